This is an optimization exercise on Yosys and OpenROAD, whose aim is small area, not a production implementation.
Where RTL was checked, it was by simulation tests only, not by an equivalence proof against the original.
Order is by start time. A run may have started before the one above it ended, and the first run may already hold edits.
The series may have gaps, and a smaller design here may also do less where the tests do not look.
Function not checked in runs 2 and 3: the RTL went through the layout flow alone.

**flow/run.sh**
```bash
#!/bin/bash
# synth_recipe.tcl (not shown) runs the flow's synth.tcl, then flattens the netlist and writes it again
# the make line also repeats each setting of config.mk as NAME=value (left out here)
make -C /OpenROAD-flow-scripts/flow DESIGN_CONFIG=/design/flow/config.mk WORK_HOME=/design/flow/orfs CLKGATE_MAP_FILE= SYNTH_SCRIPT=/design/flow/synth_recipe.tcl finish
```
**flow/config.mk**
```make
export PLATFORM = sky130hd
export DESIGN_NAME = snn_input_mem
export DESIGN_NICKNAME = snn_input_mem
export VERILOG_FILES = /design/flow/design.v
export SDC_FILE = /design/flow/constraint.sdc
export NUM_CORES = 4
export LEC_CHECK = 0
export CAP_MARGIN = 20
export CORE_MARGIN = 2
export CORE_UTILIZATION = 40
export SLEW_MARGIN = 20
```
**flow/constraint.sdc**
```tcl
create_clock -name core_clock -period 12.0 [get_ports {clk}]
set_input_delay 2.4000 -clock core_clock [delete_from_list [all_inputs] [get_ports {clk}]]
set_output_delay 2.4000 -clock core_clock [all_outputs]
set_load 0.01 [all_outputs]
```
**flow/design.v**
```verilog
module snn_input_mem #(
  parameter int WIDTH_PKT  = 32,
  parameter int WIDTH_DATA = 13,
  parameter int WIDTH_FW   = 7,
  parameter int DEPTH_F    = 5,
  parameter int DEPTH_I    = 25
) (
  input  logic                  clk,
  input  logic                  rst_n,
  input  logic                  filt_wr_valid,
  output logic                  filt_wr_ready,
  input  logic [4:0]            filt_wr_addr,
  input  logic [WIDTH_FW-1:0]   filt_wr_data,
  input  logic                  ifm_wr_valid,
  output logic                  ifm_wr_ready,
  input  logic [9:0]            ifm_wr_addr,
  input  logic                  ifm_wr_data,
  output logic                  filt_pkt_valid,
  input  logic                  filt_pkt_ready,
  output logic [WIDTH_PKT-1:0]  filt_pkt_data,
  output logic                  ifm_pkt_valid,
  input  logic                  ifm_pkt_ready,
  output logic [WIDTH_PKT-1:0]  ifm_pkt_data,
  output logic                  filt_state,
  output logic                  ifm_state
);
  localparam int NF = DEPTH_F * DEPTH_F;    
  localparam int NI = DEPTH_I * DEPTH_I;    
  localparam int NB = (NI + 31) / 32;       
  localparam logic [4:0] WC_LAST = 5'b10100;
  localparam logic [9:0] PC_LAST = 10'b0100111101;
  logic alive;
  always_ff @(posedge clk or negedge rst_n) begin
    if (!rst_n) alive <= 1'b0;
    else        alive <= 1'b1;
  end
  logic                filt_st;             
  logic [4:0]          wcnt;                
  logic [2:0]          frow, fcol;          
  logic [WIDTH_FW-1:0] filt_mem [NF];
  logic [NF-1:0]       filt_flag;           
  logic                filt_we, filt_last_wr, filt_pkt_fire, filt_last_pkt;
  assign filt_we       = filt_wr_valid && !filt_st && alive && (filt_wr_addr < 5'(NF));
  assign filt_last_wr  = (wcnt == WC_LAST);
  assign filt_pkt_fire = filt_st && filt_pkt_ready;
  assign filt_last_pkt = (frow == 3'(DEPTH_F - 1)) && (fcol == 3'(DEPTH_F - 1));
  always_ff @(posedge clk or negedge rst_n) begin
    if (!rst_n) begin
      filt_st   <= 1'b0;
      wcnt      <= '0;
      frow      <= '0;
      fcol      <= '0;
      filt_flag <= '0;
    end else begin
      if (filt_we) begin
        wcnt <= filt_last_wr ? 5'd0 : {wcnt[3:0], ~(wcnt[4] ^ wcnt[2])};
        filt_flag[filt_wr_addr] <= 1'b1;
        if (filt_last_wr) filt_st <= 1'b1;
      end
      if (filt_pkt_fire) begin
        if (fcol == 3'(DEPTH_F - 1)) begin
          fcol <= '0;
          frow <= filt_last_pkt ? 3'd0 : frow + 3'd1;
        end else begin
          fcol <= fcol + 3'd1;
        end
        if (filt_last_pkt) filt_st <= 1'b0;
      end
    end
  end
  always_ff @(posedge clk) begin
    if (filt_we) filt_mem[filt_wr_addr] <= filt_wr_data;
  end
  logic [WIDTH_FW-1:0] filt_w;
  always_comb begin
    filt_w = '0;
    for (int r = 0; r < DEPTH_F; r++)
      for (int c = 0; c < DEPTH_F; c++)
        if (filt_st && frow == 3'(r) && fcol == 3'(c) && filt_flag[r*DEPTH_F+c])
          filt_w = filt_w | filt_mem[r*DEPTH_F+c];
  end
  assign filt_wr_ready  = !filt_st && alive;
  assign filt_pkt_valid = filt_st;
  assign filt_pkt_data  = {2'b00, filt_st ? frow : 3'd0, filt_st ? fcol : 3'd0,
                           {(WIDTH_PKT - 8 - WIDTH_FW){1'b0}}, filt_w};
  assign filt_state     = filt_st;
  logic          ifm_st;
  logic [9:0]    pcnt;                      
  logic [4:0]    irow;
  logic [NB-1:0] ifm_flag;                  
  logic [NI-1:0] imem;
  logic          ifm_we, ifm_last_wr, ifm_pkt_fire, ifm_last_pkt;
  assign ifm_we       = ifm_wr_valid && !ifm_st && alive && (ifm_wr_addr < 10'(NI));
  assign ifm_last_wr  = (pcnt == PC_LAST);
  assign ifm_pkt_fire = ifm_st && ifm_pkt_ready;
  assign ifm_last_pkt = (irow == 5'(DEPTH_I - 1));
  always_ff @(posedge clk or negedge rst_n) begin
    if (!rst_n) begin
      ifm_st   <= 1'b0;
      pcnt     <= '0;
      irow     <= '0;
      ifm_flag <= '0;
    end else begin
      if (ifm_we) begin
        pcnt <= ifm_last_wr ? 10'd0 : {pcnt[8:0], ~(pcnt[9] ^ pcnt[6])};
        ifm_flag[ifm_wr_addr[9:5]] <= 1'b1;
        if (ifm_last_wr) ifm_st <= 1'b1;
      end
      if (ifm_pkt_fire) begin
        irow <= ifm_last_pkt ? 5'd0 : irow + 5'd1;
        if (ifm_last_pkt) ifm_st <= 1'b0;
      end
    end
  end
  logic [NB-1:0] blk1, blk0, blkz;
  logic [31:0]   bsel;
  always_comb begin
    for (int k = 0; k < NB; k++) begin
      blk1[k] = ifm_we && ifm_wr_addr[9:5] == 5'(k) &&  ifm_wr_data;
      blk0[k] = ifm_we && ifm_wr_addr[9:5] == 5'(k) && !ifm_wr_data;
      blkz[k] = ifm_we && ifm_wr_addr[9:5] == 5'(k) && !ifm_flag[k];
    end
    for (int j = 0; j < 32; j++) bsel[j] = (ifm_wr_addr[4:0] == 5'(j));
  end
  logic [NI-1:0] imem_d;
  always_comb begin
    for (int a = 0; a < NI; a++)
      imem_d[a] = (blk1[a/32] && bsel[a%32]) ||
                  (imem[a] && !(blk0[a/32] && bsel[a%32]) && !blkz[a/32]);
  end
  always_ff @(posedge clk) imem <= imem_d;
  logic [DEPTH_I-1:0] ifm_bits;
  always_comb begin
    ifm_bits = '0;
    for (int r = 0; r < DEPTH_I; r++)
      for (int c = 0; c < DEPTH_I; c++)
        if (ifm_st && irow == 5'(r) && ifm_flag[(r*DEPTH_I+c)/32])
          ifm_bits[c] = ifm_bits[c] | imem[r*DEPTH_I+c];
  end
  assign ifm_wr_ready  = !ifm_st && alive;
  assign ifm_pkt_valid = ifm_st;
  assign ifm_pkt_data  = {1'b0, ifm_st, ifm_st ? irow : 5'd0, ifm_bits};
  assign ifm_state     = ifm_st;
endmodule
```
==> results.txt, run 1 <==
vias in the first global route=33,444; Post-CTS Resized=0; top achievable clock speed=132.8 MHz; share of async-settable or async-resettable flops after synthesis=0.08467; count of hold-fix buffers inserted at cts=0; drt via density=6.592; number of design rule violations left after detail routing=0; Placement Cell Area=0.04004 sq mm; startpoint type of the worst setup path=register; post-route design area=0.04334 sq mm; Hold Fails Final Rpt=0; pins over their slew limit=0; Worst Max-Slew Pin Slew=1311 ps; Setup CP Type=reg2out; combinational family with the most area after synthesis=compound AO/OA/AOI/OAI gates; layout net count=4,281; unrepaired setup endpoints after global routing=false; sequential area share after synthesis=0.5099; clock tree from TritonCTS=done; pin count of the biggest net entering global routing=56; y dimension of the die=314.1 um; Initial DRC Count=6,521; simple-gate share of the synthesized area=0.09743; final setup violation count=0; drt first pass iters=9; data arrival at the endpoint of the critical path=5130 ps; number of enable-type register cells in the synthesized netlist=175; xor and xnor fraction of the mapped netlist area=0.001366; gpl congestion=1.013; status=complete, no violations; number of placed cells counting well taps=5,394; Hold Path Stages=2; critical path required time=9600 ps; syn avg cell area=8.780 sq um; commonest register cell after synthesis=dfxtp_1; Min Clock Period, post-route=7528 ps; post-synthesis mux area share=0.002049; worst min path class=reg2reg; Synthesis Warnings=1; average routed wire per standard cell=32.80 um; number of rows created at floorplan=113; compound-gate portion of the synthesized area=0.2688; clock transition at the registers of the reported paths=70 ps; area of the core=0.09515 sq mm; clock tree sinks=874; crit share post-route=0.6274; relative max-transition margin=0.1261; count of port buffers added during placement=78; Worst Hold Margin=447.0 ps; layout cell share with drive strength beyond 1=0.07546; clock tree buffer depth=3; synthesized netlist cell count=4,382; setup tns final=0 ps; final std cells w/o fill=5,574; netlist area before placement=0.03847 sq mm; via count=36,746; growth of design area from synthesis to finish=12.64%; number of buffers created by CTS=94; critical path fanouts, max=20; final worst clock skew=51.76 ps; Initial Util=0.4043; Yosys cell types=62; buffer count from post-CTS setup fixing=0; Seq cells post-synth=874; dpl hpwl=108,000 um; global-route wire length before repair=254,500 um; commonest cells after routing, fill and taps aside=648 x inv_1, 641 x a21oi_1, 625 x o22ai_1, 625 x dfxtp_1, 208 x a22oi_1; maxcap violations=0; adder-cell area share of the yosys netlist=0.008456; CTS Root Buffer Type=clkbuf_16; Overflow after GRT=0; depth of the CTS H-tree=3; initial antenna violation count=4; most common cell after layout, fill and taps aside=inv_1; die area=0.09868 sq mm; category of the worst setup path capture point=output pin; Routed WL=182,800 um; count of pins on the block boundary=99; depth of the worst register-to-register path=5; Total Routing Usage GR=0.3593; worst skew pair latency=700 ps; DIE WIDTH=314.1 um; residual antenna-violating net count after detailed routing=0
-- kinds of logic (layout without fill, tap and decap cells) --
kind of cell             Yosys count  in the layout
flip-flops                       874            874
buffers and inverters           1112           1018
adder cells (fa/ha/maj)           26             26
other                              2             23
AO/OA/AOI/OAI                   1670           1670
AND/OR/NAND/NOR                  685            685
multiplexers                       7              7
XOR/XNOR                           6              6
-- registers in the layout, indices dropped and copies added, names as in the netlist --
register,count
pcnt,10
filt_mem,175
fcol,3
alive,1
ifm_st,1
filt_flag,25
frow,3
ifm_flag,20
irow,5
imem,625
wcnt,5
filt_st,1
-- final cells by class --
| class | count | area, sq um |
|---|---|---|
| Fill cell | 9062 | 51820 |
| Clock inverter | 46 | 546.8 |
| Multi-Input combinational cell | 2415 | 14780 |
| Sequential cell | 874 | 19620 |
| Inverter | 648 | 2432 |
| Clock buffer | 131 | 2705 |
| Timing Repair Buffer | 193 | 1662 |
| Antenna cell | 2 | 5.005 |
| Tap cell | 1265 | 1583 |
-- metrics by stage --
step	setup WS, ps	util
floorplan	7063	-
global placement	5398	0.4207
detailed placement	5354	0.4208
CTS	4640	0.4550
global route	4521	0.4554
finish	4472	0.4554
-- cells in the mapped netlist (all sizes together) (4+ instances only) --
library cell  instances  area share
a2111oi              41      0.0093
a21o                 42      0.0082
a21oi               641       0.083
a221oi               22      0.0055
a222oi               18      0.0047
a22o                 29      0.0066
a22oi               208       0.041
a32oi                13      0.0030
and2                 33      0.0054
and3                106       0.017
and3b                 9      0.0020
and4                 27      0.0061
and4b                 5      0.0013
buf                  42      0.0074
clkbuf              422       0.041
dfrtp                74       0.048
dfxtp               625        0.33
edfxtp              175        0.14
ha                   26      0.0085
inv                 648       0.063
mux2                  7      0.0020
nand2               169       0.016
nand2b               10      0.0016
nand3                80       0.010
nand3b                8      0.0016
nand4                39      0.0065
nand4b                8      0.0018
nor2                 56      0.0055
nor2b                16      0.0026
nor3                 65      0.0085
nor3b                10      0.0020
nor4                  6     0.00098
nor4bb                4      0.0010
o21ai                10      0.0013
o22ai               625        0.10
o31ai                 4     0.00078
or3                  11      0.0018
or4                  19      0.0038
xnor2                 5      0.0011
-- final timing paths --
path / endpoint / startpoint / slack [ps]
worst max-delay path: ifm_pkt_data[18] / irow[0] / 4470
worst max register to register: imem[233] / ifm_st / 7920
worst min register to register: imem[440] / imem[440] / 450
min in group asynchronous: filt_flag[16] / rst_n / 1620
max in group asynchronous: ifm_flag[7] / rst_n / 9260
worst min-delay path: imem[440] / imem[440] / 450
-- layer usage --
layer  vias to the layer above  wire length, um  track usage
met1                     17343            68240       0.4714
met5                         -               21            0
met3                       805            27980       0.1242
met4                         4            14110       0.2336
li1                      15382                -            -
met2                      3212            72470       0.4995
-- worst max-delay path, stage by stage (launching register included) --
cell and delay, ps:
dfrtp_1 450, inv_1 100, ha_1 470, nor2b_1 250
buf_4 240, and3_1 200, buf_4 240, a2111oi_0 1090
nand4_1 280, or3_1 550, clkdlybuf4s50_1 550
Power of run 1 is not shown: the default activity estimate is doubtful for this run.
==> run 2, diff against run 1 <==
--- a/flow/design.v
+++ b/flow/design.v
@@ -71,13 +71,18 @@
   always_ff @(posedge clk) begin
     if (filt_we) filt_mem[filt_wr_addr] <= filt_wr_data;
   end
+  logic [NF-1:0]       fsel;
   logic [WIDTH_FW-1:0] filt_w;
   always_comb begin
-    filt_w = '0;
     for (int r = 0; r < DEPTH_F; r++)
       for (int c = 0; c < DEPTH_F; c++)
-        if (filt_st && frow == 3'(r) && fcol == 3'(c) && filt_flag[r*DEPTH_F+c])
-          filt_w = filt_w | filt_mem[r*DEPTH_F+c];
+        fsel[r*DEPTH_F+c] = filt_st && frow == 3'(r) && fcol == 3'(c) &&
+                            filt_flag[r*DEPTH_F+c];
+    for (int b = 0; b < WIDTH_FW; b++) begin
+      logic [NF-1:0] col;
+      for (int e = 0; e < NF; e++) col[e] = filt_mem[e][b];
+      filt_w[b] = |(fsel & col);
+    end
   end
   assign filt_wr_ready  = !filt_st && alive;
   assign filt_pkt_valid = filt_st;
@@ -112,30 +117,35 @@
       end
     end
   end
-  logic [NB-1:0] blk1, blk0, blkz;
-  logic [31:0]   bsel;
+  logic [NB-1:0] blk1_n, blk0_n, blkz;
+  logic [31:0]   bsel_n;
   always_comb begin
     for (int k = 0; k < NB; k++) begin
-      blk1[k] = ifm_we && ifm_wr_addr[9:5] == 5'(k) &&  ifm_wr_data;
-      blk0[k] = ifm_we && ifm_wr_addr[9:5] == 5'(k) && !ifm_wr_data;
-      blkz[k] = ifm_we && ifm_wr_addr[9:5] == 5'(k) && !ifm_flag[k];
+      blk1_n[k] = !(ifm_we && ifm_wr_addr[9:5] == 5'(k) &&  ifm_wr_data);
+      blk0_n[k] = !(ifm_we && ifm_wr_addr[9:5] == 5'(k) && !ifm_wr_data);
+      blkz[k]   =   ifm_we && ifm_wr_addr[9:5] == 5'(k) && !ifm_flag[k];
     end
-    for (int j = 0; j < 32; j++) bsel[j] = (ifm_wr_addr[4:0] == 5'(j));
+    for (int j = 0; j < 32; j++) bsel_n[j] = (ifm_wr_addr[4:0] != 5'(j));
   end
   logic [NI-1:0] imem_d;
   always_comb begin
     for (int a = 0; a < NI; a++)
-      imem_d[a] = (blk1[a/32] && bsel[a%32]) ||
-                  (imem[a] && !(blk0[a/32] && bsel[a%32]) && !blkz[a/32]);
+      imem_d[a] = !((bsel_n[a%32] || blk1_n[a/32]) &&
+                    (!((bsel_n[a%32] || blk0_n[a/32]) && imem[a]) || blkz[a/32]));
   end
   always_ff @(posedge clk) imem <= imem_d;
+  logic [DEPTH_I-1:0] rsel;
   logic [DEPTH_I-1:0] ifm_bits;
   always_comb begin
-    ifm_bits = '0;
-    for (int r = 0; r < DEPTH_I; r++)
-      for (int c = 0; c < DEPTH_I; c++)
-        if (ifm_st && irow == 5'(r) && ifm_flag[(r*DEPTH_I+c)/32])
-          ifm_bits[c] = ifm_bits[c] | imem[r*DEPTH_I+c];
+    for (int r = 0; r < DEPTH_I; r++) rsel[r] = ifm_st && irow == 5'(r);
+    for (int c = 0; c < DEPTH_I; c++) begin
+      logic [DEPTH_I-1:0] sel, col;
+      for (int r = 0; r < DEPTH_I; r++) begin
+        sel[r] = rsel[r] && ifm_flag[(r*DEPTH_I+c)/32];
+        col[r] = imem[r*DEPTH_I+c];
+      end
+      ifm_bits[c] = |(sel & col);
+    end
   end
   assign ifm_wr_ready  = !ifm_st && alive;
   assign ifm_pkt_valid = ifm_st;
==> flow/flow/run.sh (new file) <==
#!/bin/bash
# Own flow: the standard layout, except that synthesis maps the logic with
# an area-oriented ABC script (flow/area.abc) instead of ORFS's speed script.
# Registers, their names and cell types are those of the standard synthesis:
# only the abc call's -script argument is replaced.
set -euo pipefail
W=$PWD
cat > "$W/own_synth.tcl" <<EOF
proc abc {args} {
  set i [lsearch -exact \$args -script]
  if {\$i >= 0} { lset args [expr {\$i + 1}] {$W/flow/area.abc} }
  set j [lsearch -exact \$args -D]
  if {\$j >= 0} { set args [lreplace \$args \$j [expr {\$j + 1}]] }
  yosys abc {*}\$args
}
source {$W/synth_recipe.tcl}
EOF
make -C "$FLOW_HOME" DESIGN_CONFIG="$W/config.mk" WORK_HOME="$W/orfs" CLKGATE_MAP_FILE= \
  SYNTH_SCRIPT="$W/own_synth.tcl" finish > "$W/make_finish.log" 2>&1
R=$W/orfs/results/$FLOW_PLATFORM/snn_input_mem/base
: # left out here: write the final layout as DEF
==> flow/flow/area.abc (new file) <==
&get -n
 &st
 &dch -f
 &nf -R 1000
 &put
==> flow/standard.sh (new file) <==
#!/bin/bash
# synth_recipe.tcl (not shown) runs the flow's synth.tcl, then flattens the netlist and writes it again
# the make line also repeats each setting of config.mk as NAME=value (left out here)
make -C /OpenROAD-flow-scripts/flow DESIGN_CONFIG=/design/flow/config.mk WORK_HOME=/design/flow/orfs CLKGATE_MAP_FILE= SYNTH_SCRIPT=/design/flow/synth_recipe.tcl "${@:-finish}"
removed: flow/run.sh
==> results.txt, run 2 <==
status=complete, no violations; end point of the most critical hold path=filt_flag[8]; CTS Root Buffer Type=clkbuf_16; synthesized netlist cell count=3,198; layout cell share with drive strength beyond 1=0.08187; met3 track demand over resource=0.08332; Min Clock Period, post-route=7134 ps; share of async-settable or async-resettable flops after synthesis=0.08467; Total Routing Usage GR=0.3114; global-route layer with the greatest usage=met2; commonest cells after routing, fill and taps aside=629 x o21ai_0, 625 x dfxtp_1, 462 x o211ai_1, 195 x a22oi_1, 175 x edfxtp_1; GR Layer Usage met2=0.4548; via count=31,476; pin count of the biggest net entering global routing=75; commonest register cell after synthesis=dfxtp_1; sequential area share after synthesis=0.5720; unrepaired setup endpoints after global routing=false; buffer count from post-CTS setup fixing=0; Synthesis Warnings=1; Yosys top cell area share=0.3648; count of pins on the block boundary=99; worst skew pair latency=690 ps; number of design rule violations left after detail routing=0; growth of design area from synthesis to finish=17.88%; final setup violation count=0; number of placed cells counting well taps=4,509; setup tns final=0 ps; startpoint type of the worst setup path=register; dpl hpwl=84,680 um; Initial DRC Count=4,178; clock transition at the registers of the reported paths=60 ps; category of the worst setup path capture point=output pin; layout net count=3,513; flip-flop count of the largest register after layout=625; global-route wire length before repair=205,400 um; Post-CTS Resized=0; data arrival at the endpoint of the critical path=4730 ps; Yosys cell types=50; y dimension of the die=296.8 um; met1 layer usage reported by global route=0.4183; initial antenna violation count=5; depth of the CTS H-tree=3; most common cell after layout, fill and taps aside=o21ai_0; beginning of the worst register-to-register path=ifm_st; average routed wire per standard cell=30.41 um; launch instance of the worst min-delay path=filt_flag[8]; Worst Setup Slack post-DPL=5203 ps; vias in the first global route=29,393; Setup CP Type=reg2out; Hold Path Stages=1; Overflow after GRT=0; final worst clock skew=29.09 ps; clock tree buffer depth=3; gpl congestion=0.9899; final std cells w/o fill=4,675; critical path fanouts, max=16; clock tree from TritonCTS=done; Worst Max-Slew Pin Slew=1154 ps; cell type with the highest aggregate area in the netlist=dfxtp_1; leading post-synthesis cells by instance count=629 x o21ai_0, 625 x dfxtp_1, 462 x o211ai_1; count of hold-fix buffers inserted at cts=0; area of the core=0.08501 sq mm; leading post-synthesis cells by cell area=dfxtp_1 36%, edfxtp_1 15%, o211ai_1 10%, o21ai_0 9.2%, dfrtp_1 5.4%; count of port buffers added during placement=78; Largest Register=imem; pins over their slew limit=0; number of rows created at floorplan=107; Routed WL=142,200 um; Seq cells post-synth=874; clock tree sinks=874; Hold Fails Final Rpt=0; top achievable clock speed=140.2 MHz; number of enable-type register cells in the synthesized netlist=175; largest registers=imem: 625 flops, filt_mem: 175 flops, filt_flag: 25 flops; maxcap violations=0; depth of the worst register-to-register path=7; worst min path class=reg2reg; critical path required time=9600 ps; library cell with the highest instance count after synthesis=o21ai_0; final setup slack of the worst path=4866 ps; Initial Util=0.4034; syn avg cell area=10.72 sq um; drt first pass iters=12; minimum setup slack among reg-to-reg paths=7870 ps; crit share post-route=0.5945; drt via density=6.733; DIE WIDTH=296.8 um; terminus of the critical flop-to-flop path=imem[390]; residual antenna-violating net count after detailed routing=0; netlist area before placement=0.03430 sq mm; relative max-transition margin=0.2308; number of buffers created by CTS=91; die area=0.08810 sq mm
==> run 2: changes by cell type after synthesis, moves of 49 or more <==
cell and delta:
a222oi_1 +70, o21ai_0 +619, inv_1 -648, o211ai_1 +462, o22ai_1 -463, and3_1 -57, a21oi_1 -629, nor2_1 +64
nor3_1 -49, nand2_1 -59, clkbuf_1 -422
==> run 2: worst max-delay path, cell delays in order (launching register included) <==
cell and delay [ps]:
dfrtp_1 460, ha_1 340, and3_1 190, ha_1 200, and3_1 210, buf_4 230
a222oi_1 350, nand2_1 280, a2111oi_0 720, nand4_1 470, clkdlybuf4s50_1 610
==> run 2: how the worst max path moves through the flow <==
| stage | startpoint | to | cells past startpoint |
|---|---|---|---|
| final | irow[0] | ifm_pkt_data[24] | 10 |
| after detailed placement | ifm_wr_addr[7] | imem[82] | 9 |
| after CTS | irow[0] | ifm_pkt_data[7] | 10 |
| after floorplan | ifm_wr_addr[8] | imem[147] | 7 |
| after global routing | ifm_st | ifm_pkt_data[10] | 8 |
| after global placement | ifm_wr_addr[7] | imem[79] | 9 |
==> run 2: kinds of logic (layout without fill, tap and decap cells) <==
family | Yosys count | in the layout | synth area share
adders and majority gates | 25 | 25 | 0.009120
other | 2 | 22 | 0.0002190
AOI/OAI and AO/OA | 1664 | 1664 | 0.3213
and+or+nand+nor | 577 | 577 | 0.08624
buffers and inverters | 41 | 354 | 0.007004
DFF | 874 | 874 | 0.5720
xor gates and xnor gates | 12 | 12 | 0.003064
muxes | 3 | 3 | 0.0009849
==> run 2: stage by stage <==
| stage | utilization | area, sq um | hold slack [ps] |
|---|---|---|---|
| finish | 0.4755 | 40430 | 449.7 |
| global placement | 0.4380 | 37240 | 429.6 |
| floorplan | - | 34370 | 419.8 |
| global route | 0.4755 | 40430 | 460.7 |
| CTS | 0.4751 | 40390 | 451.3 |
| detailed placement | 0.4381 | 37240 | 437.5 |
==> run 2: area by class of cell <==
| class | instances | area (sq um) |
|---|---|---|
| inverters | 18 | 67.56 |
| clock inverters | 34 | 493.0 |
| diodes | 1 | 2.502 |
| repair buffers | 172 | 1496 |
| well taps | 1144 | 1431 |
| multi-input cells | 2302 | 14660 |
| clock buffers | 130 | 2656 |
| fillers | 7827 | 44590 |
| flip-flops and latches | 874 | 19620 |
==> run 2: per-layer routing <==
| metal | vias to the layer above | part of all wire |
|---|---|---|
| met5 | - | 0.00029 |
| met4 | 6 | 0.061 |
| met3 | 445 | 0.12 |
| met2 | 1912 | 0.42 |
| met1 | 15429 | 0.40 |
| li1 | 13684 | - |
Power of run 2 is not shown: the default activity estimate is doubtful for this run.
==> run 3, diff against run 2 <==
--- a/flow/flow/run.sh
+++ b/flow/flow/run.sh
@@ -2,7 +2,8 @@
 # Own flow: the standard layout, except that synthesis maps the logic with
 # an area-oriented ABC script (flow/area.abc) instead of ORFS's speed script.
 # Registers, their names and cell types are those of the standard synthesis:
-# only the abc call's -script argument is replaced.
+# only the abc call's -script argument is replaced. Ports are buffered with
+# the smallest buffer (buf_1) rather than the one buffer_ports picks.
 set -euo pipefail
 W=$PWD
 cat > "$W/own_synth.tcl" <<EOF
@@ -16,6 +17,7 @@
 source {$W/synth_recipe.tcl}
 EOF
 make -C "$FLOW_HOME" DESIGN_CONFIG="$W/config.mk" WORK_HOME="$W/orfs" CLKGATE_MAP_FILE= \
-  SYNTH_SCRIPT="$W/own_synth.tcl" finish > "$W/make_finish.log" 2>&1
+  SYNTH_SCRIPT="$W/own_synth.tcl" \
+  BUFFER_PORTS_ARGS="-buffer_cell sky130_fd_sc_hd__buf_1" finish > "$W/make_finish.log" 2>&1
 R=$W/orfs/results/$FLOW_PLATFORM/snn_input_mem/base
 : # left out here: write the final layout as DEF
--- a/flow/config.mk
+++ b/flow/config.mk
@@ -7,5 +7,6 @@
 export LEC_CHECK = 0
 export CAP_MARGIN = 20
 export CORE_MARGIN = 2
-export CORE_UTILIZATION = 40
+export CORE_UTILIZATION = 55
+export CTS_BUF_LIST = sky130_fd_sc_hd__clkbuf_4 sky130_fd_sc_hd__clkbuf_8
 export SLEW_MARGIN = 20
==> results.txt, run 3 <==
cell family contributing the most delay on the critical path=simple AND/OR/NAND/NOR gates; dpl hpwl=86,620 um; end point of the most critical hold path=filt_flag[8]; list of cells traversed by the critical path=clkinv_1 > ha_1 > and3_1 > and3_1 > a222oi_1 > nand4_1 > nor2_1 > nand4_1 > buf_1; terminus of the critical flop-to-flop path=imem[349]; die area=0.06437 sq mm; unrepaired setup endpoints after global routing=false; leading post-synthesis cells by instance count=629 x o21ai_0, 625 x dfxtp_1, 462 x o211ai_1; category of the worst setup path capture point=output pin; relative max-transition margin=0.06010; beginning of the worst register-to-register path=ifm_st; startpoint type of the worst setup path=register; area of the core=0.06171 sq mm; Min Clock Period, post-route=7051 ps; minimum setup slack among reg-to-reg paths=7940 ps; critical path required time=9600 ps; growth of design area from synthesis to finish=14.92%; final worst clock skew=36.89 ps; Setup CP Type=reg2out; most common cell after layout, fill and taps aside=o21ai_0; Routed WL=143,500 um; depth of the CTS H-tree=4; share of async-settable or async-resettable flops after synthesis=0.08467; Post-CTS Resized=0; Worst path depth=9; buffer count from post-CTS setup fixing=0; final setup violation count=0; count of buffer and inverter cells on the critical path=2; count of filler cells inserted in the layout=5,082; DIE WIDTH=253.7 um; commonest register cell after synthesis=dfxtp_1; Largest Register=imem; number of design rule violations left after detail routing=0; Yosys cell types=50; Hold Path Stages=1; worst min path class=reg2reg; leading post-synthesis cells by cell area=dfxtp_1 36%, edfxtp_1 15%, o211ai_1 10%, o21ai_0 9.2%, dfrtp_1 5.4%; largest registers=imem: 625 flops, filt_mem: 175 flops, filt_flag: 25 flops; clock tree buffer depth=3; Synthesis Warnings=1; vias in the first global route=30,854; Placement Cell Area=0.03642 sq mm; Yosys top cell area share=0.3648; crit share post-route=0.5876; Initial Util=0.5558; maxcap violations=0; CP max-delay cell=a222oi_1; top achievable clock speed=141.8 MHz; syn avg cell area=10.72 sq um; clock tree from TritonCTS=done; cell type with the highest aggregate area in the netlist=dfxtp_1; pins over their slew limit=0; number of enable-type register cells in the synthesized netlist=175; data arrival at the endpoint of the critical path=4650 ps; layout cell share with drive strength beyond 1=0.1069; y dimension of the die=253.7 um; worst skew pair latency=850 ps; count of pins on the block boundary=99; drt via density=7.265; commonest cells after routing, fill and taps aside=629 x o21ai_0, 625 x dfxtp_1, 462 x o211ai_1, 195 x a22oi_1, 175 x edfxtp_1; setup tns final=0 ps; count of port buffers added during placement=78; library cell with the highest instance count after synthesis=o21ai_0; Total Routing Usage GR=0.4431; CTS Root Buffer Type=clkbuf_8; count of hold-fix buffers inserted at cts=0; launch instance of the worst min-delay path=filt_flag[8]; sequential area share after synthesis=0.5720; pin count of the biggest net entering global routing=75; Overflow after GRT=0; layout net count=3,568; global-route wire length before repair=207,000 um; average routed wire per standard cell=32.18 um; maximum single-stage delay on the critical path=620 ps; post-route design area=0.03942 sq mm; initial antenna violation count=8; flip-flop count of the largest register after layout=625; critical path fanouts, max=17; number of buffers created by CTS=141; synthesized netlist cell count=3,198; depth of the worst register-to-register path=8; status=complete, no violations; clock transition at the registers of the reported paths=60 ps; clock tree sinks=874; gpl congestion=0.9608; Initial DRC Count=5,023; Worst Max-Slew Pin Slew=1410 ps; Seq cells post-synth=874; drt first pass iters=11; number of rows created at floorplan=91; netlist area before placement=0.03430 sq mm; Hold Fails Final Rpt=0; residual antenna-violating net count after detailed routing=0; via count=32,403
run 3: metal layers:
| metal | up-vias | GRT usage | wire (um) |
|---|---|---|---|
| met3 | 576 | 0.1433 | 18030 |
| met5 | - | 0 | 26 |
| met2 | 2332 | 0.6698 | 62810 |
| li1 | 13797 | - | - |
| met4 | 4 | 0.3234 | 11920 |
| met1 | 15694 | 0.5314 | 50740 |
run 3: worst max-delay path by stage:
stage,from,endpoint
floorplan,ifm_wr_addr[8],imem[147]
global placement,ifm_wr_addr[7],imem[87]
detailed placement,ifm_wr_addr[7],imem[262]
CTS,irow[0],ifm_pkt_data[10]
global route,irow[1],ifm_pkt_data[21]
finish,irow[0],ifm_pkt_data[21]
run 3: through the flow:
step	util	cells	worst slack (ps)	hold WS [ps]
after global placement	0.5893	4204	5852	433.7
after CTS	0.6381	4457	5349	452.0
after global routing	0.6387	4460	5006	474.7
after floorplan	-	3217	4781	419.8
final	0.6387	4460	4949	452.8
after detailed placement	0.5902	4207	5810	440.1
run 3: worst reg2reg max path, cell delays in order, from the launching register on:
cell and delay (ps):
dfrtp_1 350, buf_4 200, nor2b_1 530, o211ai_1 230
or3_1 740, nor3_1 700, nand2b_2 690, o211ai_1 340
o21ai_0 150
run 3: kinds of logic after synthesis:
kind of cell,share of synthesized area
compound gates,0.3213
flops,0.5720
fa+ha+maj,0.009120
simple gates,0.08624
buf+inv,0.007004
other cells,0.0002190
mux,0.0009849
xor+xnor,0.003064
run 3: final cells by class:
cell class,count,area (sq um),area share
inverter,18,67.56,0.001714
clock buffer,216,2673,0.06781
multi-input combinational,2302,14640,0.3714
antenna,2,5.005,0.0001270
tap,837,1047,0.02657
timing repair buffer,177,1086,0.02755
clock inverter,34,277.8,0.007047
sequential,874,19620,0.4977
Power of run 3 is not shown: the default activity estimate is doubtful for this run.
==> run 4, diff against run 3 <==
--- a/flow/design.v
+++ b/flow/design.v
@@ -35,10 +35,10 @@
     else        alive <= 1'b1;
   end
   logic                filt_st;             
+  logic                filt_seen;           
   logic [4:0]          wcnt;                
   logic [2:0]          frow, fcol;          
-  logic [WIDTH_FW-1:0] filt_mem [NF];
-  logic [NF-1:0]       filt_flag;           
+  logic [NF*WIDTH_FW-1:0] fmem;             
   logic                filt_we, filt_last_wr, filt_pkt_fire, filt_last_pkt;
   assign filt_we       = filt_wr_valid && !filt_st && alive && (filt_wr_addr < 5'(NF));
   assign filt_last_wr  = (wcnt == WC_LAST);
@@ -47,14 +47,14 @@
   always_ff @(posedge clk or negedge rst_n) begin
     if (!rst_n) begin
       filt_st   <= 1'b0;
+      filt_seen <= 1'b0;
       wcnt      <= '0;
       frow      <= '0;
       fcol      <= '0;
-      filt_flag <= '0;
     end else begin
       if (filt_we) begin
         wcnt <= filt_last_wr ? 5'd0 : {wcnt[3:0], ~(wcnt[4] ^ wcnt[2])};
-        filt_flag[filt_wr_addr] <= 1'b1;
+        filt_seen <= 1'b1;
         if (filt_last_wr) filt_st <= 1'b1;
       end
       if (filt_pkt_fire) begin
@@ -68,19 +68,34 @@
       end
     end
   end
-  always_ff @(posedge clk) begin
-    if (filt_we) filt_mem[filt_wr_addr] <= filt_wr_data;
+  logic [NF-1:0]       esel_n;
+  logic [WIDTH_FW-1:0] fd1_n, fd0_n;
+  logic                fclr;
+  always_comb begin
+    for (int e = 0; e < NF; e++) esel_n[e] = !(filt_we && filt_wr_addr == 5'(e));
+    for (int b = 0; b < WIDTH_FW; b++) begin
+      fd1_n[b] = !filt_wr_data[b];
+      fd0_n[b] =  filt_wr_data[b];
+    end
+    fclr = filt_we && !filt_seen;
   end
+  logic [NF*WIDTH_FW-1:0] fmem_d;
+  always_comb begin
+    for (int e = 0; e < NF; e++)
+      for (int b = 0; b < WIDTH_FW; b++)
+        fmem_d[e*WIDTH_FW+b] = !((esel_n[e] || fd1_n[b]) &&
+                                 (!((esel_n[e] || fd0_n[b]) && fmem[e*WIDTH_FW+b]) || fclr));
+  end
+  always_ff @(posedge clk) fmem <= fmem_d;
   logic [NF-1:0]       fsel;
   logic [WIDTH_FW-1:0] filt_w;
   always_comb begin
     for (int r = 0; r < DEPTH_F; r++)
       for (int c = 0; c < DEPTH_F; c++)
-        fsel[r*DEPTH_F+c] = filt_st && frow == 3'(r) && fcol == 3'(c) &&
-                            filt_flag[r*DEPTH_F+c];
+        fsel[r*DEPTH_F+c] = filt_st && frow == 3'(r) && fcol == 3'(c);
     for (int b = 0; b < WIDTH_FW; b++) begin
       logic [NF-1:0] col;
-      for (int e = 0; e < NF; e++) col[e] = filt_mem[e][b];
+      for (int e = 0; e < NF; e++) col[e] = fmem[e*WIDTH_FW+b];
       filt_w[b] = |(fsel & col);
     end
   end
@@ -90,9 +105,9 @@
                            {(WIDTH_PKT - 8 - WIDTH_FW){1'b0}}, filt_w};
   assign filt_state     = filt_st;
   logic          ifm_st;
+  logic          ifm_seen;                  
   logic [9:0]    pcnt;                      
   logic [4:0]    irow;
-  logic [NB-1:0] ifm_flag;                  
   logic [NI-1:0] imem;
   logic          ifm_we, ifm_last_wr, ifm_pkt_fire, ifm_last_pkt;
   assign ifm_we       = ifm_wr_valid && !ifm_st && alive && (ifm_wr_addr < 10'(NI));
@@ -102,13 +117,13 @@
   always_ff @(posedge clk or negedge rst_n) begin
     if (!rst_n) begin
       ifm_st   <= 1'b0;
+      ifm_seen <= 1'b0;
       pcnt     <= '0;
       irow     <= '0;
-      ifm_flag <= '0;
     end else begin
       if (ifm_we) begin
         pcnt <= ifm_last_wr ? 10'd0 : {pcnt[8:0], ~(pcnt[9] ^ pcnt[6])};
-        ifm_flag[ifm_wr_addr[9:5]] <= 1'b1;
+        ifm_seen <= 1'b1;
         if (ifm_last_wr) ifm_st <= 1'b1;
       end
       if (ifm_pkt_fire) begin
@@ -117,21 +132,22 @@
       end
     end
   end
-  logic [NB-1:0] blk1_n, blk0_n, blkz;
+  logic [NB-1:0] blk1_n, blk0_n;
   logic [31:0]   bsel_n;
+  logic          iclr;
   always_comb begin
     for (int k = 0; k < NB; k++) begin
       blk1_n[k] = !(ifm_we && ifm_wr_addr[9:5] == 5'(k) &&  ifm_wr_data);
       blk0_n[k] = !(ifm_we && ifm_wr_addr[9:5] == 5'(k) && !ifm_wr_data);
-      blkz[k]   =   ifm_we && ifm_wr_addr[9:5] == 5'(k) && !ifm_flag[k];
     end
     for (int j = 0; j < 32; j++) bsel_n[j] = (ifm_wr_addr[4:0] != 5'(j));
+    iclr = ifm_we && !ifm_seen;
   end
   logic [NI-1:0] imem_d;
   always_comb begin
     for (int a = 0; a < NI; a++)
       imem_d[a] = !((bsel_n[a%32] || blk1_n[a/32]) &&
-                    (!((bsel_n[a%32] || blk0_n[a/32]) && imem[a]) || blkz[a/32]));
+                    (!((bsel_n[a%32] || blk0_n[a/32]) && imem[a]) || iclr));
   end
   always_ff @(posedge clk) imem <= imem_d;
   logic [DEPTH_I-1:0] rsel;
@@ -139,12 +155,9 @@
   always_comb begin
     for (int r = 0; r < DEPTH_I; r++) rsel[r] = ifm_st && irow == 5'(r);
     for (int c = 0; c < DEPTH_I; c++) begin
-      logic [DEPTH_I-1:0] sel, col;
-      for (int r = 0; r < DEPTH_I; r++) begin
-        sel[r] = rsel[r] && ifm_flag[(r*DEPTH_I+c)/32];
-        col[r] = imem[r*DEPTH_I+c];
-      end
-      ifm_bits[c] = |(sel & col);
+      logic [DEPTH_I-1:0] col;
+      for (int r = 0; r < DEPTH_I; r++) col[r] = imem[r*DEPTH_I+c];
+      ifm_bits[c] = |(rsel & col);
     end
   end
   assign ifm_wr_ready  = !ifm_st && alive;
==> results.txt, run 4 <==
worst skew pair latency=810 ps; startpoint type of the worst setup path=register; final worst clock skew=41.93 ps; relative max-transition margin=0.1896; crit share post-route=0.5710; leading post-synthesis cells by instance count=800 x dfxtp_1, 764 x o21ai_0, 626 x o22ai_1; number of rows created at floorplan=87; drt via density=7.323; count of port buffers added during placement=78; pin count of the biggest net entering global routing=119; count of filler cells inserted in the layout=4,772; residual antenna-violating net count after detailed routing=0; CTS Root Buffer Type=clkbuf_8; DIE WIDTH=244.0 um; Yosys top cell area share=0.5057; sequential area share after synthesis=0.5302; setup tns final=0 ps; growth of design area from synthesis to finish=15.91%; via count=33,731; pins over their slew limit=0; commonest cells after routing, fill and taps aside=800 x dfxtp_1, 764 x o21ai_0, 626 x o22ai_1, 300 x nand2_1, 170 x clkbuf_8; flip-flop count of the largest register after layout=625; most common cell after layout, fill and taps aside=dfxtp_1; clock tree buffer depth=3; count of pins on the block boundary=99; category of the worst setup path capture point=output pin; Synthesis Warnings=1; global-route wire length before repair=201,900 um; share of async-settable or async-resettable flops after synthesis=0.03730; Hold Fails Final Rpt=0; status=complete, no violations; critical path fanouts, max=25; clock transition at the registers of the reported paths=60 ps; Yosys cell types=37; die area=0.05952 sq mm; largest registers=imem: 625 flops, fmem: 175 flops, pcnt: 10 flops; top achievable clock speed=145.9 MHz; vias in the first global route=31,333; number of enable-type register cells in the synthesized netlist=0; unrepaired setup endpoints after global routing=false; Overflow after GRT=0; Routed WL=138,600 um; initial antenna violation count=3; maxcap violations=0; netlist area before placement=0.03167 sq mm; area of the core=0.05671 sq mm; average routed wire per standard cell=30.09 um; Setup CP Type=reg2out; Initial DRC Count=5,587; Post-CTS Resized=0; syn avg cell area=9.241 sq um; Largest Register=imem; library cell with the highest instance count after synthesis=dfxtp_1; drt first pass iters=10; worst min path class=reg2reg; buffer count from post-CTS setup fixing=0; critical path required time=9600 ps; gpl congestion=0.9574; cell type with the highest aggregate area in the netlist=dfxtp_1; commonest register cell after synthesis=dfxtp_1; number of design rule violations left after detail routing=0; depth of the CTS H-tree=4; Worst Max-Slew Pin Slew=1216 ps; Initial Util=0.5584; layout net count=3,789; data arrival at the endpoint of the critical path=4450 ps; dpl hpwl=76,600 um; layout cell share with drive strength beyond 1=0.1052; Min Clock Period, post-route=6852 ps; Total Routing Usage GR=0.4487; Seq cells post-synth=831; count of hold-fix buffers inserted at cts=0; leading post-synthesis cells by cell area=dfxtp_1 51%, o22ai_1 12%, o21ai_0 12%, a222oi_1 4.1%, nand2_1 3.6%; y dimension of the die=244.0 um; number of buffers created by CTS=139; final setup violation count=0; clock tree from TritonCTS=done; synthesized netlist cell count=3,427; clock tree sinks=831
run 4: critical path: stages, from the launching register on:
cell and delay, ps:
dfrtp_1 560, nand2_1 360, clkinv_1 200, and3_1 200, buf_4 280, a222oi_1 750
nand4_1 450, nor2_1 480, nand4_1 210, buf_1 170
run 4: kinds of logic (layout without fill, tap and decap cells):
kind of cell,Yosys count,after routing,synth area share
AOI/OAI and AO/OA,1811,1811,0.3475
xor gates and xnor gates,4,4,0.001106
adders and majority gates,15,15,0.005926
buffers and inverters,41,443,0.007585
DFF,831,831,0.5302
muxes,4,4,0.001422
other,2,23,0.0002371
and+or+nand+nor,719,719,0.1061
run 4: per-stage QoR:
stage	std cells	setup slack, ps	area, sq um	util	hold WS, ps
2_1_floorplan	3446	874.2	31750	-	435.3
3_3_place_gp	4356	4969	33720	0.5947	444.3
3_5_place_dp	4357	4706	33740	0.5950	452.6
4_1_cts	4601	5462	36630	0.6460	459.9
5_1_grt	4605	5141	36710	0.6473	473.3
6_report	4606	5148	36710	0.6473	462.4
run 4: worst paths after layout:
kind                          start          endpoint  slack (ps)  depth (start not counted)
hold reg to reg            fmem[63]          fmem[63]         460                          2
min in group asynchronous     rst_n           frow[0]        1690                          1
setup reg to reg             ifm_st          imem[85]        7580                          6
hold / removal             fmem[63]          fmem[63]         460                          2
max in group asynchronous     rst_n           irow[3]        9750                          1
setup / recovery             ifm_st  ifm_pkt_data[15]        5150                          9
run 4: layout make-up:
type / count / area (sq um) / area share
flip-flops and latches: 831 / 16790 / 0.4574
clock inverters: 14 / 101.3 / 0.002761
clock buffers: 230 / 2790 / 0.07601
multi-input cells: 2574 / 14910 / 0.4062
diodes: 2 / 5.005 / 0.0001363
well taps: 756 / 945.9 / 0.02577
inverters: 18 / 67.56 / 0.001840
repair buffers: 181 / 1099 / 0.02992
run 4: metal layers:
metal  wire length, um  track usage  up-vias
met4             10770       0.3137        2
li1                  -            -    14445
met1             50220       0.5740    16011
met3             19700       0.1260      591
met5                71     0.008987        -
met2             57860       0.6540     2682
Power of run 4 is not shown: the default activity estimate is doubtful for this run.
==> run 5, diff against run 4 <==
--- a/flow/flow/run.sh
+++ b/flow/flow/run.sh
@@ -3,7 +3,9 @@
 # an area-oriented ABC script (flow/area.abc) instead of ORFS's speed script.
 # Registers, their names and cell types are those of the standard synthesis:
 # only the abc call's -script argument is replaced. Ports are buffered with
-# the smallest buffer (buf_1) rather than the one buffer_ports picks.
+# the smallest buffer (buf_1) rather than the one buffer_ports picks. The
+# clock tree uses clkbuf_4/clkbuf_8 in clusters of at most 16 sinks, without
+# dummy loads.
 set -euo pipefail
 W=$PWD
 cat > "$W/own_synth.tcl" <<EOF
@@ -18,6 +20,8 @@
 EOF
 make -C "$FLOW_HOME" DESIGN_CONFIG="$W/config.mk" WORK_HOME="$W/orfs" CLKGATE_MAP_FILE= \
   SYNTH_SCRIPT="$W/own_synth.tcl" \
-  BUFFER_PORTS_ARGS="-buffer_cell sky130_fd_sc_hd__buf_1" finish > "$W/make_finish.log" 2>&1
+  BUFFER_PORTS_ARGS="-buffer_cell sky130_fd_sc_hd__buf_1" \
+  CTS_ARGS="-sink_clustering_enable -repair_clock_nets -dont_use_dummy_load -buf_list {sky130_fd_sc_hd__clkbuf_4 sky130_fd_sc_hd__clkbuf_8} -sink_clustering_size 16 -sink_clustering_max_diameter 50" \
+  finish > "$W/make_finish.log" 2>&1
 R=$W/orfs/results/$FLOW_PLATFORM/snn_input_mem/base
 : # left out here: write the final layout as DEF
--- a/flow/config.mk
+++ b/flow/config.mk
@@ -8,5 +8,4 @@
 export CAP_MARGIN = 20
 export CORE_MARGIN = 2
 export CORE_UTILIZATION = 55
-export CTS_BUF_LIST = sky130_fd_sc_hd__clkbuf_4 sky130_fd_sc_hd__clkbuf_8
 export SLEW_MARGIN = 20
==> results.txt, run 5 <==
status=complete, no violations; Yosys cell types=37; clock transition at the registers of the reported paths=90 ps; Worst Max-Slew Pin Slew=1226 ps; beginning of the critical path=irow[0]; count of hold-fix buffers inserted at cts=0; CTS Root Buffer Type=clkbuf_8; critical path required time=9600 ps; startpoint type of the worst setup path=register; depth of the CTS H-tree=3; count of port buffers added during placement=78; final setup violation count=0; commonest register cell after synthesis=dfxtp_1; clock tree sinks=831; Initial DRC Count=5,664; worst skew pair latency=720 ps; list of cells traversed by the critical path=ha_1 > and3_1 > ha_1 > and2_0 > buf_4 > a222oi_1 > nand4_1 > nor2_1 > nand4_1 > buf_1; residual antenna-violating net count after detailed routing=0; pin count of the biggest net entering global routing=119; worst min path class=reg2reg; crit share post-route=0.5578; sequential area share after synthesis=0.5302; Yosys top cell area share=0.5057; CP max-delay cell=a222oi_1; maximum single-stage delay on the critical path=590 ps; drt first pass iters=9; maxcap violations=0; count of pins on the block boundary=99; launch instance of the worst min-delay path=fmem[69]; data arrival at the endpoint of the critical path=4290 ps; average routed wire per standard cell=30.86 um; Largest Register=imem; Initial Util=0.5584; dpl hpwl=76,600 um; gpl congestion=0.9574; unrepaired setup endpoints after global routing=false; count of buffer and inverter cells on the critical path=2; number of buffers created by CTS=80; y dimension of the die=244.0 um; vias in the first global route=30,615; DIE WIDTH=244.0 um; cell family contributing the most delay on the critical path=simple AND/OR/NAND/NOR gates; layout cell share with drive strength beyond 1=0.06516; library cell with the highest instance count after synthesis=dfxtp_1; Util after Layout=0.6154; clock tree from TritonCTS=done; number of enable-type register cells in the synthesized netlist=0; clock tree buffer depth=3; share of async-settable or async-resettable flops after synthesis=0.03730; leading post-synthesis cells by cell area=dfxtp_1 51%, o22ai_1 12%, o21ai_0 12%, a222oi_1 4.1%, nand2_1 3.6%; critical path fanouts, max=25; area of the core=0.05671 sq mm; via count=33,139; Synthesis Warnings=1; Seq cells post-synth=831; final worst clock skew=86.19 ps; most common cell after layout, fill and taps aside=dfxtp_1; cell type with the highest aggregate area in the netlist=dfxtp_1; global-route wire length before repair=199,500 um; initial antenna violation count=3; leading post-synthesis cells by instance count=800 x dfxtp_1, 764 x o21ai_0, 626 x o22ai_1; growth of design area from synthesis to finish=10.20%; largest registers=imem: 625 flops, fmem: 175 flops, pcnt: 10 flops; die area=0.05952 sq mm; layout net count=3,729; Routed WL=137,000 um; Worst Hold Margin=462.5 ps; number of design rule violations left after detail routing=0; Setup CP Type=reg2out; relative max-transition margin=0.1829; category of the worst setup path capture point=output pin; top achievable clock speed=149.4 MHz; Min Clock Period, post-route=6693 ps; syn avg cell area=9.241 sq um; buffer count from post-CTS setup fixing=0; flip-flop count of the largest register after layout=625; Hold Fails Final Rpt=0; Post-CTS Resized=0; setup tns final=0 ps; number of rows created at floorplan=87; netlist area before placement=0.03167 sq mm; beginning of the worst register-to-register path=ifm_st; drt via density=7.462; synthesized netlist cell count=3,427; pins over their slew limit=0; commonest cells after routing, fill and taps aside=800 x dfxtp_1, 764 x o21ai_0, 626 x o22ai_1, 300 x nand2_1, 131 x a222oi_1; Overflow after GRT=0; Total Routing Usage GR=0.4427
-- run 5: cell counts after synthesis --
Identical to the previous run, type by type.
-- run 5: worst paths after layout --
check | endpoint | slack [ps] | depth (start not counted)
max in group asynchronous | filt_seen | 9590 | 1
min reg2reg | fmem[69] | 460 | 2
max | ifm_pkt_data[9] | 5310 | 10
max reg2reg | imem[85] | 7680 | 6
min | fmem[69] | 460 | 2
min in group asynchronous | frow[0] | 1820 | 1
-- run 5: worst register-to-register path: cells and delay by family (launching register included) --
family	cells	cell delay (ps)
and+or+nand+nor	3	1430
buffers and inverters	2	1960
DFF	1	580
AOI/OAI and AO/OA	1	250
-- run 5: cell type report --
| cell class | count | area [sq um] |
|---|---|---|
| multi-input cells | 2574 | 14920 |
| well taps | 756 | 945.9 |
| clock buffers | 80 | 1101 |
| inverters | 18 | 67.56 |
| diodes | 2 | 5.005 |
| flip-flops and latches | 831 | 16790 |
| repair buffers | 180 | 1071 |
| fillers | 4940 | 21810 |
-- run 5: kinds of logic after synthesis --
kind of cell / synth area share
buf+inv: 0.007585
xor+xnor: 0.001106
fa+ha+maj: 0.005926
other cells: 0.0002371
flops: 0.5302
simple gates: 0.1061
mux: 0.001422
compound gates: 0.3475
-- run 5: per-layer routing --
layer	track usage	up-vias	wire length (um)
li1	-	14191	-
met1	0.5790	15693	49590
met2	0.6453	2680	56950
met3	0.1119	573	19540
met4	0.2995	2	10930
met5	0	-	15
-- run 5: per-stage QoR --
| step | area, sq um | worst slack, ps | instances |
|---|---|---|---|
| after floorplan | 31750 | 874.2 | 3446 |
| after global placement | 33720 | 4969 | 4356 |
| after detailed placement | 33740 | 4706 | 4357 |
| after CTS | 34840 | 5481 | 4437 |
| after global routing | 34900 | 5403 | 4440 |
| final | 34900 | 5307 | 4441 |
Power of run 5 is not shown: the default activity estimate is doubtful for this run.
==> run 6, diff against run 5 <==
--- a/flow/design.v
+++ b/flow/design.v
@@ -101,8 +101,7 @@
   end
   assign filt_wr_ready  = !filt_st && alive;
   assign filt_pkt_valid = filt_st;
-  assign filt_pkt_data  = {2'b00, filt_st ? frow : 3'd0, filt_st ? fcol : 3'd0,
-                           {(WIDTH_PKT - 8 - WIDTH_FW){1'b0}}, filt_w};
+  assign filt_pkt_data  = {2'b00, frow, fcol, {(WIDTH_PKT - 8 - WIDTH_FW){1'b0}}, filt_w};
   assign filt_state     = filt_st;
   logic          ifm_st;
   logic          ifm_seen;                  
@@ -162,6 +161,6 @@
   end
   assign ifm_wr_ready  = !ifm_st && alive;
   assign ifm_pkt_valid = ifm_st;
-  assign ifm_pkt_data  = {1'b0, ifm_st, ifm_st ? irow : 5'd0, ifm_bits};
+  assign ifm_pkt_data  = {1'b0, ifm_st, irow, ifm_bits};
   assign ifm_state     = ifm_st;
 endmodule
--- a/flow/config.mk
+++ b/flow/config.mk
@@ -8,4 +8,5 @@
 export CAP_MARGIN = 20
 export CORE_MARGIN = 2
 export CORE_UTILIZATION = 55
+export GPL_TIMING_DRIVEN = 0
 export SLEW_MARGIN = 20
==> results.txt, run 6 <==
leading post-synthesis cells by instance count=800 x dfxtp_1, 794 x o21ai_0, 617 x o22ai_1; crit share post-route=0.5526; count of pins on the block boundary=99; pin count of the biggest net entering global routing=77; number of buffers created by CTS=79; total area of sequential cells=0.01679 sq mm; Hold Path Stages=2; number of enable-type register cells in the synthesized netlist=0; initial antenna violation count=3; count of buffer and inverter cells on the critical path=4; Seq cells post-synth=831; Yosys top cell area share=0.5022; largest registers=imem: 625 flops, fmem: 175 flops, pcnt: 10 flops; residual antenna-violating net count after detailed routing=0; vias in the first global route=31,678; layout cell share with drive strength beyond 1=0.08730; dpl hpwl=86,550 um; Post-CTS Resized=0; Total Routing Usage GR=0.4352; maxcap violations=0; end point of the most critical hold path=fmem[116]; most common cell after layout, fill and taps aside=dfxtp_1; drt first pass iters=19; Min Clock Period, post-route=6631 ps; via count=33,590; number of design rule violations left after detail routing=0; worst skew pair latency=740 ps; status=complete, no violations; minimum setup slack among reg-to-reg paths=8070 ps; syn avg cell area=9.041 sq um; gpl congestion=0.9234; layout net count=3,872; cell family contributing the most delay on the critical path=simple AND/OR/NAND/NOR gates; beginning of the worst register-to-register path=ifm_st; Largest Register=imem; final setup violation count=0; clock tree sinks=831; final setup slack of the worst path=5369 ps; critical path required time=9600 ps; final worst clock skew=77.67 ps; global-route wire length before repair=198,500 um; growth of design area from synthesis to finish=16.77%; DIE WIDTH=244.8 um; sequential area share after synthesis=0.5266; CTS Root Buffer Type=clkbuf_8; count of port buffers added during placement=78; Worst Max-Slew Pin Slew=1158 ps; Yosys cell types=37; depth of the worst register-to-register path=8; Worst Setup Slack post-DPL=5890 ps; commonest cells after routing, fill and taps aside=800 x dfxtp_1, 793 x o21ai_0, 617 x o22ai_1, 440 x nand2_1, 146 x a22oi_1; y dimension of the die=244.8 um; worst min path class=reg2reg; CP max-delay cell=a221oi_1; commonest register cell after synthesis=dfxtp_1; area of the core=0.05748 sq mm; count of filler cells inserted in the layout=4,763; synthesized netlist cell count=3,527; list of cells traversed by the critical path=clkinv_1 > ha_1 > nand2_1 > nor3_2 > buf_4 > buf_4 > a22o_1 > a221oi_1 > nand4_1 > nor2_1 > nand4_1 > buf_1; top achievable clock speed=150.8 MHz; global-route layer with the greatest usage=met2; startpoint type of the worst setup path=register; Setup CP Type=reg2out; die area=0.05992 sq mm; pins over their slew limit=0; Initial Util=0.5548; clock tree buffer depth=3; flip-flop count of the largest register after layout=625; netlist area before placement=0.03189 sq mm; met1 layer usage reported by global route=0.5324; drt via density=7.313; clock transition at the registers of the reported paths=90 ps; average routed wire per standard cell=29.20 um; area of the multi-input gates=0.01533 sq mm; Hold Fails Final Rpt=0; library cell with the highest instance count after synthesis=dfxtp_1; count of hold-fix buffers inserted at cts=0; category of the worst setup path capture point=output pin; launch instance of the worst min-delay path=fmem[116]; cell type with the highest aggregate area in the netlist=dfxtp_1; GR Layer Usage met2=0.6718; Synthesis Warnings=1; met3 track demand over resource=0.1029; Initial DRC Count=4,753; critical path fanouts, max=10; leading post-synthesis cells by cell area=dfxtp_1 50%, o21ai_0 12%, o22ai_1 12%, nand2_1 5.5%, a22oi_1 3.4%; terminus of the critical flop-to-flop path=imem[131]; data arrival at the endpoint of the critical path=4230 ps; number of rows created at floorplan=88; maximum single-stage delay on the critical path=620 ps; depth of the CTS H-tree=3; buffer count from post-CTS setup fixing=0; Overflow after GRT=0; Routed WL=134,100 um; share of async-settable or async-resettable flops after synthesis=0.03730; clock tree from TritonCTS=done; relative max-transition margin=0.2256; unrepaired setup endpoints after global routing=false
## run 6: kinds of logic (layout without fill, tap and decap cells)
logic type	count (synthesis)	in the layout	synth area share
AOI/OAI and AO/OA	1783	1783	0.3410
xor gates and xnor gates	3	3	0.0008241
adders and majority gates	15	15	0.005886
buffers and inverters	34	314	0.006710
DFF	831	831	0.5266
muxes	2	2	0.0007062
other	2	23	0.0002355
and+or+nand+nor	857	857	0.1181
## run 6: layout make-up
class / instances / area share
clock buffers: 79 / 0.02920
inverters: 11 / 0.001109
diodes: 2 / 0.0001344
well taps: 765 / 0.02571
multi-input cells: 2681 / 0.4116
flip-flops and latches: 831 / 0.4509
plain buffers: 23 / 0.004637
repair buffers: 201 / 0.07668
## run 6: worst min-delay path, stage by stage, from the launching register on
cell	delay, ps
dfxtp_1	310
nand3_1	60
nand2_1	40
## run 6: metal layers
metal	up-vias	wire length (um)
met2	2526	58430
met3	651	16610
met4	2	11590
li1	14489	-
met5	-	12
met1	15922	47480
## run 6: worst max-delay path by stage
| stage | startpoint | end | slack (ps) | depth (start not counted) |
|---|---|---|---|---|
| after global routing | ifm_st | ifm_pkt_data[5] | 5220 | 8 |
| after CTS | irow[0] | ifm_pkt_data[3] | 5590 | 12 |
| after detailed placement | ifm_wr_addr[8] | imem[150] | 5890 | 10 |
| final | irow[0] | ifm_pkt_data[3] | 5370 | 12 |
| after floorplan | ifm_wr_addr[8] | imem[0] | 800 | 5 |
| after global placement | ifm_wr_addr[8] | imem[256] | -3160 | 6 |
## run 6: metrics by stage
stage          hold WS [ps]  TNS (ps)  instance area, sq um    util  instances
5_1_grt               475.1         0                 37240  0.6479       4593
3_5_place_dp          446.7         0                 36140  0.6287       4511
3_3_place_gp          437.0  -1563350                 33220  0.5779       4389
4_1_cts               455.9         0                 37220  0.6476       4590
6_report              456.2         0                 37240  0.6479       4593
2_1_floorplan         428.8         0                 31970       -       3546
Power of run 6 is not shown: the default activity estimate is doubtful for this run.
==> run 7, diff against run 6 <==
--- a/flow/design.v
+++ b/flow/design.v
@@ -35,7 +35,6 @@
     else        alive <= 1'b1;
   end
   logic                filt_st;             
-  logic                filt_seen;           
   logic [4:0]          wcnt;                
   logic [2:0]          frow, fcol;          
   logic [NF*WIDTH_FW-1:0] fmem;             
@@ -47,14 +46,12 @@
   always_ff @(posedge clk or negedge rst_n) begin
     if (!rst_n) begin
       filt_st   <= 1'b0;
-      filt_seen <= 1'b0;
       wcnt      <= '0;
       frow      <= '0;
       fcol      <= '0;
     end else begin
       if (filt_we) begin
         wcnt <= filt_last_wr ? 5'd0 : {wcnt[3:0], ~(wcnt[4] ^ wcnt[2])};
-        filt_seen <= 1'b1;
         if (filt_last_wr) filt_st <= 1'b1;
       end
       if (filt_pkt_fire) begin
@@ -70,21 +67,19 @@
   end
   logic [NF-1:0]       esel_n;
   logic [WIDTH_FW-1:0] fd1_n, fd0_n;
-  logic                fclr;
   always_comb begin
-    for (int e = 0; e < NF; e++) esel_n[e] = !(filt_we && filt_wr_addr == 5'(e));
+    for (int e = 0; e < NF; e++) esel_n[e] = alive && (filt_wr_addr != 5'(e));
     for (int b = 0; b < WIDTH_FW; b++) begin
-      fd1_n[b] = !filt_wr_data[b];
-      fd0_n[b] =  filt_wr_data[b];
+      fd1_n[b] = !(filt_we &&  filt_wr_data[b]);
+      fd0_n[b] = !(!alive || (filt_we && !filt_wr_data[b]));
     end
-    fclr = filt_we && !filt_seen;
   end
   logic [NF*WIDTH_FW-1:0] fmem_d;
   always_comb begin
     for (int e = 0; e < NF; e++)
       for (int b = 0; b < WIDTH_FW; b++)
         fmem_d[e*WIDTH_FW+b] = !((esel_n[e] || fd1_n[b]) &&
-                                 (!((esel_n[e] || fd0_n[b]) && fmem[e*WIDTH_FW+b]) || fclr));
+                                 !((esel_n[e] || fd0_n[b]) && fmem[e*WIDTH_FW+b]));
   end
   always_ff @(posedge clk) fmem <= fmem_d;
   logic [NF-1:0]       fsel;
@@ -104,7 +99,6 @@
   assign filt_pkt_data  = {2'b00, frow, fcol, {(WIDTH_PKT - 8 - WIDTH_FW){1'b0}}, filt_w};
   assign filt_state     = filt_st;
   logic          ifm_st;
-  logic          ifm_seen;                  
   logic [9:0]    pcnt;                      
   logic [4:0]    irow;
   logic [NI-1:0] imem;
@@ -116,13 +110,11 @@
   always_ff @(posedge clk or negedge rst_n) begin
     if (!rst_n) begin
       ifm_st   <= 1'b0;
-      ifm_seen <= 1'b0;
       pcnt     <= '0;
       irow     <= '0;
     end else begin
       if (ifm_we) begin
         pcnt <= ifm_last_wr ? 10'd0 : {pcnt[8:0], ~(pcnt[9] ^ pcnt[6])};
-        ifm_seen <= 1'b1;
         if (ifm_last_wr) ifm_st <= 1'b1;
       end
       if (ifm_pkt_fire) begin
@@ -133,20 +125,18 @@
   end
   logic [NB-1:0] blk1_n, blk0_n;
   logic [31:0]   bsel_n;
-  logic          iclr;
   always_comb begin
     for (int k = 0; k < NB; k++) begin
       blk1_n[k] = !(ifm_we && ifm_wr_addr[9:5] == 5'(k) &&  ifm_wr_data);
-      blk0_n[k] = !(ifm_we && ifm_wr_addr[9:5] == 5'(k) && !ifm_wr_data);
+      blk0_n[k] = !(!alive || (ifm_we && ifm_wr_addr[9:5] == 5'(k) && !ifm_wr_data));
     end
-    for (int j = 0; j < 32; j++) bsel_n[j] = (ifm_wr_addr[4:0] != 5'(j));
-    iclr = ifm_we && !ifm_seen;
+    for (int j = 0; j < 32; j++) bsel_n[j] = alive && (ifm_wr_addr[4:0] != 5'(j));
   end
   logic [NI-1:0] imem_d;
   always_comb begin
     for (int a = 0; a < NI; a++)
       imem_d[a] = !((bsel_n[a%32] || blk1_n[a/32]) &&
-                    (!((bsel_n[a%32] || blk0_n[a/32]) && imem[a]) || iclr));
+                    !((bsel_n[a%32] || blk0_n[a/32]) && imem[a]));
   end
   always_ff @(posedge clk) imem <= imem_d;
   logic [DEPTH_I-1:0] rsel;
--- a/flow/config.mk
+++ b/flow/config.mk
@@ -8,5 +8,4 @@
 export CAP_MARGIN = 20
 export CORE_MARGIN = 2
 export CORE_UTILIZATION = 55
-export GPL_TIMING_DRIVEN = 0
 export SLEW_MARGIN = 20
==> results.txt, run 7 <==
netlist area before placement=0.03059 sq mm; number of design rule violations left after detail routing=0; Initial DRC Count=4,763; beginning of the critical path=ifm_st; commonest register cell after synthesis=dfxtp_1; Routed WL=120,800 um; data arrival at the endpoint of the critical path=4270 ps; synthesized netlist cell count=3,339; Worst Setup Slack post-DPL=6208 ps; CP max-delay cell=nor2_4; area of the multi-input gates=0.01429 sq mm; area of the core=0.05509 sq mm; depth of the worst register-to-register path=8; worst skew pair latency=700 ps; unrepaired setup endpoints after global routing=false; drt first pass iters=9; relative max-transition margin=0.2191; layout net count=3,634; syn avg cell area=9.162 sq um; met1 layer usage reported by global route=0.5423; terminus of the critical flop-to-flop path=imem[387]; initial antenna violation count=13; final std cells w/o fill=4,342; met3 track demand over resource=0.1106; compound-gate portion of the synthesized area=0.3669; leading post-synthesis cells by instance count=1,603 x o21ai_0, 800 x dfxtp_1, 161 x nor2_1; final setup violation count=0; Hold Fails Final Rpt=0; GR Layer Usage met2=0.6185; post-synthesis mux area share=0.001472; Yosys cell types=39; final worst clock skew=80.10 ps; growth of design area from synthesis to finish=12.22%; Overflow after GRT=0; startpoint type of the worst setup path=register; depth of the CTS H-tree=3; count of hold-fix buffers inserted at cts=0; cell with the most instances on the worst path=nand4_1; count of filler cells inserted in the layout=4,765; most common cell after layout, fill and taps aside=o21ai_0; layout cell share with drive strength beyond 1=0.07051; Initial Util=0.5553; Seq cells post-synth=829; vias in the first global route=27,469; status=complete, no violations; die area=0.05752 sq mm; worst min path class=reg2reg; global-route wire length before repair=176,900 um; count of port buffers added during placement=78; clock tree sinks=829; Min Clock Period, post-route=6667 ps; maxcap violations=0; combinational family with the most area after synthesis=compound AO/OA/AOI/OAI gates; global-route layer with the greatest usage=met2; clock tree buffer depth=3; Hold Path Stages=2; category of the worst setup path capture point=output pin; y dimension of the die=239.8 um; average routed wire per standard cell=27.82 um; library cell with the highest instance count after synthesis=o21ai_0; pins over their slew limit=0; count of pins on the block boundary=99; dpl hpwl=72,150 um; cell type with the highest aggregate area in the netlist=dfxtp_1; final setup slack of the worst path=5333 ps; clock transition at the registers of the reported paths=90 ps; Total Routing Usage GR=0.4123; gpl congestion=0.9373; pin count of the biggest net entering global routing=55; Setup CP Type=reg2out; commonest cells after routing, fill and taps aside=1,603 x o21ai_0, 800 x dfxtp_1, 141 x a222oi_1, 137 x nor2_1, 112 x nand2_1; adder-cell area share of the yosys netlist=0.006135; number of enable-type register cells in the synthesized netlist=0; critical path required time=9600 ps; top achievable clock speed=150.0 MHz; CTS Root Buffer Type=clkbuf_8; flip-flop count of the largest register after layout=625; maximum single-stage delay on the critical path=940 ps; drt via density=6.946; number of rows created at floorplan=86; total area of sequential cells=0.01674 sq mm; beginning of the worst register-to-register path=alive; crit share post-route=0.5555; via count=30,161; sequential area share after synthesis=0.5472; setup tns final=0 ps; list of cells traversed by the critical path=nand2_1 > nor2_4 > a222oi_1 > nand4_1 > nor2_1 > nand4_1 > buf_1; number of buffers created by CTS=75; largest registers=imem: 625 flops, fmem: 175 flops, pcnt: 10 flops; Largest Register=imem; destination of the critical timing path=ifm_pkt_data[21]; residual antenna-violating net count after detailed routing=0; number of placed cells counting well taps=4,253; Post-CTS Resized=0; DIE WIDTH=239.8 um; clock tree from TritonCTS=done; simple-gate share of the synthesized area=0.06965; Worst Max-Slew Pin Slew=1169 ps; critical path fanouts, max=25; share of async-settable or async-resettable flops after synthesis=0.03498; xor and xnor fraction of the mapped netlist area=0.0008589; buffer count from post-CTS setup fixing=0; Yosys top cell area share=0.5235; minimum setup slack among reg-to-reg paths=8260 ps; Synthesis Warnings=1; leading post-synthesis cells by cell area=dfxtp_1 52%, o21ai_0 26%, a222oi_1 4.6%, a22oi_1 2.7%, dfrtp_1 2.4%
==> run 7: cell count changes in the layout (fill, tap and decap cells not counted), moves of 30 or more <==
| cell | previous run | this run |
|---|---|---|
| a222oi_1 | 99 | 141 |
| nand2_1 | 440 | 112 |
| o22ai_1 | 617 | 1 |
| a22oi_1 | 146 | 111 |
| a21oi_4 | 0 | 30 |
| o21ai_0 | 793 | 1603 |
| buf_12 | 52 | 0 |
| buf_4 | 34 | 89 |
| buf_16 | 45 | 10 |
| nand2_2 | 30 | 0 |
==> run 7: cell type report <==
type / count / share of cell area
Timing Repair Buffer: 178 / 0.03652
Sequential cell: 829 / 0.4877
Inverter: 15 / 0.001713
Antenna cell: 6 / 0.0004374
Clock buffer: 75 / 0.03007
Tap cell: 748 / 0.02726
Multi-Input combinational cell: 2491 / 0.4163
==> run 7: how the worst min path moves through the flow <==
| stage | startpoint | to | slack (ps) |
|---|---|---|---|
| CTS | fmem[126] | fmem[126] | 480 |
| finish | imem[470] | imem[470] | 480 |
| detailed placement | imem[195] | imem[195] | 470 |
| floorplan | fmem[25] | fmem[25] | 440 |
| global placement | imem[527] | imem[527] | 460 |
| global route | imem[452] | imem[452] | 500 |
==> run 7: worst max-delay path: cells and delay by family (launching register included) <==
kind,cells,cell delay (ps)
buffers and inverters,1,190
and+or+nand+nor,5,2340
AOI/OAI and AO/OA,1,220
DFF,1,810
==> run 7: logic make-up (layout without fill, tap and decap cells) <==
| kind of cell | count (synthesis) | in the layout |
|---|---|---|
| flops | 829 | 829 |
| mux | 4 | 4 |
| other cells | 2 | 27 |
| simple gates | 456 | 456 |
| xor+xnor | 3 | 3 |
| compound gates | 1992 | 1992 |
| buf+inv | 38 | 268 |
| fa+ha+maj | 15 | 15 |
==> run 7: per-layer routing <==
layer | vias to the layer above | routed length [um] | part of all wire
li1 | 13439 | - | -
met5 | - | 116 | 0.00096
met3 | 384 | 15590 | 0.13
met2 | 1958 | 52050 | 0.43
met1 | 14362 | 46180 | 0.38
met4 | 18 | 6861 | 0.057
==> run 7: through the flow <==
stage	cell area, sq um	util	hold WS [ps]
2_1_floorplan	30660	-	444.8
3_3_place_gp	32980	0.5986	457.9
3_5_place_dp	33090	0.6006	468.4
4_1_cts	34120	0.6193	480.5
5_1_grt	34320	0.6230	502.8
6_report	34330	0.6231	481.0
Power of run 7 is not shown: the default activity estimate is doubtful for this run.
==> run 8, diff against run 7 <==
==> flow/flow/area.abc (replaced) <==
strash
dch -f
amap
&get -n
&st
&dch -f
&nf -R 1000
&put
--- a/flow/config.mk
+++ b/flow/config.mk
@@ -7,5 +7,5 @@
 export LEC_CHECK = 0
 export CAP_MARGIN = 20
 export CORE_MARGIN = 2
-export CORE_UTILIZATION = 55
+export CORE_UTILIZATION = 70
 export SLEW_MARGIN = 20
==> results.txt, run 8 <==
status=complete, no violations; clock transition at the registers of the reported paths=100 ps; layout cell share with drive strength beyond 1=0.06016; growth of design area from synthesis to finish=9.060%; count of hold-fix buffers inserted at cts=0; DIE WIDTH=213.4 um; crit share post-route=0.5667; clock tree buffer depth=3; relative max-transition margin=0.1432; commonest cells after routing, fill and taps aside=1,605 x o21ai_0, 800 x dfxtp_1, 151 x a222oi_1, 126 x nand2_1, 87 x buf_4; Min Clock Period, post-route=6800 ps; buffer count from post-CTS setup fixing=0; residual antenna-violating net count after detailed routing=0; Routed WL=125,700 um; final worst clock skew=78.67 ps; die area=0.04555 sq mm; pin count of the biggest net entering global routing=84; count of pins on the block boundary=99; average routed wire per standard cell=30.55 um; sequential area share after synthesis=0.5453; Yosys top cell area share=0.5217; via count=32,269; dpl hpwl=71,850 um; Worst Max-Slew Pin Slew=1285 ps; number of placed cells counting well taps=4,046; Post-CTS Resized=0; Initial Util=0.7111; final std cells w/o fill=4,116; Setup CP Type=reg2out; number of enable-type register cells in the synthesized netlist=0; clock tree sinks=829; most common cell after layout, fill and taps aside=o21ai_0; number of buffers created by CTS=61; worst skew pair latency=770 ps; category of the worst setup path capture point=output pin; area of the core=0.04317 sq mm; library cell with the highest instance count after synthesis=o21ai_0; flip-flop count of the largest register after layout=625; list of cells traversed by the critical path=ha_1 > clkinv_1 > nor2_1 > ha_1 > and2_0 > buf_4 > a222oi_1 > nand3_1 > a221oi_1 > nand4_1 > a221oi_1 > nand3_1 > buf_1; Worst Setup Slack post-DPL=6085 ps; critical path required time=9600 ps; CTS Root Buffer Type=clkbuf_8; count of buffer and inverter cells on the critical path=3; share of async-settable or async-resettable flops after synthesis=0.03498; y dimension of the die=213.4 um; cell family contributing the most delay on the critical path=compound AO/OA/AOI/OAI gates; cell type with the highest aggregate area in the netlist=dfxtp_1; worst min path class=reg2reg; global-route wire length before repair=182,800 um; syn avg cell area=9.306 sq um; CP max-delay cell=a221oi_1; Largest Register=imem; top achievable clock speed=147.1 MHz; number of rows created at floorplan=76; clock tree from TritonCTS=done; Overflow after GRT=0; pins over their slew limit=0; unrepaired setup endpoints after global routing=false; leading post-synthesis cells by cell area=dfxtp_1 52%, o21ai_0 26%, a222oi_1 4.9%, dfrtp_1 2.4%, a22oi_1 2.0%; count of port buffers added during placement=78; final setup violation count=0; maxcap violations=0; number of design rule violations left after detail routing=0; drt first pass iters=13; commonest register cell after synthesis=dfxtp_1; critical path fanouts, max=18; Seq cells post-synth=829; drt via density=7.840; largest registers=imem: 625 flops, fmem: 175 flops, pcnt: 10 flops; depth of the CTS H-tree=2; initial antenna violation count=8; Hold Fails Final Rpt=0; gpl congestion=0.9866; Synthesis Warnings=1; setup tns final=0 ps; leading post-synthesis cells by instance count=1,605 x o21ai_0, 800 x dfxtp_1, 151 x a222oi_1; vias in the first global route=30,112; startpoint type of the worst setup path=register; synthesized netlist cell count=3,299; Total Routing Usage GR=0.5412; layout net count=3,570; netlist area before placement=0.03070 sq mm; maximum single-stage delay on the critical path=560 ps; Yosys cell types=41; Initial DRC Count=6,668; final setup slack of the worst path=5200 ps; data arrival at the endpoint of the critical path=4400 ps
==> run 8: cell count changes after synthesis, sizes merged, moves of 10 or more <==
cell | previous run | this run
a22o | 26 | 44
a21oi | 58 | 16
a22oi | 111 | 83
o21a | 1 | 13
a222oi | 141 | 151
nand3 | 18 | 35
nor2 | 161 | 99
nand4 | 101 | 63
a21boi | 0 | 23
o31a | 1 | 42
nand2 | 112 | 126
a41oi | 14 | 3
==> run 8: cell type report <==
cell class | count | area (sq um)
clock buffers | 61 | 839.6
diodes | 7 | 17.52
fillers | 3080 | 9689
multi-input cells | 2450 | 14080
inverters | 16 | 60.06
well taps | 585 | 732.0
flip-flops and latches | 829 | 16740
repair buffers | 168 | 1007
==> run 8: worst reg2reg max path: stages, from the launching register on <==
cell and delay [ps]:
dfrtp_2 340, buf_4 620, clkinv_1 430, nor2_1 280, nand3_1 130, a41oi_1 750
nand4_1 1120, buf_4 570, o21ai_0 220
==> run 8: cells by family (layout without fill, tap and decap cells) <==
family | Yosys count | count (layout) | share of synthesized area
AOI/OAI and AO/OA | 2027 | 2027 | 0.3812
xor gates and xnor gates | 1 | 1 | 0.0002853
adders and majority gates | 15 | 15 | 0.006113
buffers and inverters | 39 | 245 | 0.007581
DFF | 829 | 829 | 0.5453
muxes | 1 | 1 | 0.0003261
other | 2 | 28 | 0.0002446
and+or+nand+nor | 385 | 385 | 0.05897
==> run 8: path summary, 6_finish.rpt <==
check / start / to / slack (ps) / cells after the start
max reg2reg: alive / imem[369] / 7510 / 8
min in group asynchronous: rst_n / frow[1] / 1670 / 2
max in group asynchronous: rst_n / alive / 10000 / 2
min: imem[116] / imem[116] / 490 / 2
min reg2reg: imem[116] / imem[116] / 490 / 2
max: irow[1] / ifm_pkt_data[7] / 5200 / 13
==> run 8: metal layers <==
layer,vias to the layer above,track usage,wire length [um]
met3,958,0.2506,23110
met1,14864,0.6603,41470
met4,12,0.3817,11820
li1,13324,-,-
met5,-,0.03125,232
met2,3111,0.7516,49110
==> run 8: metrics by stage <==
stage	area, sq um	hold slack (ps)	utilization
6_report	33480	486.0	0.7756
2_1_floorplan	30770	448.0	-
3_5_place_dp	32580	468.7	0.7546
4_1_cts	33420	483.0	0.7741
5_1_grt	33470	501.3	0.7752
3_3_place_gp	32550	457.7	0.7539
Power of run 8 is not shown: the default activity estimate is doubtful for this run.
==> run 9, diff against run 8 <==
--- a/flow/config.mk
+++ b/flow/config.mk
@@ -7,5 +7,5 @@
 export LEC_CHECK = 0
 export CAP_MARGIN = 20
 export CORE_MARGIN = 2
-export CORE_UTILIZATION = 70
+export CORE_UTILIZATION = 55
 export SLEW_MARGIN = 20
==> results.txt, run 9 <==
global-route wire length before repair=189,400 um; final worst clock skew=40.46 ps; flip-flop count of the largest register after layout=625; most common cell after layout, fill and taps aside=o21ai_0; worst skew pair latency=740 ps; synthesized netlist cell count=3,299; via count=31,160; gpl congestion=0.9428; number of enable-type register cells in the synthesized netlist=0; initial antenna violation count=7; number of design rule violations left after detail routing=0; dpl hpwl=75,550 um; top achievable clock speed=150.9 MHz; status=complete, no violations; area of the multi-input gates=0.01410 sq mm; Yosys top cell area share=0.5217; unrepaired setup endpoints after global routing=false; largest registers=imem: 625 flops, fmem: 175 flops, pcnt: 10 flops; data arrival at the endpoint of the critical path=4230 ps; average routed wire per standard cell=30.60 um; buffer count from post-CTS setup fixing=0; Initial DRC Count=5,201; Initial Util=0.5573; die area=0.05772 sq mm; Post-CTS Resized=0; y dimension of the die=240.3 um; Routed WL=131,400 um; maxcap violations=0; count of filler cells inserted in the layout=4,869; total area of sequential cells=0.01674 sq mm; vias in the first global route=28,629; drt via density=7.258; share of async-settable or async-resettable flops after synthesis=0.03498; pin count of the biggest net entering global routing=84; clock transition at the registers of the reported paths=70 ps; critical path fanouts, max=25; leading post-synthesis cells by instance count=1,605 x o21ai_0, 800 x dfxtp_1, 151 x a222oi_1; clock tree sinks=829; Synthesis Warnings=1; count of port buffers added during placement=78; Hold Fails Final Rpt=0; final setup violation count=0; relative max-transition margin=0.1449; layout cell share with drive strength beyond 1=0.06548; pins over their slew limit=0; depth of the CTS H-tree=3; CTS Root Buffer Type=clkbuf_8; count of hold-fix buffers inserted at cts=0; number of rows created at floorplan=86; commonest cells after routing, fill and taps aside=1,605 x o21ai_0, 800 x dfxtp_1, 151 x a222oi_1, 126 x nand2_1, 88 x buf_4; clock tree from TritonCTS=done; growth of design area from synthesis to finish=10.53%; commonest register cell after synthesis=dfxtp_1; Overflow after GRT=0; crit share post-route=0.5523; setup tns final=0 ps; Worst Max-Slew Pin Slew=1283 ps; count of pins on the block boundary=99; library cell with the highest instance count after synthesis=o21ai_0; Min Clock Period, post-route=6627 ps; Seq cells post-synth=829; area of the core=0.05509 sq mm; drt first pass iters=7; layout net count=3,589; category of the worst setup path capture point=output pin; Total Routing Usage GR=0.4465; number of buffers created by CTS=80; syn avg cell area=9.306 sq um; Largest Register=imem; critical path required time=9600 ps; cell type with the highest aggregate area in the netlist=dfxtp_1; leading post-synthesis cells by cell area=dfxtp_1 52%, o21ai_0 26%, a222oi_1 4.9%, dfrtp_1 2.4%, a22oi_1 2.0%; netlist area before placement=0.03070 sq mm; clock tree buffer depth=3; residual antenna-violating net count after detailed routing=0; Setup CP Type=reg2out; worst min path class=reg2reg; sequential area share after synthesis=0.5453; DIE WIDTH=240.3 um; startpoint type of the worst setup path=register; Yosys cell types=41
[run 9: cell counts after synthesis]
Identical to the previous run, type by type.
[run 9: through the flow]
| step | worst slack (ps) | std cells | hold slack (ps) | cell area (sq um) | utilization |
|---|---|---|---|---|---|
| floorplan | 6750 | 3318 | 448.0 | 30770 | - |
| global placement | 6231 | 4209 | 457.9 | 32780 | 0.5950 |
| detailed placement | 6173 | 4211 | 469.1 | 32820 | 0.5957 |
| CTS | 5460 | 4291 | 480.0 | 33920 | 0.6157 |
| global route | 5178 | 4291 | 497.3 | 33930 | 0.6158 |
| finish | 5373 | 4293 | 480.5 | 33930 | 0.6159 |
[run 9: layout make-up]
type                            instances  area share
Multi-Input combinational cell       2450      0.4156
Antenna cell                            2   0.0001475
Clock buffer                           80     0.03245
Tap cell                              748     0.02758
Inverter                               16    0.001770
Sequential cell                       829      0.4934
Timing Repair Buffer                  168     0.02902
[run 9: routing by layer]
metal	up-vias	GRT usage	share of wire
li1	13338	-	-
met2	2382	0.6463	0.41
met4	6	0.2819	0.075
met3	581	0.1237	0.14
met1	14853	0.5880	0.37
met5	-	0	0.00032
[run 9: cell families after synthesis]
group | after synthesis | synth area share
compound gates | 2027 | 0.3812
flops | 829 | 0.5453
simple gates | 385 | 0.05897
buf+inv | 39 | 0.007581
fa+ha+maj | 15 | 0.006113
other cells | 2 | 0.0002446
xor+xnor | 1 | 0.0002853
mux | 1 | 0.0003261
[run 9: worst paths after layout]
| path | start | endpoint | slack, ps | depth (start not counted) |
|---|---|---|---|---|
| setup reg to reg | alive | imem[397] | 7890 | 9 |
| hold / removal | imem[292] | imem[292] | 480 | 2 |
| min in group asynchronous | rst_n | pcnt[5] | 1700 | 2 |
| hold reg to reg | imem[292] | imem[292] | 480 | 2 |
| max in group asynchronous | rst_n | irow[0] | 9980 | 2 |
| setup / recovery | ifm_st | ifm_pkt_data[15] | 5370 | 10 |
[run 9: worst max-delay path: stages (launching register included)]
cell,delay (ps)
dfrtp_1,600
nor2b_1,290
nand2_1,250
nor2_2,50
buf_4,280
a22o_1,300
a21oi_1,430
nand4_1,500
nor2_1,540
nand2_1,100
buf_1,150
Power of run 9 is not shown: the default activity estimate is doubtful for this run.
==> run 10, diff against run 9 <==
--- a/flow/config.mk
+++ b/flow/config.mk
@@ -7,5 +7,5 @@
 export LEC_CHECK = 0
 export CAP_MARGIN = 20
 export CORE_MARGIN = 2
-export CORE_UTILIZATION = 55
+export CORE_UTILIZATION = 62
 export SLEW_MARGIN = 20
==> results.txt, run 10 <==
status=complete, no violations; syn avg cell area=9.306 sq um; number of placed cells counting well taps=4,122; Worst Max-Slew Pin Slew=1248 ps; Yosys cell types=41; residual antenna-violating net count after detailed routing=0; end point of the most critical hold path=fmem[80]; clock tree buffer depth=3; netlist area before placement=0.03070 sq mm; growth of design area from synthesis to finish=9.753%; Setup CP Type=reg2out; Routed WL=129,000 um; Seq cells post-synth=829; sequential area share after synthesis=0.5453; top achievable clock speed=149.3 MHz; average routed wire per standard cell=30.71 um; final std cells w/o fill=4,199; cell type with the highest aggregate area in the netlist=dfxtp_1; depth of the CTS H-tree=3; Initial DRC Count=6,245; number of buffers created by CTS=68; number of enable-type register cells in the synthesized netlist=0; number of design rule violations left after detail routing=0; category of the worst setup path capture point=output pin; count of hold-fix buffers inserted at cts=0; depth of the worst register-to-register path=9; launch instance of the worst min-delay path=fmem[80]; drt via density=7.569; beginning of the worst register-to-register path=alive; number of rows created at floorplan=81; buffer count from post-CTS setup fixing=0; die area=0.05131 sq mm; clock tree sinks=829; final setup violation count=0; critical path required time=9600 ps; synthesized netlist cell count=3,299; vias in the first global route=29,720; worst skew pair latency=700 ps; Total Routing Usage GR=0.4958; clock transition at the registers of the reported paths=90 ps; count of pins on the block boundary=99; clock tree from TritonCTS=done; via count=31,783; Yosys top cell area share=0.5217; drt first pass iters=11; leading post-synthesis cells by instance count=1,605 x o21ai_0, 800 x dfxtp_1, 151 x a222oi_1; flip-flop count of the largest register after layout=625; data arrival at the endpoint of the critical path=4300 ps; global-route wire length before repair=187,800 um; DIE WIDTH=226.5 um; maxcap violations=0; dpl hpwl=73,540 um; Synthesis Warnings=1; gpl congestion=0.9649; pin count of the biggest net entering global routing=84; terminus of the critical flop-to-flop path=imem[409]; library cell with the highest instance count after synthesis=o21ai_0; pins over their slew limit=0; final worst clock skew=94.44 ps; Post-CTS Resized=0; startpoint type of the worst setup path=register; worst min path class=reg2reg; Largest Register=imem; layout cell share with drive strength beyond 1=0.06066; Hold Fails Final Rpt=0; layout net count=3,574; Overflow after GRT=0; unrepaired setup endpoints after global routing=false; share of async-settable or async-resettable flops after synthesis=0.03498; most common cell after layout, fill and taps aside=o21ai_0; count of filler cells inserted in the layout=3,956; minimum setup slack among reg-to-reg paths=7870 ps; Min Clock Period, post-route=6698 ps; count of port buffers added during placement=78; area of the core=0.04895 sq mm; CTS Root Buffer Type=clkbuf_8; initial antenna violation count=7; commonest register cell after synthesis=dfxtp_1; Hold Path Stages=2; leading post-synthesis cells by cell area=dfxtp_1 52%, o21ai_0 26%, a222oi_1 4.9%, dfrtp_1 2.4%, a22oi_1 2.0%; y dimension of the die=226.5 um; setup tns final=0 ps; crit share post-route=0.5582; critical path fanouts, max=25; commonest cells after routing, fill and taps aside=1,605 x o21ai_0, 800 x dfxtp_1, 151 x a222oi_1, 126 x nand2_1, 84 x buf_4; Initial Util=0.6272; largest registers=imem: 625 flops, fmem: 175 flops, pcnt: 10 flops; relative max-transition margin=0.1677
run 10: cell count changes in the layout (fill, tap and decap cells not counted), sizes merged:
cell and delta:
clkbuf -12, buf -3, diode +5
run 10: how the worst max path moves through the flow:
stage / slack (ps) / endpoint / startpoint
CTS: 5480 / ifm_pkt_data[7] / irow[2]
detailed placement: 6230 / ifm_pkt_data[7] / irow[2]
floorplan: 6750 / ifm_pkt_data[7] / irow[1]
global route: 5240 / ifm_pkt_data[7] / irow[2]
finish: 5300 / ifm_pkt_data[7] / irow[2]
global placement: 6250 / ifm_pkt_data[7] / irow[2]
run 10: cell type report:
cell class | instances | area (sq um) | area share
multi-input cells | 2450 | 14100 | 0.4185
well taps | 664 | 830.8 | 0.02466
repair buffers | 165 | 1007 | 0.02989
inverters | 16 | 60.06 | 0.001782
diodes | 7 | 17.52 | 0.0005199
flip-flops and latches | 829 | 16740 | 0.4969
clock buffers | 68 | 935.9 | 0.02778
run 10: cells by family after synthesis:
family | synth area share
compound gates | 0.3812
flops | 0.5453
simple gates | 0.05897
buf+inv | 0.007581
fa+ha+maj | 0.006113
other cells | 0.0002446
xor+xnor | 0.0002853
mux | 0.0003261
run 10: metrics by stage:
stage	hold WS [ps]	cell area [sq um]	setup slack, ps	util
after global placement	457.3	32640	6255	0.6668
after global routing	499.8	33680	5239	0.6880
final	481.8	33690	5302	0.6883
after detailed placement	468.7	32680	6226	0.6676
after CTS	482.7	33610	5483	0.6867
after floorplan	448.0	30770	6750	-
run 10: routing by layer:
| layer | global-route usage | share of wire | up-vias |
|---|---|---|---|
| met5 | 0 | 0.00045 | - |
| met4 | 0.3166 | 0.081 | 8 |
| met3 | 0.1895 | 0.16 | 737 |
| met2 | 0.7009 | 0.40 | 2800 |
| met1 | 0.6334 | 0.36 | 14925 |
| li1 | - | - | 13313 |
run 10: worst max-delay path, stage by stage (launching register included):
cell and delay [ps]:
dfrtp_1 490, or2_0 820, nor2_2 80, buf_4 310, a222oi_1 390, nand3_1 150
a221oi_1 290, nand4_1 190, a221oi_1 530, nand3_1 190, buf_1 170
Power of run 10 is not shown: the default activity estimate is doubtful for this run.

-- port drivers added, routing unchanged --
In the flow no input, the clock included, has a driving cell. The finished layouts below were timed again as built, in two steps.
Step 1 sets driving cells, clkbuf_16 on the clock port and buf_2 on the other inputs (assumed; they add their load-dependent delay and slew).
Step 2, shift: input delay + t, output delay - t, t = (earliest + latest rising clock arrival at the registers) / 2. This alone moves slack from input paths to output paths.
Slacks: ideal / step 1 / step 2; pairs: ideal / step 1.
run | shift t [ns] | setup slack, ns | worst register clock-pin slew, ns | worst data-port slew with drivers (ns) | cell pins on the clock port's net
run 1 | 0.736 | 4.472 / 4.407 / 5.143 | 0.07 / 0.07 | 0.10 | 1
run 2 | 0.738 | 4.866 / 4.798 / 5.111 | 0.07 / 0.07 | 0.15 | 1
run 3 | 0.887 | 4.949 / 4.889 / 5.698 | 0.07 / 0.07 | 0.07 | 1
run 4 | 0.851 | 5.148 / 5.088 / 4.821 | 0.06 / 0.06 | 0.05 | 1
run 5 | 0.742 | 5.307 / 5.247 / 4.913 | 0.10 / 0.10 | 0.05 | 1
run 6 | 0.756 | 5.369 / 5.308 / 5.703 | 0.10 / 0.10 | 0.11 | 1
run 7 | 0.736 | 5.333 / 5.269 / 6.006 | 0.11 / 0.11 | 0.10 | 1
run 8 | 0.776 | 5.200 / 5.142 / 5.918 | 0.10 / 0.10 | 0.03 | 1
run 9 | 0.768 | 5.373 / 5.310 / 6.077 | 0.11 / 0.11 | 0.05 | 1
run 10 | 0.720 | 5.302 / 5.241 / 5.961 | 0.11 / 0.11 | 0.04 | 1
After both steps every run listed still meets setup and hold. For run 5, which loses most, drivers alone change the setup slack by -0.060 ns; drivers and shift together by -0.394 ns.
